Source: an optimization exercise on an open RTL-to-GDS flow (aim: small area, a short achievable clock period and few clock cycles per item). Production flows keep margins and buffers that such runs may drop.
Where RTL was checked, it was by simulation tests only, not by an equivalence proof against the original.
Order is by start time. A run may have started before the one above it ended, and the first run may already hold edits.
Some runs may be left out. An edit can pass the tests and still lose a function that they never use.
No functional check of the RTL was part of run 3.
No activity file was given, so power comes from the tool's default toggle rates.

===== run.sh =====
#!/bin/bash
# synth_recipe.tcl (not shown) runs the flow's synth.tcl, then flattens the netlist and writes it again
# the make line also repeats each setting of config.mk as NAME=value (left out here)
make -C /OpenROAD-flow-scripts/flow DESIGN_CONFIG=/design/flow/config.mk WORK_HOME=/design/flow/orfs CLKGATE_MAP_FILE= SYNTH_SCRIPT=/design/flow/synth_recipe.tcl finish

===== config.mk =====
export PLATFORM = sky130hd
export DESIGN_NAME = lru_block_buffer_cache_unit
export DESIGN_NICKNAME = lru_block_buffer_cache_unit
export VERILOG_FILES = /design/flow/design.v
export SDC_FILE = /design/flow/constraint.sdc
export NUM_CORES = 4
export LEC_CHECK = 0
export CAP_MARGIN = 20
export CORE_MARGIN = 2
export CORE_UTILIZATION = 40
export SLEW_MARGIN = 20

===== constraint.sdc =====
create_clock -name core_clock -period 13.0 [get_ports {clk}]
set_input_delay 2.6000 -clock core_clock [delete_from_list [all_inputs] [get_ports {clk}]]
set_output_delay 2.6000 -clock core_clock [all_outputs]
set_load 0.01 [all_outputs]

===== design.v =====
package lbbc_pkg;
	localparam int SLOT_COUNT     = 32;
	localparam int SLOT_BITS      = 5;
	localparam int TAG_BLOCK_BITS = 32;
	localparam int REF_BITS       = 8;
	localparam int DCNT_BITS      = 6;
	localparam logic [DCNT_BITS-1:0] FLUSH_THRESHOLD_RESET = 6'd29;
	localparam logic [REF_BITS-1:0]  REF_MAX = 8'hFF;
	typedef enum logic [1:0] {
		OP_GET      = 2'd0,
		OP_RELEASE  = 2'd1,
		OP_MARK     = 2'd2,
		OP_TRANSFER = 2'd3
	} op_t;
	typedef enum logic [1:0] {
		ST_OK      = 2'd0,
		ST_NOFREE  = 2'd1,
		ST_NOREF   = 2'd2,
		ST_SATUR   = 2'd3
	} status_t;
	typedef struct packed {
		logic                 load;       
		logic                 scan_clr;   
		logic                 scan_step;  
		logic                 commit;     
		logic                 promote;    
	} ctl_cmd_t;
	typedef struct packed {
		logic scan_last;    
		logic promote_req;  
	} ctl_sts_t;
endpackage
import lbbc_pkg::*;
module lbbc_ctrl (
	input  logic     clk,
	input  logic     arst_n,
	input  logic     in_valid,
	output logic     in_ready,
	input  logic     in_is_get,
	input  logic     out_ready,
	output logic     out_valid,
	input  lbbc_pkg::ctl_sts_t sts,
	output lbbc_pkg::ctl_cmd_t cmd
);
	typedef enum logic [2:0] {S_IDLE, S_SCAN, S_COMMIT, S_PROMOTE, S_OUT} state_t;
	state_t state_q;
	assign in_ready = (state_q == S_IDLE);
	always_comb begin
		cmd = '0;
		cmd.load      = in_valid && in_ready;
		cmd.scan_clr  = in_valid && in_ready;
		cmd.scan_step = (state_q == S_SCAN);
		cmd.commit    = (state_q == S_COMMIT);
		cmd.promote   = (state_q == S_PROMOTE) && sts.promote_req;
	end
	always_ff @(posedge clk or negedge arst_n) begin
		if (!arst_n) begin
			state_q   <= S_IDLE;
			out_valid <= 1'b0;
		end else begin
			case (state_q)
				S_IDLE: if (in_valid) state_q <= in_is_get ? S_SCAN : S_COMMIT;
				S_SCAN: if (sts.scan_last) state_q <= S_COMMIT;
				S_COMMIT: state_q <= S_PROMOTE;
				S_PROMOTE: begin
					state_q   <= S_OUT;
					out_valid <= 1'b1;
				end
				S_OUT: if (out_ready) begin
					state_q   <= S_IDLE;
					out_valid <= 1'b0;
				end
				default: state_q <= S_IDLE;
			endcase
		end
	end
endmodule
import lbbc_pkg::*;
module lbbc_datapath (
	input  logic                      clk,
	input  logic                      arst_n,
	input  lbbc_pkg::ctl_cmd_t                cmd,
	output lbbc_pkg::ctl_sts_t                sts,
	input  logic [1:0]                in_op,
	input  logic [7:0]                in_dev,
	input  logic [31:0]               in_blk,
	input  logic [SLOT_BITS-1:0]      in_slot,
	input  logic [DCNT_BITS-1:0]      threshold,
	output logic [1:0]                res_status,
	output logic [SLOT_BITS-1:0]      res_slot,
	output logic                      res_hit,
	output logic                      res_needs_read,
	output logic                      res_flush,
	output logic [DCNT_BITS-1:0]      res_dcnt
);
	logic [7:0]                tag_dev_q [SLOT_COUNT];
	logic [TAG_BLOCK_BITS-1:0] tag_blk_q [SLOT_COUNT];
	logic [SLOT_COUNT-1:0]     valid_q, dirty_q;
	logic [REF_BITS-1:0]       ref_q [SLOT_COUNT];
	logic [SLOT_BITS-1:0]      rank_q [SLOT_COUNT];
	logic [1:0]                op_q;
	logic [7:0]                dev_q;
	logic [TAG_BLOCK_BITS-1:0] blk_q;
	logic [SLOT_BITS-1:0]      slot_q;
	logic [SLOT_BITS-1:0]      idx_q;
	logic                      hit_f_q, vic_f_q, prom_q;
	logic [SLOT_BITS-1:0]      hit_s_q, hit_r_q, vic_s_q, vic_r_q;
	logic [DCNT_BITS-1:0]      dcnt_q;
	logic                      match, freec;
	logic [SLOT_BITS-1:0]      prom_r;
	assign match = (tag_dev_q[idx_q] == dev_q) && (tag_blk_q[idx_q] == blk_q);
	assign freec = (ref_q[idx_q] == '0) && !dirty_q[idx_q];
	assign prom_r = rank_q[slot_q];
	assign sts.scan_last = (idx_q == SLOT_BITS'(SLOT_COUNT-1));
	assign sts.promote_req = prom_q;
	always_ff @(posedge clk or negedge arst_n) begin
		if (!arst_n) begin
			valid_q <= '0;
			dirty_q <= '0;
			dcnt_q  <= '0;
			idx_q   <= '0;
			hit_f_q <= 1'b0;
			vic_f_q <= 1'b0;
			prom_q  <= 1'b0;
			res_status <= '0;
			res_slot <= '0;
			res_hit <= 1'b0;
			res_needs_read <= 1'b0;
			res_flush <= 1'b0;
			res_dcnt <= '0;
			for (int i = 0; i < SLOT_COUNT; i++) begin
				tag_dev_q[i] <= '0;
				tag_blk_q[i] <= '0;
				ref_q[i]     <= '0;
				rank_q[i]    <= SLOT_BITS'(SLOT_COUNT-1-i);
			end
		end else begin
			if (cmd.load) begin
				op_q   <= in_op;
				dev_q  <= in_dev;
				blk_q  <= in_blk[TAG_BLOCK_BITS-1:0];
				slot_q <= in_slot;
				prom_q <= 1'b0;
			end
			if (cmd.scan_clr) begin
				idx_q   <= '0;
				hit_f_q <= 1'b0;
				vic_f_q <= 1'b0;
			end
			if (cmd.scan_step) begin
				idx_q <= idx_q + 1'b1;
				if (match && (!hit_f_q || rank_q[idx_q] < hit_r_q)) begin
					hit_f_q <= 1'b1;
					hit_s_q <= idx_q;
					hit_r_q <= rank_q[idx_q];
				end
				if (freec && (!vic_f_q || rank_q[idx_q] > vic_r_q)) begin
					vic_f_q <= 1'b1;
					vic_s_q <= idx_q;
					vic_r_q <= rank_q[idx_q];
				end
			end
			if (cmd.commit) begin
				res_status <= ST_OK;
				res_slot <= '0;
				res_hit <= 1'b0;
				res_needs_read <= 1'b0;
				res_flush <= 1'b0;
				res_dcnt <= dcnt_q;
				case (op_q)
					OP_GET: begin
						res_flush <= (dcnt_q >= threshold);
						if (hit_f_q) begin
							res_slot <= hit_s_q;
							res_hit <= 1'b1;
							res_needs_read <= !valid_q[hit_s_q];
							if (ref_q[hit_s_q] == REF_MAX) res_status <= ST_SATUR;
							else ref_q[hit_s_q] <= ref_q[hit_s_q] + 1'b1;
						end else if (vic_f_q) begin
							res_slot <= vic_s_q;
							res_needs_read <= 1'b1;
							tag_dev_q[vic_s_q] <= dev_q;
							tag_blk_q[vic_s_q] <= blk_q;
							valid_q[vic_s_q] <= 1'b0;
							ref_q[vic_s_q] <= REF_BITS'(1);
						end else begin
							res_status <= ST_NOFREE;
						end
					end
					OP_RELEASE: begin
						if (ref_q[slot_q] == '0) res_status <= ST_NOREF;
						else begin
							ref_q[slot_q] <= ref_q[slot_q] - 1'b1;
							prom_q <= (ref_q[slot_q] == REF_BITS'(1));
						end
					end
					OP_MARK: begin
						if (ref_q[slot_q] == '0) res_status <= ST_NOREF;
						else if (!dirty_q[slot_q]) begin
							dirty_q[slot_q] <= 1'b1;
							dcnt_q <= dcnt_q + 1'b1;
							res_dcnt <= dcnt_q + 1'b1;
						end
					end
					default: begin
						valid_q[slot_q] <= 1'b1;
						if (dirty_q[slot_q]) begin
							dirty_q[slot_q] <= 1'b0;
							dcnt_q <= dcnt_q - 1'b1;
							res_dcnt <= dcnt_q - 1'b1;
						end
					end
				endcase
			end
			if (cmd.promote) begin
				prom_q <= 1'b0;
				for (int i = 0; i < SLOT_COUNT; i++)
					if (rank_q[i] < prom_r) rank_q[i] <= rank_q[i] + 1'b1;
				rank_q[slot_q] <= '0;
			end
		end
	end
endmodule
import lbbc_pkg::*;
module lru_block_buffer_cache_unit (
	input  logic        clk,
	input  logic        arst_n,
	input  logic        s_axis_tvalid,
	output logic        s_axis_tready,
	input  logic [47:0] s_axis_tdata,   
	output logic        m_axis_tvalid,
	input  logic        m_axis_tready,
	output logic [15:0] m_axis_tdata,   
	input  logic        cfg_we,
	input  logic [5:0]  cfg_wdata
);
	lbbc_pkg::ctl_cmd_t          cmd;
	lbbc_pkg::ctl_sts_t          sts;
	logic [DCNT_BITS-1:0] thr_q;
	logic [1:0]           st;
	logic [SLOT_BITS-1:0] gs;
	logic                 h, nr, fl;
	logic [DCNT_BITS-1:0] dc;
	always_ff @(posedge clk or negedge arst_n) begin
		if (!arst_n) thr_q <= FLUSH_THRESHOLD_RESET;
		else if (cfg_we) thr_q <= cfg_wdata;
	end
	lbbc_ctrl u_ctrl (
		.clk       (clk),
		.arst_n    (arst_n),
		.in_valid  (s_axis_tvalid),
		.in_ready  (s_axis_tready),
		.in_is_get (s_axis_tdata[1:0] == OP_GET),
		.out_ready (m_axis_tready),
		.out_valid (m_axis_tvalid),
		.sts       (sts),
		.cmd       (cmd)
	);
	lbbc_datapath u_dp (
		.clk            (clk),
		.arst_n         (arst_n),
		.cmd            (cmd),
		.sts            (sts),
		.in_op          (s_axis_tdata[1:0]),
		.in_dev         (s_axis_tdata[9:2]),
		.in_blk         (s_axis_tdata[41:10]),
		.in_slot        (s_axis_tdata[46:42]),
		.threshold      (thr_q),
		.res_status     (st),
		.res_slot       (gs),
		.res_hit        (h),
		.res_needs_read (nr),
		.res_flush      (fl),
		.res_dcnt       (dc)
	);
	assign m_axis_tdata = {dc, fl, nr, h, gs, st};
endmodule

==> key figures, run 1 <==
CTS
  – Root buf cell: clkbuf_16
  – Maximum root-to-sink buffer count: 3
  – Hold_buf cts: 0
  – # resized after CTS: 0
  – Clock sink count: 1861
  – Total CTS buffers: 209
  – Clock transition at path regs: 60 ps
  – CTS tree: done
  – Htree depth: 4
  – Clk latency of the worst-skew pair: 900 ps
  – Post-CTS Setup Bufs: 0

Layout
  – Fin nets: 8591
  – Synth-to-Final Area Change: 13.7%
  – Commonest non-fill, non-tap cells in the layout: 1707 x dfrtp_1, 1230 x mux2_2, 742 x nand2_1
  – Commonest non-fill, non-tap cell in the layout: dfrtp_1
  – Share of cells above drive strength 1: 0.262
  – Fill cells: 21.8k

Outcome
  – Outcome: no timing/DRC/antenna violations

Yosys
  – Post-synthesis sequential area ratio: 0.495
  – Post-synth top flop: dfrtp_1
  – Synth Net Count: 8701
  – Cells after Synth: 8435
  – Post-synthesis cell type count: 95
  – Synth warn: 7
  – Post-synth EDFFs: 67
  – Asr flop ratio synth: 0.964
  – Mapped cell area: 95000 um^2
  – Flops & latches, synth: 1861
  – Syn Area/Cell: 11.3 um^2

Setup path
  – CP Launch Type: flip-flop
  – Largest delay contributor family on the critical path: simple AND/OR/NAND/NOR gates
  – Required @ worst endpoint: 13600 ps
  – Crit path max fanout: 18
  – Most frequent CP cell: buf_4
  – Largest stage delay on the critical path: 1020 ps
  – Crit path buf inv count: 3
  – Slowest CP cell: ha_2
  – CP Class: reg -> reg
  – Worst setup EP type: flip-flop
  – Critical-path cell list: ha_2 -> buf_4 -> nor4bb_4 -> buf_4 -> a221oi_1 -> nand4_1 -> nor4_1 -> a21oi_1 -> ha_1 -> and4_1 -> a221oi_1 -> o21a_1 -> o22ai_1 -> nor4_1 -> nand4b_1 -> nor2_1 -> buf_4
  – Critical Path AT: 8890 ps

Place
  – Place WS: 5060 ps
  – Placer Congestion: 1.02
  – DP Wirelength: 316 mm
  – Count of input and output buffers: 75

STA
  – Final Critical Period: 8290 ps
  – Pins Over Slew Limit: 0
  – Final Skew: 101 ps
  – Least-Margin Pin Slew: 1290 ps
  – Fin. Hold Viols: 0
  – Post-route setup slack: 4710 ps
  – Hold_ws: 468 ps
  – Total negative slack: 0 ps
  – Tcrit/Tclk final: 0.638
  – Max Fclk: 0.121 GHz
  – Slew HR: 0.128
  – Endpoints failing setup: 0
  – RSZ-0062 raised after global routing: no

Floorplan
  – Die width: 491 um
  – Initial Util: 0.403
  – Core ar.: 236000 um^2
  – Top Ports: 77
  – # rows: 178
  – Height of the die: 491 um
  – Die area: 241000 um^2

GRT
  – Largest net degree at the start of global routing: 188
  – All-Layer GR Usage: 0.389
  – First-pass GRT wire length: 654 mm
  – Vias in the first global route: 76.1k
  – Initial antenna violation count: 54
  – Congestion Overflow GR: 0

Route
  – Vias/cell: 6.83
  – Post-DRT Antenna Nets: 0
  – DRT iter0 DRCs: 11.3k
  – DR WL/cell: 41.2 um
  – Routed WL: 481 mm
  – Vias: 79.9k
  – Drc violations: 0
  – DR pass1 iterations: 7

Power
  – LEAKAGE: 0.0478 uW
  – Power Dens Cells: 174 nW/um^2
  – Pwr Total: 18800 uW
  – Worst VDD drop: 0.180 mV

Min path
  – Worst Hold Class: reg -> reg

Run
  – Max Cap Viol: 0
[registers in the layout, indices dropped and copies added, names as in the netlist, 2 cells and up, named ones only]
name / flops
thr_q: 6
u_ctrl.state_q: 3
u_dp.blk_q: 32
u_dp.dev_q: 8
u_dp.hit_r_q: 5
u_dp.hit_s_q: 5
u_dp.idx_q: 5
u_dp.op_q: 2
u_dp.rank_q: 160
u_dp.ref_q: 256
u_dp.res_dcnt: 6
u_dp.res_slot: 5
u_dp.res_status: 2
u_dp.slot_q: 5
u_dp.tag_blk_q: 1024
u_dp.tag_dev_q: 256
u_dp.valid_q: 32
u_dp.vic_r_q: 5
u_dp.vic_s_q: 5
[synth_stat cells (40+ instances only)]
master,n,area share
a21oi_1,147,0.0077
a221oi_1,92,0.0085
a222oi_1,57,0.0060
a22o_1,99,0.0091
a22oi_1,364,0.029
a31oi_1,45,0.0030
and3_1,50,0.0033
buf_1,71,0.0028
buf_2,60,0.0032
clkbuf_1,573,0.023
dfrtp_1,1710,0.45
dfstp_2,84,0.023
edfxtp_1,67,0.021
ha_1,206,0.027
inv_1,82,0.0032
mux2_1,84,0.010
mux2_2,1230,0.15
mux2i_1,209,0.022
nand2_1,758,0.030
nand3_1,217,0.011
nand3b_1,49,0.0039
nand4_1,168,0.011
nor2_1,276,0.011
nor2b_1,46,0.0030
nor3_1,89,0.0047
nor4_1,46,0.0030
o211ai_1,40,0.0032
o21ai_0,558,0.029
o22ai_1,101,0.0067
o31ai_1,42,0.0033
or4_1,40,0.0032
xor2_1,58,0.0053
[cells by family after synthesis]
logic type,share of synthesized area
mux,0.187
fa+ha+maj,0.0273
flops,0.495
buf+inv,0.0340
compound gates,0.143
xor+xnor,0.00821
simple gates,0.105
[worst reg2reg max path: cells and delay by family (launching register included)]
kind | cells | cell delay, ps
AO/OA/AOI/OAI | 5 | 1740
adder cells (fa/ha/maj) | 2 | 1390
buffers and inverters | 3 | 1530
flip-flops | 1 | 990
AND/OR/NAND/NOR | 7 | 2340
[area by class of cell]
class | count | area (um^2) | share of cell area
multi-input cells | 5764 | 45700 | 0.423
clock inverters | 84 | 1250 | 0.0116
diodes | 33 | 82.6 | 0.000765
clock buffers | 309 | 6210 | 0.0575
flip-flops and latches | 1861 | 47000 | 0.435
well taps | 3150 | 3940 | 0.0365
repair buffers | 404 | 3460 | 0.0320
inverters | 85 | 319 | 0.00295
[stage by stage]
stage	std cells	util	area [um^2]
after global placement	11257	0.425	100000
final	11690	0.458	108000
after CTS	11654	0.457	108000
after global routing	11658	0.458	108000
after detailed placement	11261	0.426	100000
after floorplan	8435	-	95000
[routing by layer]
metal	wire [um]	GRT usage
met1	188000	0.504
met2	208000	0.579
met3	45700	0.0856
met4	39600	0.271
met5	127	0
[worst paths after layout]
check                              startpoint                    end  slack (ps)  cells after the start
max in group asynchronous              arst_n  u_dp.tag_blk_q[18][4]        7730                      5
min reg2reg                u_dp.res_status[0]     u_dp.res_status[0]         470                      2
max                             u_dp.idx_q[0]        u_dp.hit_r_q[3]        4710                     17
max reg2reg                     u_dp.idx_q[0]        u_dp.hit_r_q[3]        4710                     17
min                        u_dp.res_status[0]     u_dp.res_status[0]         470                      2
min in group asynchronous              arst_n       u_dp.ref_q[6][4]        1610                      1
[where the power goes]
part	switching (uW)	leakage (uW)	internal, uW
Combinational	3270	0.0190	1490
Sequential	1150	0.0251	6490
Clock	2690	0.00365	3710
Total	7110	0.0478	11700
Testbench counts, summed over its fixed seeds: cycles 55,040, items 3,200.
==> run 2: changes to the inputs <==
==> design.v (replaced) <==
package lbbc_pkg;
	localparam int SLOT_COUNT     = 32;
	localparam int SLOT_BITS      = 5;
	localparam int TAG_BITS       = 40;    
	localparam int REF_BITS       = 8;
	localparam int DCNT_BITS      = 6;
	localparam logic [DCNT_BITS-1:0] FLUSH_THRESHOLD_RESET = 6'd29;
	localparam logic [REF_BITS-1:0]  REF_MAX = 8'hFF;
	localparam logic [1:0] OP_GET      = 2'd0;
	localparam logic [1:0] OP_RELEASE  = 2'd1;
	localparam logic [1:0] OP_MARK     = 2'd2;
	localparam logic [1:0] OP_TRANSFER = 2'd3;
	localparam logic [1:0] ST_OK     = 2'd0;
	localparam logic [1:0] ST_NOFREE = 2'd1;
	localparam logic [1:0] ST_NOREF  = 2'd2;
	localparam logic [1:0] ST_SATUR  = 2'd3;
endpackage
module lbbc_ctrl (
	input  logic        clk,
	input  logic        arst_n,
	input  logic        push,
	input  logic [15:0] push_data,
	output logic        space,
	output logic        out_valid,
	input  logic        out_ready,
	output logic [15:0] out_data
);
	logic        t_valid;
	logic [15:0] t_data;
	logic        pop;
	assign pop   = out_valid && out_ready;
	assign space = !(out_valid && t_valid);
	always_ff @(posedge clk or negedge arst_n) begin
		if (!arst_n) begin
			out_valid <= 1'b0;
			t_valid   <= 1'b0;
		end else begin
			if (pop) begin
				out_valid <= t_valid || push;
				t_valid   <= t_valid && push;
			end else if (!out_valid) begin
				out_valid <= push;
			end else if (push) begin
				t_valid   <= 1'b1;
			end
		end
	end
	always_ff @(posedge clk) begin
		if (pop) begin
			out_data <= t_valid ? t_data : push_data;
			if (t_valid) t_data <= push_data;
		end else if (!out_valid) begin
			out_data <= push_data;
		end else if (!t_valid) begin
			t_data <= push_data;
		end
	end
endmodule
import lbbc_pkg::*;
module lbbc_datapath (
	input  logic                  clk,
	input  logic                  arst_n,
	input  logic                  promote,
	input  logic [SLOT_COUNT-1:0] prom_slot,   
	input  logic [SLOT_COUNT-1:0] set,
	output logic [SLOT_COUNT-1:0] sel
);
	logic [SLOT_COUNT*SLOT_COUNT-1:0] older;
	for (genvar a = 0; a < SLOT_COUNT; a++) begin : g_row
		for (genvar b = 0; b < SLOT_COUNT; b++) begin : g_col
			if (a < b) begin : g_bit
				logic o_q;
				always_ff @(posedge clk or negedge arst_n) begin
					if (!arst_n) o_q <= 1'b1;
					else if (promote && prom_slot[a]) o_q <= 1'b0;
					else if (promote && prom_slot[b]) o_q <= 1'b1;
				end
				assign older[a*SLOT_COUNT+b] = o_q;
			end else if (a > b) begin : g_inv
				assign older[a*SLOT_COUNT+b] = !older[b*SLOT_COUNT+a];
			end else begin : g_diag
				assign older[a*SLOT_COUNT+b] = 1'b0;
			end
		end
	end
	always_comb begin
		for (int i = 0; i < SLOT_COUNT; i++) begin
			sel[i] = set[i];
			for (int j = 0; j < SLOT_COUNT; j++)
				if (j != i) sel[i] = sel[i] & (!set[j] | older[i*SLOT_COUNT+j]);
		end
	end
endmodule
import lbbc_pkg::*;
module lru_block_buffer_cache_unit (
	input  logic        clk,
	input  logic        arst_n,
	input  logic        s_axis_tvalid,
	output logic        s_axis_tready,
	input  logic [47:0] s_axis_tdata,   
	output logic        m_axis_tvalid,
	input  logic        m_axis_tready,
	output logic [15:0] m_axis_tdata,   
	input  logic        cfg_we,
	input  logic [5:0]  cfg_wdata
);
	logic [TAG_BITS-1:0]   tag_q [SLOT_COUNT];
	logic [SLOT_COUNT-1:0] tag_rst_q, valid_q, dirty_q;
	logic [REF_BITS-1:0]   ref_q [SLOT_COUNT];
	logic [DCNT_BITS-1:0]  dcnt_q, thr_q;
	logic                  v1_q;
	logic [1:0]            op1_q;
	logic [TAG_BITS-1:0]   tag1_q;
	logic [SLOT_BITS-1:0]  slot1_q;
	logic                  v3_q;
	logic [1:0]            op3_q;
	logic [TAG_BITS-1:0]   tag3_q;
	logic                  slow3_q;
	logic [SLOT_COUNT-1:0] tgt3_q;
	logic                  q_space;
	logic                  exec, en3, slow_iter;
	assign s_axis_tready = !v1_q || !v3_q || (q_space && !slow3_q);
	always_ff @(posedge clk or negedge arst_n) begin
		if (!arst_n) v1_q <= 1'b0;
		else if (s_axis_tready) v1_q <= s_axis_tvalid;
		else if (en3) v1_q <= 1'b0;
	end
	always_ff @(posedge clk) begin
		if (s_axis_tready) begin
			op1_q   <= s_axis_tdata[1:0];
			tag1_q  <= s_axis_tdata[41:2];
			slot1_q <= s_axis_tdata[46:42];
		end
	end
	always_ff @(posedge clk or negedge arst_n) begin
		if (!arst_n) thr_q <= FLUSH_THRESHOLD_RESET;
		else if (cfg_we) thr_q <= cfg_wdata;
	end
	logic                  is_get3, hit3;
	logic [SLOT_COUNT-1:0] alloc;
	logic                  z1, eq13;
	logic [SLOT_COUNT-1:0] tgt2;
	assign z1   = (tag1_q == '0);
	assign eq13 = (tag1_q == tag3_q);
	always_comb begin
		for (int i = 0; i < SLOT_COUNT; i++) begin
			if (op1_q != OP_GET) tgt2[i] = (slot1_q == SLOT_BITS'(i));
			else if (alloc[i])   tgt2[i] = eq13;
			else if (tag_rst_q[i]) tgt2[i] = z1;
			else                 tgt2[i] = (tag_q[i] == tag1_q);
		end
	end
	logic [SLOT_COUNT-1:0] free, net_set, oldest, rem, gvec;
	logic                  use_set, any_free;
	logic [REF_BITS-1:0]   rref, nref;
	logic                  rvalid, rdirty, rref_z;
	logic                  is_rel3, is_mark3, is_xfer3;
	logic                  promote;
	logic [SLOT_BITS-1:0]  gslot;
	logic [1:0]            r_st;
	logic [SLOT_BITS-1:0]  r_slot;
	logic                  r_hit, r_nr, r_fl;
	logic [DCNT_BITS-1:0]  r_dc, dcnt_n;
	logic                  dcnt_inc, dcnt_dec;
	assign is_get3  = (op3_q == OP_GET);
	assign is_rel3  = (op3_q == OP_RELEASE);
	assign is_mark3 = (op3_q == OP_MARK);
	assign is_xfer3 = (op3_q == OP_TRANSFER);
	assign hit3     = |tgt3_q;
	always_comb begin
		for (int i = 0; i < SLOT_COUNT; i++)
			free[i] = (ref_q[i] == '0) && !dirty_q[i];
	end
	assign any_free = |free;
	assign use_set  = slow3_q && hit3;
	assign net_set  = use_set ? tgt3_q : free;
	lbbc_datapath u_age (
		.clk       (clk),
		.arst_n    (arst_n),
		.promote   (promote),
		.prom_slot (tgt3_q),
		.set       (net_set),
		.sel       (oldest)
	);
	assign rem       = tgt3_q & ~oldest;
	assign slow_iter = use_set && (|rem);
	assign exec      = v3_q && q_space && !slow_iter;
	assign en3       = !v3_q || exec;
	assign alloc     = {SLOT_COUNT{v3_q && q_space && is_get3 && !hit3}} & oldest;
	always_comb begin
		rref = '0; rvalid = 1'b0; rdirty = 1'b0;
		for (int i = 0; i < SLOT_COUNT; i++) begin
			rref   = rref | (ref_q[i] & {REF_BITS{tgt3_q[i]}});
			rvalid = rvalid | (valid_q[i] & tgt3_q[i]);
			rdirty = rdirty | (dirty_q[i] & tgt3_q[i]);
		end
	end
	assign rref_z = (rref == '0);
	assign nref   = !hit3 ? REF_BITS'(1) : is_get3 ? rref + 1'b1 : rref - 1'b1;
	assign promote = exec && is_rel3 && (rref == REF_BITS'(1));
	assign gvec = hit3 ? tgt3_q : oldest;
	always_comb begin
		gslot = '0;
		for (int i = 0; i < SLOT_COUNT; i++)
			if (gvec[i]) gslot = gslot | SLOT_BITS'(i);
	end
	assign dcnt_inc = is_mark3 && !rref_z && !rdirty;
	assign dcnt_dec = is_xfer3 && rdirty;
	assign dcnt_n   = dcnt_inc ? dcnt_q + 1'b1 : dcnt_dec ? dcnt_q - 1'b1 : dcnt_q;
	always_comb begin
		r_st = ST_OK; r_slot = '0; r_hit = 1'b0; r_nr = 1'b0; r_fl = 1'b0;
		r_dc = dcnt_n;
		case (op3_q)
			OP_GET: begin
				r_fl = (dcnt_q >= thr_q);
				if (hit3) begin
					r_slot = gslot;
					r_hit  = 1'b1;
					r_nr   = !rvalid;
					if (rref == REF_MAX) r_st = ST_SATUR;
				end else if (any_free) begin
					r_slot = gslot;
					r_nr   = 1'b1;
				end else begin
					r_st = ST_NOFREE;
				end
			end
			OP_RELEASE, OP_MARK: if (rref_z) r_st = ST_NOREF;
			default: ;
		endcase
	end
	always_ff @(posedge clk or negedge arst_n) begin
		if (!arst_n) begin
			v3_q    <= 1'b0;
			dcnt_q  <= '0;
			tag_rst_q <= '1;
			valid_q <= '0;
			dirty_q <= '0;
			for (int i = 0; i < SLOT_COUNT; i++) ref_q[i] <= '0;
		end else begin
			if (en3) v3_q <= v1_q;
			if (exec) dcnt_q <= dcnt_n;
			for (int i = 0; i < SLOT_COUNT; i++) begin
				if (alloc[i]) begin
					tag_rst_q[i] <= 1'b0;
					valid_q[i]   <= 1'b0;
					ref_q[i]     <= nref;
				end
				if (exec && tgt3_q[i]) begin
					if (is_get3 ? (rref != REF_MAX) : (is_rel3 && !rref_z)) ref_q[i] <= nref;
					if (is_mark3 && !rref_z) dirty_q[i] <= 1'b1;
					if (is_xfer3) begin
						dirty_q[i] <= 1'b0;
						valid_q[i] <= 1'b1;
					end
				end
			end
		end
	end
	always_ff @(posedge clk) begin
		for (int i = 0; i < SLOT_COUNT; i++)
			if (alloc[i]) tag_q[i] <= tag3_q;
		if (en3) begin
			op3_q   <= op1_q;
			tag3_q  <= tag1_q;
			slow3_q <= (op1_q == OP_GET) && z1;
		end
		if (en3) tgt3_q <= tgt2;
		else if (slow_iter) tgt3_q <= rem;
	end
	lbbc_ctrl u_q (
		.clk       (clk),
		.arst_n    (arst_n),
		.push      (exec),
		.push_data ({r_dc, r_fl, r_nr, r_hit, r_slot, r_st}),
		.space     (q_space),
		.out_valid (m_axis_tvalid),
		.out_ready (m_axis_tready),
		.out_data  (m_axis_tdata)
	);
endmodule
==> run 2 against run 1 <==
The flow now stops in global routing. Area after synthesis rose by 23%. Synthesized cell count grew 19%.
==> key figures, run 2 <==
Floorplan
  – Initial Util: 0.403
  – Die width: 546 um
  – Height of the die: 546 um
  – # rows: 198
  – Top Ports: 77

Yosys
  – Synth Net Count: 10.1k
  – Post-synth top flop: edfxtp_1
  – Flops & latches, synth: 2298
  – Post-synthesis cell type count: 103
  – Post-synthesis sequential area ratio: 0.557
  – Mapped cell area: 117000 um^2
  – Most common cell in the netlist: edfxtp_1
  – Synth warn: 5
  – Area contributors post-synth: edfxtp_1 37%, dfstp_2 12%, dfrtp_1 7.1%, xnor2_1 5.5%, xor2_1 4.1%
  – Asr flop ratio synth: 0.376
  – Post-synth EDFFs: 1434
  – Area leader, netlist: edfxtp_1
  – Cells after Synth: 10.0k
  – Syn Area/Cell: 11.7 um^2
  – Yosys top cell area share: 0.367
  – Synth cell count leaders: 1434 x edfxtp_1, 736 x xnor2_1, 590 x clkbuf_1

CTS
  – Post-CTS Setup Bufs: 0
  – Clock sink count: 2298
  – Hold_buf cts: 0
  – Maximum root-to-sink buffer count: 4
  – Total CTS buffers: 263
  – Root buf cell: clkbuf_16
  – # resized after CTS: 0
  – Htree depth: 5

Place
  – DP Wirelength: 722 mm
  – Placer Congestion: 1.33
  – Cell Area, Placed: 127000 um^2
  – Count of input and output buffers: 75
  – Place WS: 3990 ps

Outcome
  – Failed at: global routing
  – Outcome: did not finish
  – First Err: [ERROR GRT-0232] Routing congestion too high. Check the congestion heatmap in the GUI.

GRT
  – Congestion Overflow GR: 18
  – Largest net degree at the start of global routing: 121
  – All-Layer GR Usage: 0.762
-- run 2: cell count changes after synthesis, sizes merged, moves of 269 or more --
cell    before   now
dfrtp     1710   332
xor2        58   544
o21a         6   282
o22ai      101   370
o21ai      570   202
dfstp       84   532
edfxtp      67  1434
xnor2       31   736
nor4        47   395
nand2      758   372
mux2      1314    46
-- run 2: stage by stage --
| step | util | instances | hold slack (ps) | total power (uW) |
|---|---|---|---|---|
| detailed placement | 0.437 | 13913 | 490 | 31600 |
| global placement | 0.436 | 13909 | 482 | 31600 |
| floorplan | - | 10037 | 424 | 18500 |
| CTS | 0.467 | 14387 | 503 | 39500 |
-- run 2: cell families after synthesis --
kind of cell               count (synthesis)  synth area share
AOI/OAI and AO/OA                       2976             0.195
muxes                                     89           0.00809
xor gates and xnor gates                1280            0.0956
DFF                                     2298             0.557
buffers and inverters                   1148            0.0383
adders and majority gates                 16           0.00171
and+or+nand+nor                         2230             0.104
-- run 2: per-layer routing --
metal	global-route usage	overflow
met5	0.403	0
met4	0.746	8
met3	0.640	2
met2	0.882	8
met1	0.777	0
-- run 2: how the worst min path moves through the flow --
stage	end	slack [ps]	startpoint
after CTS	tag_rst_q[1]	500	tag_rst_q[1]
after floorplan	tag3_q[0]	420	tag1_q[0]
after global placement	tag_rst_q[12]	480	tag_rst_q[12]
after detailed placement	tag_rst_q[12]	490	tag_rst_q[12]
-- run 2: power by group through the flow --
stage               clock network (uW)  registers [uW]  logic [uW]
floorplan                            0           11300        7120
global placement                     0           14200       17400
CTS                               7820           14100       17600
detailed placement                   0           14200       17400
Testbench counts for the RTL of run 2, summed over its fixed seeds: cycles 3,224, items 3,200.
==> run 3: changes to the inputs <==
==> design.v (replaced) <==
package lbbc_pkg;
	localparam int SLOT_COUNT     = 32;
	localparam int SLOT_BITS      = 5;
	localparam int TAG_BITS       = 40;    
	localparam int REF_BITS       = 8;
	localparam int DCNT_BITS      = 6;
	localparam logic [DCNT_BITS-1:0] FLUSH_THRESHOLD_RESET = 6'd29;
	localparam logic [REF_BITS-1:0]  REF_MAX = 8'hFF;
	localparam logic [1:0] OP_GET      = 2'd0;
	localparam logic [1:0] OP_RELEASE  = 2'd1;
	localparam logic [1:0] OP_MARK     = 2'd2;
	localparam logic [1:0] OP_TRANSFER = 2'd3;
	localparam logic [1:0] ST_OK     = 2'd0;
	localparam logic [1:0] ST_NOFREE = 2'd1;
	localparam logic [1:0] ST_NOREF  = 2'd2;
	localparam logic [1:0] ST_SATUR  = 2'd3;
endpackage
module lbbc_ctrl (
	input  logic        clk,
	input  logic        arst_n,
	input  logic        push,
	input  logic [15:0] push_data,
	output logic        space,
	output logic        space_n,    
	output logic        out_valid,
	input  logic        out_ready,
	output logic [15:0] out_data
);
	logic        h_valid, t_valid, h_n, t_n;
	logic [15:0] t_data;
	logic        pop;
	assign pop   = h_valid && out_ready;
	always_comb begin
		h_n = h_valid;
		t_n = t_valid;
		if (pop) begin
			h_n = t_valid || push;
			t_n = t_valid && push;
		end else if (!h_valid) begin
			h_n = push;
		end else if (push) begin
			t_n = 1'b1;
		end
	end
	assign space_n = !(h_n && t_n);
	always_ff @(posedge clk or negedge arst_n) begin
		if (!arst_n) begin
			h_valid   <= 1'b0;
			out_valid <= 1'b0;
			t_valid   <= 1'b0;
			space     <= 1'b1;
		end else begin
			h_valid   <= h_n;
			out_valid <= push || t_valid || (out_valid && !out_ready);
			t_valid   <= t_n;
			space     <= space_n;
		end
	end
	always_ff @(posedge clk) begin
		if (pop) begin
			out_data <= t_valid ? t_data : push_data;
			if (t_valid) t_data <= push_data;
		end else if (!h_valid) begin
			out_data <= push_data;
		end else if (!t_valid) begin
			t_data <= push_data;
		end
	end
endmodule
import lbbc_pkg::*;
module lbbc_datapath (
	input  logic                  clk,
	input  logic                  arst_n,
	input  logic [SLOT_COUNT-1:0] prom,
	input  logic [SLOT_COUNT-1:0] set,
	output logic [SLOT_COUNT-1:0] sel
);
	logic [SLOT_COUNT*SLOT_COUNT-1:0] older;
	for (genvar a = 0; a < SLOT_COUNT; a++) begin : g_row
		for (genvar b = 0; b < SLOT_COUNT; b++) begin : g_col
			if (a < b) begin : g_bit
				logic n_q;
				always_ff @(posedge clk or negedge arst_n) begin
					if (!arst_n) n_q <= 1'b0;
					else if (prom[a]) n_q <= 1'b1;
					else if (prom[b]) n_q <= 1'b0;
				end
				assign older[a*SLOT_COUNT+b] = !n_q;
				assign older[b*SLOT_COUNT+a] = n_q;
			end else if (a == b) begin : g_diag
				assign older[a*SLOT_COUNT+b] = 1'b0;
			end
		end
	end
	always_comb begin
		for (int i = 0; i < SLOT_COUNT; i++) begin
			sel[i] = set[i];
			for (int j = 0; j < SLOT_COUNT; j++)
				if (j != i) sel[i] = sel[i] & (!set[j] | older[i*SLOT_COUNT+j]);
		end
	end
endmodule
import lbbc_pkg::*;
module lru_block_buffer_cache_unit (
	input  logic        clk,
	input  logic        arst_n,
	input  logic        s_axis_tvalid,
	output logic        s_axis_tready,
	input  logic [47:0] s_axis_tdata,   
	output logic        m_axis_tvalid,
	input  logic        m_axis_tready,
	output logic [15:0] m_axis_tdata,   
	input  logic        cfg_we,
	input  logic [5:0]  cfg_wdata
);
	logic [TAG_BITS-1:0]   tag_q [SLOT_COUNT];
	logic [SLOT_COUNT-1:0] tag_set_q, valid_q, dirty_q;
	logic [REF_BITS-1:0]   ref_q [SLOT_COUNT];
	logic [DCNT_BITS-1:0]  dcnt_q, thr_q;
	logic                  v1_q;
	logic [1:0]            op1_q;
	logic [TAG_BITS-1:0]   tag1_q;
	logic [SLOT_BITS-1:0]  slot1_q;
	logic                  v3_q;
	logic [1:0]            op3_q;
	logic [TAG_BITS-1:0]   tag3_q;
	logic                  slow3_q, single_q;
	logic [SLOT_COUNT-1:0] tgt3_q;
	logic                  q_space, q_space_n;
	logic                  go, exec, en3;
	logic                  v1_n, v3_n, slow3_n, single_n;
	logic                  rdy_q, go_q;
	logic rdy;
	assign s_axis_tready = rdy_q;
	assign rdy  = !v1_q || !v3_q || (q_space && !slow3_q);
	assign v1_n = rdy ? s_axis_tvalid : (v1_q && !en3);
	always_ff @(posedge clk or negedge arst_n) begin
		if (!arst_n) begin
			v1_q  <= 1'b0;
			rdy_q <= 1'b1;
			go_q  <= 1'b0;
		end else begin
			v1_q  <= v1_n;
			rdy_q <= !v1_n || !v3_n || (q_space_n && !slow3_n);
			go_q  <= v3_n && q_space_n && (!slow3_n || single_n);
		end
	end
	always_ff @(posedge clk) begin
		if (rdy) begin
			op1_q   <= s_axis_tdata[1:0];
			tag1_q  <= s_axis_tdata[41:2];
			slot1_q <= s_axis_tdata[46:42];
		end
	end
	always_ff @(posedge clk or negedge arst_n) begin
		if (!arst_n) thr_q <= FLUSH_THRESHOLD_RESET;
		else if (cfg_we) thr_q <= cfg_wdata;
	end
	logic [SLOT_COUNT-1:0] alloc;
	logic                  z1, eq13;
	logic [SLOT_COUNT-1:0] tgt2;
	assign z1   = (tag1_q == '0);
	assign eq13 = (tag1_q == tag3_q);
	always_comb begin
		for (int i = 0; i < SLOT_COUNT; i++) begin
			if (op1_q != OP_GET)   tgt2[i] = (slot1_q == SLOT_BITS'(i));
			else if (alloc[i])     tgt2[i] = eq13;
			else if (!tag_set_q[i]) tgt2[i] = z1;
			else                   tgt2[i] = (tag_q[i] == tag1_q);
		end
	end
	logic                  is_get3, is_rel3, is_mark3, is_xfer3, hit3;
	logic [SLOT_COUNT-1:0] nz, one, full, net_set, oldest, rem, gvec, prom;
	logic [SLOT_COUNT-1:0] free_q, free_n, net_q, tgt3_n;
	logic                  use_set, use_set_n, any_free;
	logic                  t_nz, t_full, t_valid, t_dirty, t_nzclean;
	logic [SLOT_BITS-1:0]  gslot;
	logic [1:0]            r_st;
	logic [SLOT_BITS-1:0]  r_slot;
	logic                  r_hit, r_nr, r_fl;
	logic [DCNT_BITS-1:0]  dcnt_n;
	logic                  dcnt_inc, dcnt_dec;
	assign is_get3  = (op3_q == OP_GET);
	assign is_rel3  = (op3_q == OP_RELEASE);
	assign is_mark3 = (op3_q == OP_MARK);
	assign is_xfer3 = (op3_q == OP_TRANSFER);
	assign hit3     = |tgt3_q;
	assign go   = go_q;
	assign exec = go;
	assign en3  = !v3_q || go;
	always_comb begin
		for (int i = 0; i < SLOT_COUNT; i++) begin
			nz[i]   = (ref_q[i] != '0);
			one[i]  = (ref_q[i] == REF_BITS'(1));
			full[i] = (ref_q[i] == REF_MAX);
		end
	end
	always_comb begin
		for (int i = 0; i < SLOT_COUNT; i++) begin
			free_n[i] = free_q[i];
			if (alloc[i]) free_n[i] = 1'b0;
			if (go && tgt3_q[i]) begin
				if (is_get3) free_n[i] = 1'b0;
				if (is_rel3 && one[i]) free_n[i] = !dirty_q[i];
				if (is_xfer3) free_n[i] = !nz[i];
			end
		end
	end
	assign use_set_n = slow3_n && !single_n;
	assign any_free  = |free_q;
	assign use_set   = slow3_q && !single_q;
	assign net_set   = net_q;
	always_ff @(posedge clk or negedge arst_n) begin
		if (!arst_n) begin
			free_q <= '1;
			net_q  <= '1;
		end else begin
			free_q <= free_n;
			net_q  <= use_set_n ? tgt3_n : free_n;
		end
	end
	assign prom = {SLOT_COUNT{go && is_rel3}} & tgt3_q & one;
	lbbc_datapath u_age (
		.clk    (clk),
		.arst_n (arst_n),
		.prom   (prom),
		.set    (net_set),
		.sel    (oldest)
	);
	assign rem   = tgt3_q & ~oldest;
	assign alloc = {SLOT_COUNT{go && is_get3 && !hit3}} & oldest;
	assign t_nz      = |(tgt3_q & nz);
	assign t_full    = |(tgt3_q & full);
	assign t_valid   = |(tgt3_q & valid_q);
	assign t_dirty   = |(tgt3_q & dirty_q);
	assign t_nzclean = |(tgt3_q & nz & ~dirty_q);
	assign gvec = hit3 ? tgt3_q : oldest;
	always_comb begin
		gslot = '0;
		for (int i = 0; i < SLOT_COUNT; i++)
			if (gvec[i]) gslot = gslot | SLOT_BITS'(i);
	end
	assign dcnt_inc = is_mark3 && t_nzclean;
	assign dcnt_dec = is_xfer3 && t_dirty;
	assign dcnt_n   = dcnt_inc ? dcnt_q + 1'b1 : dcnt_dec ? dcnt_q - 1'b1 : dcnt_q;
	always_comb begin
		r_st = ST_OK; r_slot = '0; r_hit = 1'b0; r_nr = 1'b0; r_fl = 1'b0;
		case (op3_q)
			OP_GET: begin
				r_fl = (dcnt_q >= thr_q);
				if (hit3) begin
					r_slot = gslot;
					r_hit  = 1'b1;
					r_nr   = !t_valid;
					if (t_full) r_st = ST_SATUR;
				end else if (any_free) begin
					r_slot = gslot;
					r_nr   = 1'b1;
				end else begin
					r_st = ST_NOFREE;
				end
			end
			OP_RELEASE, OP_MARK: if (!t_nz) r_st = ST_NOREF;
			default: ;
		endcase
	end
	always_ff @(posedge clk or negedge arst_n) begin
		if (!arst_n) begin
			v3_q      <= 1'b0;
			dcnt_q    <= '0;
			tag_set_q <= '0;
			valid_q   <= '0;
			dirty_q   <= '0;
			for (int i = 0; i < SLOT_COUNT; i++) ref_q[i] <= '0;
		end else begin
			v3_q <= v3_n;
			if (go) dcnt_q <= dcnt_n;
			for (int i = 0; i < SLOT_COUNT; i++) begin
				if (alloc[i]) begin
					tag_set_q[i] <= 1'b1;
					valid_q[i]   <= 1'b0;
					ref_q[i]     <= REF_BITS'(1);
				end
				if (go && tgt3_q[i]) begin
					if (is_get3 && !full[i]) ref_q[i] <= ref_q[i] + 1'b1;
					if (is_rel3 && nz[i])    ref_q[i] <= ref_q[i] - 1'b1;
					if (is_mark3 && nz[i])   dirty_q[i] <= 1'b1;
					if (is_xfer3) begin
						dirty_q[i] <= 1'b0;
						valid_q[i] <= 1'b1;
					end
				end
			end
		end
	end
	always_ff @(posedge clk) begin
		for (int i = 0; i < SLOT_COUNT; i++)
			if (alloc[i]) tag_q[i] <= tag3_q;
		slow3_q  <= slow3_n;
		single_q <= single_n;
		tgt3_q   <= tgt3_n;
		if (en3) begin
			op3_q    <= op1_q;
			tag3_q   <= tag1_q;
		end
	end
	assign tgt3_n   = en3 ? tgt2 : (use_set && (|rem)) ? rem : tgt3_q;
	assign v3_n     = en3 ? v1_q : v3_q;
	assign slow3_n  = en3 ? ((op1_q == OP_GET) && z1) : slow3_q;
	assign single_n = en3 ? 1'b0 : use_set ? !(|rem) : single_q;
	lbbc_ctrl u_q (
		.clk       (clk),
		.arst_n    (arst_n),
		.push      (exec),
		.push_data ({dcnt_n, r_fl, r_nr, r_hit, r_slot, r_st}),
		.space     (q_space),
		.space_n   (q_space_n),
		.out_valid (m_axis_tvalid),
		.out_ready (m_axis_tready),
		.out_data  (m_axis_tdata)
	);
endmodule
==> flow/run.sh (new file) <==
#!/bin/bash
# Standard synthesis unchanged; the rest of the standard layout with timing
# repair asked for a larger setup margin, so that it keeps improving paths
# well past the 13 ns clock.
set -euo pipefail
bash standard.sh synth > synth.log 2>&1
bash standard.sh SETUP_SLACK_MARGIN=9.2 finish > layout.log 2>&1
==> standard.sh (new file) <==
#!/bin/bash
# synth_recipe.tcl (not shown) runs the flow's synth.tcl, then flattens the netlist and writes it again
# the make line also repeats each setting of config.mk as NAME=value (left out here)
make -C /OpenROAD-flow-scripts/flow DESIGN_CONFIG=/design/flow/config.mk WORK_HOME=/design/flow/orfs CLKGATE_MAP_FILE= SYNTH_SCRIPT=/design/flow/synth_recipe.tcl "${@:-finish}"
--- a/config.mk
+++ b/config.mk
@@ -5,7 +5,11 @@
 export SDC_FILE = /design/flow/constraint.sdc
 export NUM_CORES = 4
 export LEC_CHECK = 0
+export ABC_CLOCK_PERIOD_IN_PS = 4000
 export CAP_MARGIN = 20
 export CORE_MARGIN = 2
-export CORE_UTILIZATION = 40
+export CORE_UTILIZATION = 35
+export CTS_CLUSTER_DIAMETER = 60
+export CTS_CLUSTER_SIZE = 30
+export PLACE_DENSITY = 0.42
 export SLEW_MARGIN = 20
removed: run.sh
==> run 3 against run 2 <==
Now clean on timing, DRC and antenna. Area after synthesis is 2.1% lower. Synthesized cell count is 2.2% higher.
==> key figures, run 3 <==
STA
  – Slew HR: 0.246
  – Pins Over Slew Limit: 0
  – Least-Margin Pin Slew: 1130 ps
  – Tcrit/Tclk final: 0.328
  – Max Fclk: 0.235 GHz
  – Endpoints failing setup: 0
  – Total negative slack: 0 ps
  – Fin. Hold Viols: 0
  – Final Skew: 107 ps
  – RSZ-0062 raised after global routing: yes
  – Hold_ws: 474 ps
  – Final Critical Period: 4260 ps

Setup path
  – Required @ worst endpoint: 10400 ps
  – CP Launch Type: flip-flop
  – Critical Path AT: 1660 ps
  – Crit path buf inv count: 1
  – Largest stage delay on the critical path: 560 ps
  – Crit. Startpoint: rdy_q
  – Crit path max fanout: 1
  – Register-to-Register Setup Slack: 8850 ps
  – Largest delay contributor family on the critical path: flip-flops
  – Startpoint of the worst register-to-register path: net_q[20]
  – Worst setup EP type: output pin
  – Critical-path cell list: buf_6
  – Slowest CP cell: dfstp_2
  – CP Class: reg -> out
  – Worst R2R Path Depth: 12
  – FF-to-FF End: net_q[14]

Min path
  – Worst Hold Class: reg -> reg
  – Hold Path Depth: 2
  – Hold Crit Start: single_q
  – Hold Path End: single_q

CTS
  – Total CTS buffers: 238
  – Clk latency of the worst-skew pair: 1000 ps
  – Clock transition at path regs: 80 ps
  – Root buf cell: clkbuf_16
  – Clock sink count: 2367
  – Maximum root-to-sink buffer count: 4
  – Hold_buf cts: 0
  – Htree depth: 4
  – CTS tree: done

Yosys
  – Post-synthesis sequential area ratio: 0.576
  – Xor/xnor share of the synthesized area: 0.105
  – Most common cell in the netlist: nand2_1
  – Flops & latches, synth: 2367
  – Area leader, netlist: edfxtp_1
  – Yosys top cell area share: 0.366
  – Compound-Gate Fraction of Synth Area: 0.118
  – Post-synth EDFFs: 1401
  – Post-synth top flop: edfxtp_1
  – Area contributors post-synth: edfxtp_1 37%, dfrtp_1 19%, xnor2_1 7.7%, nand2_1 5.1%, xor2_1 2.9%
  – Synth Net Count: 10.5k
  – Post-synthesis mux area share: 0.00559
  – Synth cell count leaders: 1545 x nand2_1, 1401 x edfxtp_1, 1004 x xnor2_1
  – Mapped cell area: 115000 um^2
  – Cells after Synth: 10.3k
  – Simple-Gate Fraction of Synth Area: 0.146
  – Synth warn: 5
  – Adder-Cell Fraction of Synth Area: 0.0153
  – Largest family of logic cells by synthesized area: simple AND/OR/NAND/NOR gates
  – Asr flop ratio synth: 0.394
  – Post-synthesis cell type count: 104
  – Syn Area/Cell: 11.2 um^2

Power
  – Clock power share: 0.243
  – Worst VDD drop: 0.185 mV
  – Sw Ratio: 0.447
  – LEAKAGE: 0.0502 uW
  – Comb pwr share: 0.386
  – Switch Pwr: 14500 uW
  – Sequential Power Share: 0.371
  – Power Dens Cells: 242 nW/um^2
  – Pint: 17900 uW

GRT
  – Initial antenna violation count: 40
  – Vias in the first global route: 84.9k
  – First-pass GRT wire length: 741 mm
  – All-Layer GR Usage: 0.322
  – Largest net degree at the start of global routing: 152
  – Congestion Overflow GR: 0

Floorplan
  – Initial Util: 0.351
  – Height of the die: 577 um
  – # rows: 210
  – Die width: 577 um
  – Core ar.: 327000 um^2
  – Die area: 333000 um^2
  – Top Ports: 77

Route
  – Drc violations: 0
  – Post-DRT Antenna Nets: 0
  – DR pass1 iterations: 6
  – Vias/cell: 6.02
  – Routed WL: 549 mm
  – DRT iter0 DRCs: 11.1k
  – DR WL/cell: 36.8 um
  – Vias: 89.8k

Layout
  – Share of cells above drive strength 1: 0.126
  – Max FFs per register: 1280
  – Largest registers: tag_q x1280, u_age.g_row.g_col.g_bit.n_q x496, ref_q x256
  – Fill cells: 31.2k
  – Top reg by flops: tag_q
  – Commonest non-fill, non-tap cell in the layout: nand2_1
  – Area of the multi-input gates: 46700 um^2
  – Fin nets: 10.6k
  – Seq. cell area: 66200 um^2
  – Synth-to-Final Area Change: 16.4%
  – Commonest non-fill, non-tap cells in the layout: 1528 x nand2_1, 1401 x edfxtp_1, 1004 x xnor2_1

Place
  – Count of input and output buffers: 75
  – DP Wirelength: 336 mm
  – Placer Congestion: 0.978

Run
  – Max Cap Viol: 0

Outcome
  – Outcome: no timing/DRC/antenna violations
-- run 3: power by group through the flow --
stage	registers (uW)	logic (uW)	clock network, uW
after floorplan	11100	6410	0
after global placement	12000	11300	0
after detailed placement	12000	11400	0
after CTS	11900	12100	7970
after global routing	12100	13000	8240
final	12000	12500	7840
-- run 3: layout make-up --
type                    count  area share
multi-input cells        6963       0.349
well taps                4346      0.0407
diodes                     13    0.000243
flip-flops and latches   2367       0.495
inverters                 283     0.00857
clock buffers             265      0.0469
clock inverters           184      0.0187
repair buffers            503      0.0404
-- run 3: worst min-delay path, stage by stage, from the launching register on --
cell and delay (ps):
dfxtp_1 330, a21oi_1 40, nor2_1 70
-- run 3: timing repair --
item | 4_1_cts | 5_1_grt
gates cloned | 12 | 5
pin swaps | 53 | 18
gates resized for setup | 486 | 135
setup buffers | 88 | 15
endpoints found under the setup margin | 932 | 528
-- run 3: per-layer routing --
metal | share of wire | wire (um) | track usage
met1 | 0.40 | 220000 | 0.417
met2 | 0.46 | 255000 | 0.523
met3 | 0.075 | 41200 | 0.0528
met4 | 0.059 | 32600 | 0.159
met5 | 0.00013 | 74 | 0
-- run 3: cell families (layout without fill, tap and decap cells) --
| kind of cell | count (synthesis) | in the layout |
|---|---|---|
| flops | 2367 | 2367 |
| simple gates | 3475 | 3475 |
| other cells | 0 | 13 |
| compound gates | 1905 | 1905 |
| buf+inv | 925 | 1235 |
| fa+ha+maj | 140 | 140 |
| mux | 62 | 62 |
| xor+xnor | 1381 | 1381 |
-- run 3: how the worst max path moves through the flow --
| stage | end | slack (ps) | cells past startpoint |
|---|---|---|---|
| final | s_axis_tready | 8740 | 1 |
| after CTS | s_axis_tready | 8680 | 1 |
| after global routing | s_axis_tready | 8720 | 1 |
| after detailed placement | net_q[14] | 6580 | 13 |
| after global placement | net_q[14] | 6590 | 13 |
| after floorplan | ref_q[15][1] | 8650 | 9 |
-- run 3: through the flow --
stage	utilization	instance area, um^2	instances	worst slack, ps	power (uW)
finish	0.409	134000	14924	8740	32300
global route	0.409	134000	14913	8720	33400
CTS	0.406	133000	14891	8680	32000
detailed placement	0.370	121000	14342	6580	23400
global placement	0.370	121000	14342	6590	23300
floorplan	-	115000	10255	8650	17500
==> run 4: changes to the inputs <==
--- a/design.v
+++ b/design.v
@@ -26,17 +26,17 @@
 	input  logic        out_ready,
 	output logic [15:0] out_data
 );
-	logic        h_valid, t_valid, h_n, t_n;
+	logic        t_valid, h_n, t_n;
 	logic [15:0] t_data;
 	logic        pop;
-	assign pop   = h_valid && out_ready;
+	assign pop   = out_valid && out_ready;
 	always_comb begin
-		h_n = h_valid;
+		h_n = out_valid;
 		t_n = t_valid;
 		if (pop) begin
 			h_n = t_valid || push;
 			t_n = t_valid && push;
-		end else if (!h_valid) begin
+		end else if (!out_valid) begin
 			h_n = push;
 		end else if (push) begin
 			t_n = 1'b1;
@@ -45,13 +45,11 @@
 	assign space_n = !(h_n && t_n);
 	always_ff @(posedge clk or negedge arst_n) begin
 		if (!arst_n) begin
-			h_valid   <= 1'b0;
 			out_valid <= 1'b0;
 			t_valid   <= 1'b0;
 			space     <= 1'b1;
 		end else begin
-			h_valid   <= h_n;
-			out_valid <= push || t_valid || (out_valid && !out_ready);
+			out_valid <= h_n;
 			t_valid   <= t_n;
 			space     <= space_n;
 		end
@@ -60,7 +58,7 @@
 		if (pop) begin
 			out_data <= t_valid ? t_data : push_data;
 			if (t_valid) t_data <= push_data;
-		end else if (!h_valid) begin
+		end else if (!out_valid) begin
 			out_data <= push_data;
 		end else if (!t_valid) begin
 			t_data <= push_data;
@@ -130,10 +128,8 @@
 	logic                  go, exec, en3;
 	logic                  v1_n, v3_n, slow3_n, single_n;
 	logic                  rdy_q, go_q;
-	logic rdy;
 	assign s_axis_tready = rdy_q;
-	assign rdy  = !v1_q || !v3_q || (q_space && !slow3_q);
-	assign v1_n = rdy ? s_axis_tvalid : (v1_q && !en3);
+	assign v1_n = s_axis_tready ? s_axis_tvalid : (v1_q && !en3);
 	always_ff @(posedge clk or negedge arst_n) begin
 		if (!arst_n) begin
 			v1_q  <= 1'b0;
@@ -146,7 +142,7 @@
 		end
 	end
 	always_ff @(posedge clk) begin
-		if (rdy) begin
+		if (s_axis_tready) begin
 			op1_q   <= s_axis_tdata[1:0];
 			tag1_q  <= s_axis_tdata[41:2];
 			slot1_q <= s_axis_tdata[46:42];
--- a/flow/run.sh
+++ b/flow/run.sh
@@ -4,4 +4,4 @@
 # well past the 13 ns clock.
 set -euo pipefail
 bash standard.sh synth > synth.log 2>&1
-bash standard.sh SETUP_SLACK_MARGIN=9.2 finish > layout.log 2>&1
+bash standard.sh SETUP_SLACK_MARGIN=9 finish > layout.log 2>&1
--- a/config.mk
+++ b/config.mk
@@ -9,7 +9,4 @@
 export CAP_MARGIN = 20
 export CORE_MARGIN = 2
 export CORE_UTILIZATION = 35
-export CTS_CLUSTER_DIAMETER = 60
-export CTS_CLUSTER_SIZE = 30
-export PLACE_DENSITY = 0.42
 export SLEW_MARGIN = 20
==> run 4 against run 3 <==
Fmax down 2.4%. Worst setup slack lost 100 ps. Die area decreased by 0.63%. Clock skew fell by 13 ps. Final cell count decreased by 0.71%. Area after synthesis is 0.64% lower. Critical path depth is the same. Combinational power decreased by 6%. Non-clock buffer count is 89 lower.
==> key figures, run 4 <==
CTS
  – Root buf cell: clkbuf_16
  – Clk latency of the worst-skew pair: 940 ps
  – Maximum root-to-sink buffer count: 4
  – Clock sink count: 2365
  – Clock transition at path regs: 70 ps
  – CTS tree: done
  – Htree depth: 5
  – Hold_buf cts: 0
  – Total CTS buffers: 270

Setup path
  – Largest delay contributor family on the critical path: flip-flops
  – CP Launch Type: flip-flop
  – Largest stage delay on the critical path: 770 ps
  – Required @ worst endpoint: 10400 ps
  – Crit path max fanout: 2
  – Worst setup EP type: output pin
  – Slowest CP cell: dfstp_4
  – CP Class: reg -> out
  – Crit path buf inv count: 1
  – Critical-path cell list: buf_6
  – Critical Path AT: 1760 ps

Route
  – Post-DRT Antenna Nets: 0
  – Routed WL: 496 mm
  – DRT iter0 DRCs: 14.4k
  – Vias/cell: 6.20
  – Vias: 91.9k
  – DR WL/cell: 33.5 um
  – Drc violations: 0
  – DR pass1 iterations: 8

Yosys
  – Area contributors post-synth: edfxtp_1 37%, dfrtp_1 19%, xnor2_1 7.0%, nand2_1 4.9%, xor2_1 3.5%
  – Syn Area/Cell: 11.2 um^2
  – Flops & latches, synth: 2365
  – Most common cell in the netlist: nand2_1
  – Post-synthesis cell type count: 87
  – Post-synth top flop: edfxtp_1
  – Yosys top cell area share: 0.369
  – Synth cell count leaders: 1489 x nand2_1, 1401 x edfxtp_1, 906 x xnor2_1
  – Synth Net Count: 10.4k
  – Post-synth EDFFs: 1401
  – Cells after Synth: 10.2k
  – Synth warn: 5
  – Asr flop ratio synth: 0.393
  – Area leader, netlist: edfxtp_1
  – Mapped cell area: 114000 um^2
  – Post-synthesis sequential area ratio: 0.579

GRT
  – Congestion Overflow GR: 0
  – First-pass GRT wire length: 684 mm
  – Vias in the first global route: 86.5k
  – All-Layer GR Usage: 0.291
  – Initial antenna violation count: 50
  – Largest net degree at the start of global routing: 148

Power
  – LEAKAGE: 0.0493 uW
  – Sw Ratio: 0.429
  – Power Dens Cells: 238 nW/um^2
  – Pint: 17800 uW
  – Worst VDD drop: 0.178 mV
  – Comb pwr share: 0.375
  – Switch Pwr: 13400 uW
  – Sequential Power Share: 0.374
  – Pwr Total: 31100 uW
  – Clock power share: 0.250

STA
  – Endpoints failing setup: 0
  – Least-Margin Pin Slew: 1210 ps
  – RSZ-0062 raised after global routing: yes
  – Final Skew: 94.0 ps
  – Final Critical Period: 4360 ps
  – Fin. Hold Viols: 0
  – Pins Over Slew Limit: 0
  – Tcrit/Tclk final: 0.336
  – Total negative slack: 0 ps
  – Max Fclk: 0.229 GHz
  – Slew HR: 0.193

Floorplan
  – Initial Util: 0.352
  – Top Ports: 77
  – Die area: 331000 um^2
  – # rows: 209
  – Height of the die: 575 um
  – Core ar.: 324000 um^2
  – Die width: 575 um

Run
  – Max Cap Viol: 0

Layout
  – Top reg by flops: tag_q
  – Largest registers: tag_q x1280, u_age.g_row.g_col.g_bit.n_q x496, ref_q x256
  – Fin nets: 10.5k
  – Max FFs per register: 1280
  – Synth-to-Final Area Change: 14.7%
  – Share of cells above drive strength 1: 0.103
  – Commonest non-fill, non-tap cells in the layout: 1477 x nand2_1, 1401 x edfxtp_1, 906 x xnor2_1
  – Commonest non-fill, non-tap cell in the layout: nand2_1

Place
  – DP Wirelength: 311 mm
  – Count of input and output buffers: 75
  – Placer Congestion: 1.00

Outcome
  – Outcome: no timing/DRC/antenna violations

Min path
  – Worst Hold Class: reg -> reg
[run 4: cell count changes in the layout (fill, tap and decap cells not counted), moves of 30 or more]
cell	change
nor4_1	+31
o22ai_1	+37
a21oi_1	-43
nand2_1	-51
clkinv_2	+30
buf_12	-42
o21ai_0	+57
clkbuf_1	+52
xnor2_1	-98
inv_8	-32
xor2_1	+76
[run 4: timing repair]
action | CTS | global route
pin swaps | 15 | 20
setup buffers | 34 | 12
setup endpoints to repair | 1357 | 270
cloned | 1 | 0
resized for setup | 283 | 99
[run 4: power groups by stage]
stage	clock network, uW	registers, uW	logic (uW)
CTS	7850	11500	11100
global placement	0	11600	10700
global route	8140	11700	12100
detailed placement	0	11600	10800
floorplan	0	10900	6160
finish	7800	11700	11700
[run 4: cell families after synthesis]
| group | after synthesis | share of synthesized area |
|---|---|---|
| buf+inv | 935 | 0.0313 |
| xor+xnor | 1357 | 0.104 |
| mux | 51 | 0.00483 |
| flops | 2365 | 0.579 |
| fa+ha+maj | 140 | 0.0154 |
| simple gates | 3434 | 0.146 |
| compound gates | 1946 | 0.119 |
[run 4: layer usage]
| metal | GRT usage | up-vias | routed length (um) |
|---|---|---|---|
| met5 | 0 | - | 140 |
| met4 | 0.160 | 20 | 32600 |
| met3 | 0.0789 | 1405 | 61100 |
| met2 | 0.430 | 6547 | 210000 |
| met1 | 0.387 | 46673 | 192000 |
| li1 | - | 37284 | - |
[run 4: stage by stage]
stage / cell area [um^2] / hold WS, ps / setup slack [ps] / cells / util
2_1_floorplan: 114000 / 424 / 8740 / 10228 / -
3_3_place_gp: 120000 / 441 / 7420 / 14264 / 0.371
3_5_place_dp: 120000 / 456 / 7440 / 14265 / 0.371
4_1_cts: 130000 / 470 / 8610 / 14790 / 0.402
5_1_grt: 131000 / 511 / 8600 / 14805 / 0.403
6_report: 131000 / 472 / 8640 / 14818 / 0.404
[run 4: worst paths after layout]
path | end | slack [ps] | start | cells after the start
max in group asynchronous | tag_set_q[18] | 9240 | arst_n | 3
min in group asynchronous | ref_q[13][4] | 1770 | arst_n | 1
max | s_axis_tready | 8640 | rdy_q | 1
min | single_q | 470 | single_q | 2
min reg2reg | single_q | 470 | single_q | 2
max reg2reg | net_q[21] | 8720 | net_q[30] | 12
[run 4: area by class of cell]
cell class / count / area (um^2)
fill: 30778 / 193000
sequential: 2365 / 66100
multi-input combinational: 6928 / 45500
clock buffer: 370 / 7560
tap: 4325 / 5410
timing repair buffer: 414 / 3770
clock inverter: 120 / 1270
inverter: 281 / 1140
antenna: 15 / 37.5
Testbench counts for the RTL of run 4, summed over its fixed seeds: cycles 3,224, items 3,200.
==> run 5: changes to the inputs <==
--- a/design.v
+++ b/design.v
@@ -26,17 +26,17 @@
 	input  logic        out_ready,
 	output logic [15:0] out_data
 );
-	logic        t_valid, h_n, t_n;
+	logic        h_valid, t_valid, h_n, t_n;
 	logic [15:0] t_data;
 	logic        pop;
-	assign pop   = out_valid && out_ready;
+	assign pop   = h_valid && out_ready;
 	always_comb begin
-		h_n = out_valid;
+		h_n = h_valid;
 		t_n = t_valid;
 		if (pop) begin
 			h_n = t_valid || push;
 			t_n = t_valid && push;
-		end else if (!out_valid) begin
+		end else if (!h_valid) begin
 			h_n = push;
 		end else if (push) begin
 			t_n = 1'b1;
@@ -45,11 +45,13 @@
 	assign space_n = !(h_n && t_n);
 	always_ff @(posedge clk or negedge arst_n) begin
 		if (!arst_n) begin
+			h_valid   <= 1'b0;
 			out_valid <= 1'b0;
 			t_valid   <= 1'b0;
 			space     <= 1'b1;
 		end else begin
-			out_valid <= h_n;
+			h_valid   <= h_n;
+			out_valid <= push || t_valid || (out_valid && !out_ready);
 			t_valid   <= t_n;
 			space     <= space_n;
 		end
@@ -58,7 +60,7 @@
 		if (pop) begin
 			out_data <= t_valid ? t_data : push_data;
 			if (t_valid) t_data <= push_data;
-		end else if (!out_valid) begin
+		end else if (!h_valid) begin
 			out_data <= push_data;
 		end else if (!t_valid) begin
 			t_data <= push_data;
@@ -128,21 +130,26 @@
 	logic                  go, exec, en3;
 	logic                  v1_n, v3_n, slow3_n, single_n;
 	logic                  rdy_q, go_q;
+	logic rdy;
 	assign s_axis_tready = rdy_q;
-	assign v1_n = s_axis_tready ? s_axis_tvalid : (v1_q && !en3);
+	logic up_q;   
+	assign rdy  = up_q && (!v1_q || !v3_q || (q_space && !slow3_q));
+	assign v1_n = rdy ? s_axis_tvalid : (v1_q && !en3);
 	always_ff @(posedge clk or negedge arst_n) begin
 		if (!arst_n) begin
 			v1_q  <= 1'b0;
-			rdy_q <= 1'b1;
+			rdy_q <= 1'b0;   
+			up_q  <= 1'b0;
 			go_q  <= 1'b0;
 		end else begin
 			v1_q  <= v1_n;
+			up_q  <= 1'b1;
 			rdy_q <= !v1_n || !v3_n || (q_space_n && !slow3_n);
 			go_q  <= v3_n && q_space_n && (!slow3_n || single_n);
 		end
 	end
 	always_ff @(posedge clk) begin
-		if (s_axis_tready) begin
+		if (rdy) begin
 			op1_q   <= s_axis_tdata[1:0];
 			tag1_q  <= s_axis_tdata[41:2];
 			slot1_q <= s_axis_tdata[46:42];
@@ -167,7 +174,7 @@
 	end
 	logic                  is_get3, is_rel3, is_mark3, is_xfer3, hit3;
 	logic [SLOT_COUNT-1:0] nz, one, full, net_set, oldest, rem, gvec, prom;
-	logic [SLOT_COUNT-1:0] free_q, free_n, net_q, tgt3_n;
+	logic [SLOT_COUNT-1:0] free_q, free_n, net_q, net_n, tgt3_n;
 	logic                  use_set, use_set_n, any_free;
 	logic                  t_nz, t_full, t_valid, t_dirty, t_nzclean;
 	logic [SLOT_BITS-1:0]  gslot;
@@ -212,7 +219,7 @@
 			net_q  <= '1;
 		end else begin
 			free_q <= free_n;
-			net_q  <= use_set_n ? tgt3_n : free_n;
+			net_q  <= net_n;
 		end
 	end
 	assign prom = {SLOT_COUNT{go && is_rel3}} & tgt3_q & one;
@@ -223,7 +230,7 @@
 		.set    (net_set),
 		.sel    (oldest)
 	);
-	assign rem   = tgt3_q & ~oldest;
+	assign rem   = net_q & ~oldest;
 	assign alloc = {SLOT_COUNT{go && is_get3 && !hit3}} & oldest;
 	assign t_nz      = |(tgt3_q & nz);
 	assign t_full    = |(tgt3_q & full);
@@ -300,7 +307,9 @@
 			tag3_q   <= tag1_q;
 		end
 	end
-	assign tgt3_n   = en3 ? tgt2 : (use_set && (|rem)) ? rem : tgt3_q;
+	assign tgt3_n   = en3 ? tgt2 : use_set ? oldest : tgt3_q;
+	assign net_n    = en3 ? (slow3_n ? tgt2 : free_n)
+	                      : use_set ? (rem | (free_n & {SLOT_COUNT{!(|net_q)}})) : free_n;
 	assign v3_n     = en3 ? v1_q : v3_q;
 	assign slow3_n  = en3 ? ((op1_q == OP_GET) && z1) : slow3_q;
 	assign single_n = en3 ? 1'b0 : use_set ? !(|rem) : single_q;
--- a/flow/run.sh
+++ b/flow/run.sh
@@ -4,4 +4,4 @@
 # well past the 13 ns clock.
 set -euo pipefail
 bash standard.sh synth > synth.log 2>&1
-bash standard.sh SETUP_SLACK_MARGIN=9 finish > layout.log 2>&1
+bash standard.sh SETUP_SLACK_MARGIN=9.3 finish > layout.log 2>&1
--- a/config.mk
+++ b/config.mk
@@ -9,4 +9,5 @@
 export CAP_MARGIN = 20
 export CORE_MARGIN = 2
 export CORE_UTILIZATION = 35
+export PLACE_DENSITY = 0.42
 export SLEW_MARGIN = 20
==> run 5 against run 4 <==
Highest routed layer unchanged. Critical endpoint unchanged. Wire length is 12% higher. Critical path type unchanged. Final area is 3.2% higher. Hold slack gained 9.7 ps. Still clean. Die area about the same. Non-clock buffer count rose by 193.
==> key figures, run 5 <==
GRT
  – M2 GR Usage: 0.505
  – GRT Max-Usage Layer: met2
  – All-Layer GR Usage: 0.320
  – Initial antenna violation count: 46
  – Largest net degree at the start of global routing: 160
  – Met3 track utilization from global routing: 0.0616
  – Congestion Overflow GR: 0
  – GR Util met1: 0.425
  – First-pass GRT wire length: 735 mm
  – Vias in the first global route: 85.5k

Place
  – DP Wirelength: 329 mm
  – Cell Area, Placed: 121000 um^2
  – Placer Congestion: 1.02
  – Place WS: 7720 ps
  – Count of input and output buffers: 75

Setup path
  – Crit. Startpoint: rdy_q
  – Largest stage delay on the critical path: 500 ps
  – Stages on worst setup path: 1
  – Critical Path AT: 1580 ps
  – Register-to-Register Setup Slack: 9070 ps
  – Startpoint of the worst register-to-register path: ref_q[29][5]
  – Worst setup EP type: output pin
  – Worst R2R Path Depth: 11
  – Crit path buf inv count: 1
  – Required @ worst endpoint: 10400 ps
  – CP Launch Type: flip-flop
  – Largest delay contributor family on the critical path: flip-flops
  – CP Class: reg -> out
  – Critical-path cell list: buf_6
  – Crit path max fanout: 1
  – FF-to-FF End: u_q.out_data[12]
  – Slowest CP cell: dfrtp_2

CTS
  – Clk latency of the worst-skew pair: 940 ps
  – CTS tree: done
  – Clock sink count: 2368
  – Clock transition at path regs: 60 ps
  – Total CTS buffers: 289
  – Htree depth: 5
  – Root buf cell: clkbuf_16
  – Hold_buf cts: 0
  – Maximum root-to-sink buffer count: 4

STA
  – Post-route setup slack: 8820 ps
  – Fin. Hold Viols: 0
  – Tcrit/Tclk final: 0.322
  – Final Critical Period: 4180 ps
  – Final Skew: 84.7 ps
  – RSZ-0062 raised after global routing: yes
  – Least-Margin Pin Slew: 1280 ps
  – Slew HR: 0.141
  – Pins Over Slew Limit: 0
  – Max Fclk: 0.239 GHz
  – Total negative slack: 0 ps
  – Endpoints failing setup: 0

Min path
  – Hold Path End: valid_q[29]
  – Hold Crit Start: valid_q[29]
  – Hold Path Depth: 2
  – Worst Hold Class: reg -> reg

Route
  – Drc violations: 0
  – DR pass1 iterations: 7
  – Vias: 91.9k
  – Routed WL: 556 mm
  – DR WL/cell: 36.8 um
  – Vias/cell: 6.07
  – Post-DRT Antenna Nets: 0
  – DRT iter0 DRCs: 12.4k

Yosys
  – Cells after Synth: 10.3k
  – Flops & latches, synth: 2368
  – Post-synthesis sequential area ratio: 0.583
  – Post-synth top flop: edfxtp_1
  – Area contributors post-synth: edfxtp_1 38%, dfrtp_1 19%, nand2_1 5.3%, xnor2_1 5.3%, xor2_1 4.9%
  – Mapped cell area: 114000 um^2
  – Synth warn: 5
  – Synth Net Count: 10.5k
  – Most common cell in the netlist: nand2_1
  – Post-synthesis cell type count: 90
  – Synth cell count leaders: 1621 x nand2_1, 1433 x edfxtp_1, 864 x dfrtp_1
  – Yosys top cell area share: 0.377
  – Post-synth EDFFs: 1433
  – Syn Area/Cell: 11.1 um^2
  – Asr flop ratio synth: 0.394
  – Area leader, netlist: edfxtp_1

Floorplan
  – Die area: 331000 um^2
  – Initial Util: 0.352
  – Height of the die: 575 um
  – # rows: 209
  – Top Ports: 77
  – Core ar.: 324000 um^2
  – Die width: 575 um

Layout
  – Synth-to-Final Area Change: 18.3%
  – Fin nets: 10.8k
  – Commonest non-fill, non-tap cells in the layout: 1611 x nand2_1, 1433 x edfxtp_1, 850 x dfrtp_1
  – Share of cells above drive strength 1: 0.130
  – Max FFs per register: 1280
  – Final instance area: 135000 um^2
  – Commonest non-fill, non-tap cell in the layout: nand2_1
  – Largest registers: tag_q x1280, u_age.g_row.g_col.g_bit.n_q x496, ref_q x256
  – Top reg by flops: tag_q

Run
  – Max Cap Viol: 0

Power
  – LEAKAGE: 0.0513 uW
  – Worst VDD drop: 0.224 mV
  – Power Dens Cells: 227 nW/um^2
  – Pwr Total: 30600 uW

Outcome
  – Outcome: no timing/DRC/antenna violations
[run 5: changes by cell type after synthesis, sizes merged, moves of 51 or more]
cell   before   now
nand2    1489  1621
nor2      361   452
o21ai     453   400
a21oi     263   314
o22ai     123   178
xor2      451   645
xnor2     906   684
[run 5: worst max-delay path by stage]
stage / end / slack (ps)
CTS: s_axis_tready / 8800
detailed placement: tgt3_q[21] / 7720
finish: s_axis_tready / 8820
global placement: rdy_q / 7750
floorplan: net_q[27] / 9070
global route: s_axis_tready / 8840
[run 5: logic make-up (layout without fill, tap and decap cells)]
family	Yosys count	in the layout	synth area share
AND/OR/NAND/NOR	3590	3591	0.149
adder cells (fa/ha/maj)	140	140	0.0154
flip-flops	2368	2368	0.583
buffers and inverters	913	1387	0.0302
multiplexers	49	49	0.00464
other	1	13	0.0000329
XOR/XNOR	1329	1329	0.102
AO/OA/AOI/OAI	1920	1920	0.116
[run 5: cell type report]
| type | count | area, um^2 |
|---|---|---|
| fill | 30941 | 189000 |
| sequential | 2368 | 66500 |
| multi-input combinational | 7030 | 46000 |
| clock buffer | 405 | 8220 |
| timing repair buffer | 607 | 6740 |
| tap | 4325 | 5410 |
| inverter | 256 | 1090 |
| clock inverter | 105 | 915 |
| timing repair inverter | 14 | 92.6 |
| antenna | 12 | 30.0 |
[run 5: what timing repair did]
item                       4_1_cts  5_1_grt
pin swaps                       51       59
setup endpoints to repair     1823      920
gates cloned                    20       24
setup buffers                   85      116
resized for setup              498      215
[run 5: through the flow]
| stage | std cells | util | hold WS (ps) |
|---|---|---|---|
| floorplan | 10310 | - | 424 |
| global placement | 14355 | 0.372 | 466 |
| detailed placement | 14355 | 0.372 | 470 |
| CTS | 14970 | 0.409 | 482 |
| global route | 15111 | 0.416 | 492 |
| finish | 15122 | 0.416 | 481 |
[run 5: metal layers]
layer	wire (um)	part of all wire	vias up
li1	-	-	38046
met1	224000	0.40	47310
met2	250000	0.45	5224
met3	50400	0.091	1261
met4	31200	0.056	10
met5	69	0.00012	-
[run 5: worst min-delay path, cell delays in order, from the launching register on]
cell     delay, ps
dfrtp_1        340
nand2_1         50
nand2_1         50
[run 5: power by group]
group / switching, uW / leakage (uW) / internal [uW] / total, uW
clock: 3380 / 0.00450 / 4660 / 8040
combinational: 7240 / 0.0218 / 3190 / 10400
sequential: 2200 / 0.0250 / 9910 / 12100
Testbench counts for the RTL of run 5, summed over its fixed seeds: cycles 3,224, items 3,200.
==> run 6: changes to the inputs <==
--- a/design.v
+++ b/design.v
@@ -174,7 +174,7 @@
 	end
 	logic                  is_get3, is_rel3, is_mark3, is_xfer3, hit3;
 	logic [SLOT_COUNT-1:0] nz, one, full, net_set, oldest, rem, gvec, prom;
-	logic [SLOT_COUNT-1:0] free_q, free_n, net_q, net_n, tgt3_n;
+	logic [SLOT_COUNT-1:0] free, free_n, net_q, net_n, tgt3_n;
 	logic                  use_set, use_set_n, any_free;
 	logic                  t_nz, t_full, t_valid, t_dirty, t_nzclean;
 	logic [SLOT_BITS-1:0]  gslot;
@@ -196,11 +196,12 @@
 			nz[i]   = (ref_q[i] != '0);
 			one[i]  = (ref_q[i] == REF_BITS'(1));
 			full[i] = (ref_q[i] == REF_MAX);
+			free[i] = !nz[i] && !dirty_q[i];
 		end
 	end
 	always_comb begin
 		for (int i = 0; i < SLOT_COUNT; i++) begin
-			free_n[i] = free_q[i];
+			free_n[i] = free[i];
 			if (alloc[i]) free_n[i] = 1'b0;
 			if (go && tgt3_q[i]) begin
 				if (is_get3) free_n[i] = 1'b0;
@@ -210,17 +211,12 @@
 		end
 	end
 	assign use_set_n = slow3_n && !single_n;
-	assign any_free  = |free_q;
+	assign any_free  = |free;
 	assign use_set   = slow3_q && !single_q;
 	assign net_set   = net_q;
 	always_ff @(posedge clk or negedge arst_n) begin
-		if (!arst_n) begin
-			free_q <= '1;
-			net_q  <= '1;
-		end else begin
-			free_q <= free_n;
-			net_q  <= net_n;
-		end
+		if (!arst_n) net_q <= '1;
+		else net_q <= net_n;
 	end
 	assign prom = {SLOT_COUNT{go && is_rel3}} & tgt3_q & one;
 	lbbc_datapath u_age (
--- a/config.mk
+++ b/config.mk
@@ -9,5 +9,7 @@
 export CAP_MARGIN = 20
 export CORE_MARGIN = 2
 export CORE_UTILIZATION = 35
+export CTS_CLUSTER_DIAMETER = 120
+export CTS_CLUSTER_SIZE = 18
 export PLACE_DENSITY = 0.42
 export SLEW_MARGIN = 20
==> run 6 against run 5 <==
Clock power fell by 36%. Fmax rose by 1.6%. Largest power group unchanged. First-iteration DRC count fell by 5.5%. Final cell count fell by 2.3%. Still clean. Synthesized cell count barely moved. Final area fell by 4.6%. Worst setup slack improved by 67 ps. Utilization fell by 1.9 points.
==> key figures, run 6 <==
Place
  – DP Wirelength: 330 mm
  – Placer Congestion: 0.975
  – Post-placement cell count: 14.4k
  – Count of input and output buffers: 75

Power
  – Pint: 15300 uW
  – Power Dens Cells: 214 nW/um^2
  – Sequential Power Share: 0.424
  – LEAKAGE: 0.0470 uW
  – Worst VDD drop: 0.148 mV
  – Switch Pwr: 12200 uW
  – Comb pwr share: 0.387
  – Sw Ratio: 0.444
  – Clock power share: 0.189

CTS
  – Clk latency of the worst-skew pair: 910 ps
  – Htree depth: 4
  – Clock transition at path regs: 100 ps
  – CTS tree: done
  – Maximum root-to-sink buffer count: 4
  – Root buf cell: clkbuf_16
  – Total CTS buffers: 156
  – Clock sink count: 2336

GRT
  – Vias in the first global route: 84.2k
  – Congestion Overflow GR: 0
  – Largest net degree at the start of global routing: 159
  – All-Layer GR Usage: 0.314
  – First-pass GRT wire length: 723 mm
  – Initial antenna violation count: 44

Setup path
  – Required @ worst endpoint: 10400 ps
  – Crit. Startpoint: rdy_q
  – Largest delay contributor family on the critical path: flip-flops
  – CP Class: reg -> out
  – Worst setup EP type: output pin
  – Crit path max fanout: 1
  – Startpoint of the worst register-to-register path: net_q[8]
  – Slowest CP cell: dfrtp_2
  – Critical Path AT: 1520 ps
  – Register-to-Register Setup Slack: 9180 ps
  – Critical-path cell list: buf_6
  – Crit path buf inv count: 1
  – Largest stage delay on the critical path: 510 ps
  – CP Launch Type: flip-flop

Yosys
  – Adder-Cell Fraction of Synth Area: 0.0120
  – Post-synth EDFFs: 1433
  – Area leader, netlist: edfxtp_1
  – Mapped cell area: 114000 um^2
  – Syn Area/Cell: 11.0 um^2
  – Largest family of logic cells by synthesized area: simple AND/OR/NAND/NOR gates
  – Cells after Synth: 10.3k
  – Post-synth top flop: edfxtp_1
  – Synth warn: 5
  – Post-synthesis mux area share: 0.00642
  – Area contributors post-synth: edfxtp_1 38%, dfrtp_1 19%, xnor2_1 8.3%, nand2_1 5.3%, xor2_1 2.4%
  – Flops & latches, synth: 2336
  – Synth Net Count: 10.5k
  – Compound-Gate Fraction of Synth Area: 0.111
  – Yosys top cell area share: 0.378
  – Asr flop ratio synth: 0.386
  – Simple-Gate Fraction of Synth Area: 0.156
  – Xor/xnor share of the synthesized area: 0.107
  – Post-synthesis cell type count: 95
  – Synth cell count leaders: 1613 x nand2_1, 1433 x edfxtp_1, 1079 x xnor2_1
  – Most common cell in the netlist: nand2_1
  – Post-synthesis sequential area ratio: 0.577

Layout
  – Largest registers: tag_q x1280, u_age.g_row.g_col.g_bit.n_q x496, ref_q x256
  – Area of the multi-input gates: 47100 um^2
  – Share of cells above drive strength 1: 0.104
  – Synth-to-Final Area Change: 13.2%
  – Commonest non-fill, non-tap cells in the layout: 1593 x nand2_1, 1433 x edfxtp_1, 1078 x xnor2_1
  – Post-Layout Cell Count: 14.8k
  – Commonest non-fill, non-tap cell in the layout: nand2_1
  – Seq. cell area: 65700 um^2
  – Layout Utilization: 0.398
  – Fill cells: 31.3k
  – Top reg by flops: tag_q
  – Max FFs per register: 1280
  – Fin nets: 10.5k

Floorplan
  – Die width: 574 um
  – Height of the die: 574 um
  – Initial Util: 0.351
  – Die area: 330000 um^2
  – Core ar.: 324000 um^2
  – Top Ports: 77
  – # rows: 209

STA
  – RSZ-0062 raised after global routing: yes
  – Final Skew: 92.8 ps
  – Final Critical Period: 4120 ps
  – Fin. Hold Viols: 0
  – Tcrit/Tclk final: 0.317
  – Endpoints failing setup: 0
  – Total negative slack: 0 ps
  – Slew HR: 0.204
  – Least-Margin Pin Slew: 1190 ps
  – Pins Over Slew Limit: 0
  – Max Fclk: 0.243 GHz

Route
  – Vias: 89.3k
  – DR pass1 iterations: 8
  – Drc violations: 0
  – Post-DRT Antenna Nets: 0
  – DR WL/cell: 36.3 um
  – Routed WL: 536 mm
  – Vias/cell: 6.05
  – DRT iter0 DRCs: 11.7k

Run
  – Max Cap Viol: 0

Min path
  – Hold Crit Start: valid_q[4]
  – Worst Hold Class: reg -> reg

Outcome
  – Outcome: no timing/DRC/antenna violations
run 6: path summary, 6_finish.rpt:
| kind | end | cells past startpoint |
|---|---|---|
| worst max-delay path | s_axis_tready | 1 |
| min in group asynchronous | u_age.g_row[8].g_col[14].g_bit.n_q | 1 |
| worst max register to register | net_q[6] | 11 |
| worst min-delay path | valid_q[4] | 2 |
| max in group asynchronous | ref_q[1][5] | 3 |
| worst min register to register | valid_q[4] | 2 |
run 6: area by class of cell:
type                    instances  area share
flip-flops and latches       2336       0.511
multi-input cells            7113       0.366
well taps                    4325      0.0420
repair buffers                496      0.0387
clock buffers                 245      0.0340
inverters                     224     0.00725
clock inverters                17     0.00137
diodes                         12    0.000233
repair inverters                1   0.0000583
run 6: cell families after synthesis:
family          after synthesis
compound gates             1863
xor+xnor                   1392
fa+ha+maj                   109
buf+inv                     858
flops                      2336
mux                          71
other cells                   1
simple gates               3676
run 6: per-layer routing:
layer  wire length [um]  GRT usage  part of all wire  vias to the layer above
met4              29200      0.143             0.055                        8
met3              42900     0.0550             0.080                     1011
met1             219000      0.416              0.41                    46440
li1                   -          -                 -                    37320
met5                134          0           0.00025                        -
met2             245000      0.503              0.46                     4534
run 6: power groups by stage:
stage                     clock network (uW)  logic, uW  registers, uW
after detailed placement                   0       9470          11600
after global placement                     0       9410          11600
after floorplan                            0       5390          10800
after global routing                    5530      11100          11800
final                                   5180      10600          11700
after CTS                               5280      10000          11500
run 6: repair_timing:
action                                   CTS  global route
endpoints found under the setup margin  1813           443
hold buffers                               0             0
gates resized for setup                  519           194
setup buffers                             57            53
pin swaps                                 35            44
cloned                                     1             6
run 6: stage by stage:
stage	power (uW)	setup slack, ps	hold slack (ps)	area [um^2]
detailed placement	21100	7840	465	120000
global route	28400	8870	513	129000
finish	27500	8880	489	129000
CTS	26800	8820	480	127000
floorplan	16200	9320	424	114000
global placement	21000	7730	459	120000
Testbench counts for the RTL of run 6, summed over its fixed seeds: cycles 3,224, items 3,200.

-- re-timing with driven ports --
The results above use ideal ports. As a check the final layouts listed here were re-extracted and re-timed, cells and wires unchanged.
Step 1 sets driving cells, clkbuf_16 on the clock port and buf_2 on the other inputs (assumed; they add their load-dependent delay and slew).
Step 2 adds t to the input delays and takes it off the output delays; t is the mean of the earliest and latest rising clock arrival at the registers after step 1. Input paths then give back, and output paths get back, about the clock's delay inside the block.
a / b / c = ideal ports / drivers / drivers and shift; a / b = the first two.
run | t (ns) | setup slack, ns | worst data-port slew with drivers (ns)
run 1 | 0.959 | 4.707 / 4.707 / 4.707 | 0.11
run 3 | 1.051 | 8.740 / 8.636 / 8.422 | 0.05
run 4 | 1.002 | 8.637 / 8.522 / 8.276 | 0.08
run 5 | 1.000 | 8.817 / 8.713 / 8.543 | 0.06
run 6 | 0.962 | 8.883 / 8.784 / 8.554 | 0.07
After both steps setup and hold are still met in every run listed. For run 4, which loses most, drivers alone change the setup slack by -0.115 ns; drivers and shift together by -0.361 ns. The worst setup slack also covers recovery checks on asynchronous resets.
